This design comes from an exercise in tuning for small area, a short achievable clock period and few clock cycles on the open sky130 flow, not from production work. Where RTL was checked, it was by simulation tests only, not by an equivalence proof against the original. The runs stand in the order in which they began. Some may have run side by side, so a run need not build on the results above it, and the first need not be the original design. The series may have gaps, and a smaller design here may also do less where the tests do not look. Function not checked in run 2: the RTL went through the layout flow alone. Power and IR drop assume default switching activity.

`flow/run.sh`:
```
#!/bin/bash
# synth_recipe.tcl (not shown) runs the flow's synth.tcl, then flattens the netlist and writes it again
# the make line also repeats each setting of config.mk as NAME=value (left out here)
make -C /OpenROAD-flow-scripts/flow DESIGN_CONFIG=/design/flow/config.mk WORK_HOME=/design/flow/orfs CLKGATE_MAP_FILE= SYNTH_SCRIPT=/design/flow/synth_recipe.tcl finish
```
`flow/config.mk`:
```
export PLATFORM = sky130hd
export DESIGN_NAME = acl_access_check_engine
export DESIGN_NICKNAME = acl_access_check_engine
export VERILOG_FILES = /design/flow/design.v
export SDC_FILE = /design/flow/constraint.sdc
export NUM_CORES = 4
export LEC_CHECK = 0
export CAP_MARGIN = 20
export CORE_MARGIN = 2
export CORE_UTILIZATION = 40
export PLACE_DENSITY = 0.6
export SLEW_MARGIN = 20
```
`flow/constraint.sdc`:
```
create_clock -name core_clock -period 5.0 [get_ports {clk_i}]
set_input_delay 1.0000 -clock core_clock [delete_from_list [all_inputs] [get_ports {clk_i}]]
set_output_delay 1.0000 -clock core_clock [all_outputs]
set_load 0.01 [all_outputs]
```
`flow/design.v`:
```
module acl_access_check_engine #(
  parameter int ENTRY_DEPTH = 32,
  parameter int GROUP_DEPTH = 16,
  parameter int ID_BITS     = 16
) (
  input  logic        clk_i,
  input  logic        rst_ni,
  input  logic        cfg_we_i,
  input  logic [2:0]  cfg_idx_i,
  input  logic [15:0] cfg_wdata_i,
  input  logic        req_valid_i,
  output logic        req_ready_o,
  input  logic [2:0]  req_mode_i,
  input  logic [15:0] req_sid_i,
  input  logic [6:0]  req_rights_i,
  input  logic        req_is_deny_i,
  input  logic        req_inherited_i,
  input  logic        req_keep_inherited_i,
  output logic        rsp_valid_o,
  input  logic        rsp_ready_i,
  output logic [1:0]  rsp_status_o,
  output logic        rsp_access_granted_o,
  output logic [2:0]  rsp_decision_reason_o,
  output logic [6:0]  rsp_granted_rights_o,
  output logic [6:0]  rsp_missing_rights_o,
  output logic [5:0]  rsp_deciding_entry_o
);
  typedef enum logic [2:0] {
    MODE_CLEAR     = 3'd0,
    MODE_ADD_GROUP = 3'd1,
    MODE_MARK      = 3'd2,
    MODE_ADD_ENTRY = 3'd3,
    MODE_SORT      = 3'd4,
    MODE_CUT       = 3'd5,
    MODE_EVAL      = 3'd6,
    MODE_NOP       = 3'd7
  } mode_e;
  typedef enum logic [2:0] {
    CFG_USER      = 3'd0,
    CFG_OWNER     = 3'd1,
    CFG_TOKEN_LVL = 3'd2,
    CFG_OBJ_LABEL = 3'd3,
    CFG_NO_RD_UP  = 3'd4,
    CFG_TAKE_PRIV = 3'd5,
    CFG_NULL_LIST = 3'd6,
    CFG_SPARE     = 3'd7
  } cfg_idx_e;
  typedef enum logic [1:0] {
    ST_OK         = 2'd0,
    ST_FULL       = 2'd1,
    ST_EMPTY_MASK = 2'd2,
    ST_SPARE      = 2'd3
  } status_e;
  typedef enum logic [2:0] {
    RSN_NONE      = 3'd0,
    RSN_INTEGRITY = 3'd1,
    RSN_OWNER     = 3'd2,
    RSN_NULL      = 3'd3,
    RSN_EMPTY     = 3'd4,
    RSN_DENY      = 3'd5,
    RSN_ALLOWS    = 3'd6,
    RSN_EXHAUSTED = 3'd7
  } reason_e;
  typedef enum logic [1:0] {
    M_NONE      = 2'd0,
    M_FULL      = 2'd1,
    M_DENY_ONLY = 2'd2,
    M_SPARE     = 2'd3
  } match_e;
  typedef enum logic [4:0] {
    S_IDLE,
    S_MARK_RD,
    S_MARK_CHK,
    S_SORT_I,
    S_SORT_E,
    S_SORT_J,
    S_SORT_PUT,
    S_CUT_RD,
    S_CUT_CHK,
    S_OWN_RD,
    S_OWN_CHK,
    S_ORE_RD,
    S_ORE_CHK,
    S_PRE,
    S_WALK_RD,
    S_WALK_CHK,
    S_WG_RD,
    S_WG_CHK,
    S_OUT
  } state_e;
  localparam logic [6:0]  WRITE_KIND      = 7'h6A;
  localparam logic [6:0]  READ_EXEC       = 7'h05;
  localparam logic [6:0]  OWNER_IMPLICIT  = 7'h30;
  localparam logic [6:0]  TAKE_OWNER      = 7'h40;
  localparam logic [15:0] ID_EVERYONE     = 16'd0;
  localparam logic [15:0] ID_OWNER_RIGHTS = 16'd1;
  typedef struct packed {
    logic [15:0] id;
    logic [6:0]  rights;
    logic        deny;
    logic        inh;
  } entry_t;
  typedef struct packed {
    logic [15:0] id;
    logic        deny_only;
  } group_t;
  typedef struct packed {
    logic [1:0] status;
    logic       granted;
    logic [2:0] reason;
    logic [6:0] granted_rights;
    logic [6:0] missing_rights;
    logic [5:0] deciding_entry;
  } rsp_t;
  function automatic logic [1:0] order_class(entry_t e);
    order_class = {e.inh, ~e.deny};
  endfunction
  localparam int EAW = (ENTRY_DEPTH > 1) ? $clog2(ENTRY_DEPTH) : 1;
  localparam int ECW = $clog2(ENTRY_DEPTH + 1);
  localparam int GAW = (GROUP_DEPTH > 1) ? $clog2(GROUP_DEPTH) : 1;
  localparam int GCW = $clog2(GROUP_DEPTH + 1);
  localparam logic [15:0] ID_MASK = 16'((64'd1 << ID_BITS) - 64'd1);
  localparam logic [5:0] NO_ENTRY = 6'(ENTRY_DEPTH);
  logic [24:0] e_mem [0:ENTRY_DEPTH-1];
  logic [16:0] g_mem [0:GROUP_DEPTH-1];
  entry_t e_rdata_q, e_wdata;
  group_t g_rdata_q, g_wdata;
  logic [EAW-1:0] e_raddr, e_waddr;
  logic [GAW-1:0] g_waddr;
  logic e_we, g_we;
  state_e state_q, state_d;
  logic [ECW-1:0] idx_q, idx_d, s_q, s_d, n_q, n_d, ecount_q, ecount_d;
  logic [GCW-1:0] gidx_q, gidx_d, gcount_q, gcount_d;
  entry_t cur_q, cur_d;
  logic [6:0]  req_q, req_d, given_q, given_d;
  logic [15:0] sid_q, sid_d;
  logic keep_q, keep_d, own_q, own_d, ore_q, ore_d;
  rsp_t pend_q, pend_d, out_q, out_d;
  logic ov_q, ov_d;
  logic [15:0] user_q, owner_q;
  logic [1:0]  tok_q, lbl_q;
  logic nru_q, priv_q, null_q;
  always_ff @(posedge clk_i or negedge rst_ni) begin
    if (!rst_ni) begin
      user_q  <= '0;
      owner_q <= '0;
      tok_q   <= 2'd1;
      lbl_q   <= 2'd1;
      nru_q   <= 1'b0;
      priv_q  <= 1'b0;
      null_q  <= 1'b0;
    end else if (cfg_we_i) begin
      unique case (cfg_idx_i)
        CFG_USER:      user_q  <= cfg_wdata_i & ID_MASK;
        CFG_OWNER:     owner_q <= cfg_wdata_i & ID_MASK;
        CFG_TOKEN_LVL: tok_q   <= cfg_wdata_i[1:0];
        CFG_OBJ_LABEL: lbl_q   <= cfg_wdata_i[1:0];
        CFG_NO_RD_UP:  nru_q   <= cfg_wdata_i[0];
        CFG_TAKE_PRIV: priv_q  <= cfg_wdata_i[0];
        CFG_NULL_LIST: null_q  <= cfg_wdata_i[0];
        default: ;
      endcase
    end
  end
  always_ff @(posedge clk_i) begin
    if (e_we) e_mem[e_waddr] <= e_wdata;
    e_rdata_q <= e_mem[e_raddr];
  end
  always_ff @(posedge clk_i) begin
    if (g_we) g_mem[g_waddr] <= g_wdata;
    g_rdata_q <= g_mem[gidx_q[GAW-1:0]];
  end
  logic in_acc, out_free, e_end, g_end, sort_end, cls_gt, s_last;
  logic e_full, g_full, integ_fail, quick, g_hit, apply_now;
  logic hit_deny, hit_allow, pre_grant;
  logic [6:0] forbid, refused, given_new, pre_given;
  logic [15:0] sid_m;
  entry_t ent_cur;
  match_e m;
  assign in_acc   = req_valid_i && req_ready_o;
  assign out_free = !ov_q || rsp_ready_i;
  assign e_end    = idx_q == ecount_q;
  assign g_end    = gidx_q == gcount_q;
  assign sort_end = idx_q >= ecount_q;
  assign cls_gt   = order_class(e_rdata_q) > order_class(cur_q);
  assign s_last   = s_q == ECW'(1);
  assign e_full   = ecount_q == ECW'(ENTRY_DEPTH);
  assign g_full   = gcount_q == GCW'(GROUP_DEPTH);
  assign sid_m    = req_sid_i & ID_MASK;
  assign forbid   = WRITE_KIND | (nru_q ? READ_EXEC : 7'd0);
  assign integ_fail = (tok_q < lbl_q) && ((req_rights_i & forbid) != 7'd0);
  assign ent_cur  = (state_q == S_WALK_CHK) ? e_rdata_q : cur_q;
  assign quick    = (e_rdata_q.id == ID_EVERYONE) || (e_rdata_q.id == user_q) ||
                    (e_rdata_q.id == ID_OWNER_RIGHTS);
  assign g_hit    = g_rdata_q.id == cur_q.id;
  always_comb begin
    m = M_NONE;
    apply_now = 1'b0;
    case (state_q)
      S_WALK_CHK: begin
        apply_now = quick;
        if ((e_rdata_q.id == ID_EVERYONE) || (e_rdata_q.id == user_q)) m = M_FULL;
        else if (own_q) m = M_FULL;
      end
      S_WG_RD: apply_now = g_end;
      S_WG_CHK: begin
        apply_now = g_hit;
        m = g_rdata_q.deny_only ? M_DENY_ONLY : M_FULL;
      end
      default: ;
    endcase
  end
  assign refused   = ent_cur.rights & req_q & ~given_q;
  assign given_new = given_q | (ent_cur.rights & req_q);
  assign hit_deny  = apply_now && (m != M_NONE) && ent_cur.deny && (refused != 7'd0);
  assign hit_allow = apply_now && (m == M_FULL) && !ent_cur.deny && (given_new == req_q);
  assign pre_given = (req_q & TAKE_OWNER & {7{priv_q}}) |
                     ((own_q && !ore_q) ? (req_q & OWNER_IMPLICIT) : 7'd0);
  assign pre_grant = (pre_given == req_q) || null_q || (ecount_q == '0);
  always_comb begin
    state_d = state_q;
    unique case (state_q)
      S_IDLE: begin
        if (in_acc) begin
          unique case (req_mode_i)
            MODE_MARK: state_d = S_MARK_RD;
            MODE_SORT: state_d = S_SORT_I;
            MODE_CUT:  state_d = S_CUT_RD;
            MODE_EVAL: state_d = ((req_rights_i == 7'd0) || integ_fail) ? S_OUT : S_OWN_RD;
            default:   state_d = S_OUT;
          endcase
        end
      end
      S_MARK_RD:  state_d = g_end ? S_OUT : S_MARK_CHK;
      S_MARK_CHK: state_d = S_MARK_RD;
      S_SORT_I:   state_d = sort_end ? S_OUT : S_SORT_E;
      S_SORT_E:   state_d = S_SORT_J;
      S_SORT_J:   state_d = cls_gt ? (s_last ? S_SORT_PUT : S_SORT_J) : S_SORT_I;
      S_SORT_PUT: state_d = S_SORT_I;
      S_CUT_RD:   state_d = e_end ? S_OUT : S_CUT_CHK;
      S_CUT_CHK:  state_d = S_CUT_RD;
      S_OWN_RD:   state_d = g_end ? S_ORE_RD : S_OWN_CHK;
      S_OWN_CHK:  state_d = S_OWN_RD;
      S_ORE_RD:   state_d = e_end ? S_PRE : S_ORE_CHK;
      S_ORE_CHK:  state_d = S_ORE_RD;
      S_PRE:      state_d = pre_grant ? S_OUT : S_WALK_RD;
      S_WALK_RD:  state_d = e_end ? S_OUT : S_WALK_CHK;
      S_WALK_CHK: state_d = !quick ? S_WG_RD : ((hit_deny || hit_allow) ? S_OUT : S_WALK_RD);
      S_WG_RD:    state_d = !g_end ? S_WG_CHK : ((hit_deny || hit_allow) ? S_OUT : S_WALK_RD);
      S_WG_CHK:   state_d = !g_hit ? S_WG_RD : ((hit_deny || hit_allow) ? S_OUT : S_WALK_RD);
      S_OUT:      state_d = out_free ? S_IDLE : S_OUT;
      default:    state_d = S_IDLE;
    endcase
  end
  always_comb begin
    idx_d = idx_q;  s_d = s_q;  n_d = n_q;  gidx_d = gidx_q;
    ecount_d = ecount_q;  gcount_d = gcount_q;
    cur_d = cur_q;  req_d = req_q;  given_d = given_q;  sid_d = sid_q;
    keep_d = keep_q;  own_d = own_q;  ore_d = ore_q;
    pend_d = pend_q;  out_d = out_q;
    ov_d = ov_q && !rsp_ready_i;
    e_we = 1'b0;  e_waddr = idx_q[EAW-1:0];  e_wdata = cur_q;
    g_we = 1'b0;  g_waddr = gidx_q[GAW-1:0];  g_wdata = g_rdata_q;
    e_raddr = idx_q[EAW-1:0];
    case (state_q)
      S_IDLE: begin
        if (in_acc) begin
          pend_d = '0;
          pend_d.status = ST_OK;
          pend_d.reason = RSN_NONE;
          pend_d.deciding_entry = NO_ENTRY;
          sid_d  = sid_m;
          req_d  = req_rights_i;
          keep_d = req_keep_inherited_i;
          gidx_d = '0;
          idx_d  = '0;
          n_d    = '0;
          own_d  = user_q == owner_q;
          ore_d  = 1'b0;
          unique case (req_mode_i)
            MODE_CLEAR: begin
              ecount_d = '0;
              gcount_d = '0;
            end
            MODE_ADD_GROUP: begin
              if (g_full) begin
                pend_d.status = ST_FULL;
              end else begin
                g_we     = 1'b1;
                g_waddr  = gcount_q[GAW-1:0];
                g_wdata.id        = sid_m;
                g_wdata.deny_only = 1'b0;
                gcount_d = gcount_q + GCW'(1);
              end
            end
            MODE_ADD_ENTRY: begin
              if (e_full) begin
                pend_d.status = ST_FULL;
              end else begin
                e_we     = 1'b1;
                e_waddr  = ecount_q[EAW-1:0];
                e_wdata.id     = sid_m;
                e_wdata.rights = req_rights_i;
                e_wdata.deny   = req_is_deny_i;
                e_wdata.inh    = req_inherited_i;
                ecount_d = ecount_q + ECW'(1);
              end
            end
            MODE_SORT: idx_d = ECW'(1);
            MODE_EVAL: begin
              if (req_rights_i == 7'd0) begin
                pend_d.status = ST_EMPTY_MASK;
              end else if (integ_fail) begin
                pend_d.reason = RSN_INTEGRITY;
                pend_d.missing_rights = req_rights_i & forbid;
              end
            end
            default: ;
          endcase
        end
      end
      S_MARK_CHK: begin
        if (g_rdata_q.id == sid_q) begin
          g_we    = 1'b1;
          g_wdata.deny_only = 1'b1;
        end
        gidx_d = gidx_q + GCW'(1);
      end
      S_SORT_E: begin
        cur_d   = e_rdata_q;
        s_d     = idx_q;
        e_raddr = EAW'(idx_q - ECW'(1));
      end
      S_SORT_J: begin
        e_raddr = EAW'(s_q - ECW'(2));
        e_we    = 1'b1;
        e_waddr = s_q[EAW-1:0];
        if (cls_gt) begin
          e_wdata = e_rdata_q;
          s_d     = s_q - ECW'(1);
        end else begin
          e_wdata = cur_q;
          idx_d   = idx_q + ECW'(1);
        end
      end
      S_SORT_PUT: begin
        e_we    = 1'b1;
        e_waddr = s_q[EAW-1:0];
        e_wdata = cur_q;
        idx_d   = idx_q + ECW'(1);
      end
      S_CUT_RD: begin
        if (e_end) ecount_d = n_q;
      end
      S_CUT_CHK: begin
        if (!(e_rdata_q.inh && !keep_q)) begin
          e_we    = 1'b1;
          e_waddr = n_q[EAW-1:0];
          e_wdata     = e_rdata_q;
          e_wdata.inh = 1'b0;
          n_d     = n_q + ECW'(1);
        end
        idx_d = idx_q + ECW'(1);
      end
      S_OWN_CHK: begin
        if (!g_rdata_q.deny_only && (g_rdata_q.id == owner_q)) own_d = 1'b1;
        gidx_d = gidx_q + GCW'(1);
      end
      S_ORE_CHK: begin
        if (e_rdata_q.id == ID_OWNER_RIGHTS) ore_d = 1'b1;
        idx_d = idx_q + ECW'(1);
      end
      S_PRE: begin
        given_d = pre_given;
        idx_d   = '0;
        if (pre_given == req_q) begin
          pend_d.granted = 1'b1;
          pend_d.reason  = RSN_OWNER;
          pend_d.granted_rights = req_q;
        end else if (null_q) begin
          pend_d.granted = 1'b1;
          pend_d.reason  = RSN_NULL;
          pend_d.granted_rights = req_q;
        end else if (ecount_q == '0) begin
          pend_d.reason = RSN_EMPTY;
          pend_d.granted_rights = pre_given;
          pend_d.missing_rights = req_q & ~pre_given;
        end
      end
      S_WALK_RD: begin
        if (e_end) begin
          pend_d.reason = RSN_EXHAUSTED;
          pend_d.granted_rights = given_q;
          pend_d.missing_rights = req_q & ~given_q;
        end
      end
      S_WG_CHK: begin
        if (!g_hit) gidx_d = gidx_q + GCW'(1);
      end
      S_OUT: begin
        if (out_free) begin
          out_d = pend_q;
          ov_d  = 1'b1;
        end
      end
      default: ;
    endcase
    if (state_q == S_WALK_CHK) begin
      cur_d  = e_rdata_q;
      gidx_d = '0;
    end
    if (apply_now) begin
      if (hit_deny) begin
        pend_d.reason = RSN_DENY;
        pend_d.granted_rights = given_q;
        pend_d.missing_rights = refused;
        pend_d.deciding_entry = 6'(idx_q);
      end else if (hit_allow) begin
        pend_d.granted = 1'b1;
        pend_d.reason  = RSN_ALLOWS;
        pend_d.granted_rights = req_q;
        pend_d.deciding_entry = 6'(idx_q);
      end else begin
        if ((m == M_FULL) && !ent_cur.deny) given_d = given_new;
        idx_d = idx_q + ECW'(1);
      end
    end
  end
  always_ff @(posedge clk_i or negedge rst_ni) begin
    if (!rst_ni) begin
      state_q  <= S_IDLE;
      ecount_q <= '0;
      gcount_q <= '0;
      ov_q     <= 1'b0;
    end else begin
      state_q  <= state_d;
      ecount_q <= ecount_d;
      gcount_q <= gcount_d;
      ov_q     <= ov_d;
    end
  end
  always_ff @(posedge clk_i) begin
    idx_q   <= idx_d;
    s_q     <= s_d;
    n_q     <= n_d;
    gidx_q  <= gidx_d;
    cur_q   <= cur_d;
    req_q   <= req_d;
    given_q <= given_d;
    sid_q   <= sid_d;
    keep_q  <= keep_d;
    own_q   <= own_d;
    ore_q   <= ore_d;
    pend_q  <= pend_d;
    out_q   <= out_d;
  end
  assign req_ready_o           = state_q == S_IDLE;
  assign rsp_valid_o           = ov_q;
  assign rsp_status_o          = out_q.status;
  assign rsp_access_granted_o  = out_q.granted;
  assign rsp_decision_reason_o = out_q.reason;
  assign rsp_granted_rights_o  = out_q.granted_rights;
  assign rsp_missing_rights_o  = out_q.missing_rights;
  assign rsp_deciding_entry_o  = out_q.deciding_entry;
endmodule
```
==> reports/qor.json, run 1 <==
{
  "rr_worst_depth": 6,
  "placed_cell_area_um2": 58300,
  "finClkSkew_ns": 0.0175,
  "portBuffers": 80,
  "max-cap-violations": 0,
  "grt_antenna_before_repair": 1,
  "synth_top_cells_by_area": "edfxtp_1 (65%), mux2i_1 (8.3%), mux4_2 (3.6%)",
  "floorplan.core_area_um2": 134000,
  "ios": 81,
  "starting_density": 0.403,
  "slew_limit_headroom": 0.271,
  "numnets_final": 3623,
  "clock_latency_ns": 0.76,
  "min-delay-path-class": "in -> async",
  "grt.total_usage": 0.196,
  "path_class": "reg -> reg",
  "tightestPinTransition_ns": 1.09,
  "place.detailed.hpwl_um": 87900,
  "detail_route.drc_violations": 0,
  "final.min_clock_period_ns": 4.39,
  "synthDominantCellAreaShare": 0.648,
  "gpl.final_weighted_congestion": 0.918,
  "final-max-slew-violation-count": 0,
  "grt_pass1_vias": 29600,
  "seq_area_frac_synth": 0.705,
  "synthMostInstantiatedCell": "edfxtp_1",
  "total_clock_sinks": 1303,
  "drive_gt1_frac": 0.181,
  "die_area_um2": 138000,
  "crit_path_start_kind": "flop",
  "post_cts_resized": 0,
  "ant_nets": 0,
  "ys.warnings.count": 1,
  "synth_largest_area_cell": "edfxtp_1",
  "clock_tree.htree_level_count": 4,
  "die_x_um": 371,
  "reg2reg_from": "state_q[2]$_DFFE_PN0P_",
  "worst_path_largest_cell_delay_ns": 0.82,
  "ys_async_sr_fraction": 0.0430,
  "post_synthesis_to_final_layout_area_growth_pct": 16.3,
  "crit_slowest_cell": "nor2_4",
  "routed_wl_um": 135000,
  "synth_nets": 3401,
  "grt_first_pass_wirelength_um": 199000,
  "regToRegEndpoint": "e_mem[30][17]$_DFFE_PP_",
  "number_of_flops_mapped_to_enable_cells_by_yosys": 1163,
  "cts_tree": "done",
  "avgViaCountPerCell": 5.55,
  "detailedRoute.firstPassIterationCount": 6,
  "quantity_of_hold_fixing_buffers_added_after_cts": 0,
  "critPathArrivalTime_ns": 4.76,
  "cts_buffer_depth": 3,
  "hold_violations": 0,
  "setup_repair_after_global_routing_missed_its_margin": "false",
  "fp-row-count": 134,
  "finalHoldWorstSlack_ns": 0.405,
  "post_cts_setup_repair_bufs": 0,
  "detail_route.iter0.violations": 2803,
  "power.density_nw_per_um2": 562,
  "post_route_cell_area_um2": 62700,
  "synthTopCellsByCount": "edfxtp_1 (1163), mux2i_1 (449), nor2_1 (163), a211oi_1 (105), mux2_2 (105)",
  "crit_fanout": 25,
  "dieHeight_um": 371,
  "vdd_ir_drop_max_v": 0.000367,
  "cp.required_ns": 5.37,
  "leftover_overflow_at_the_end_of_global_routing": 0,
  "worstPathCellList": "nor3_1, nand2_1, o221ai_1, a221oi_1, or3_1, nor2_4",
  "finalSetupViolCount": 0,
  "cts_inserted_buffers": 140,
  "num_vias": 30200,
  "synth.ff_latch_count": 1303,
  "reg2reg_slack_ns": 0.61,
  "clock_tree.root_cell": "clkbuf_16",
  "final_min_period_over_clock_period": 0.878,
  "postSynthAreaPerCell_um2": 16.2,
  "fmax_mhz": 228,
  "clk_pin_slew_worst_paths_ns": 0.06,
  "synth.cell_area_um2": 53900,
  "postSynthCellCount": 3326,
  "timing.setup.tns_ns": 0,
  "prevailing_post_synth_register_cell": "edfxtp_1",
  "critPathCaptureType": "flop",
  "post_synth_cell_types": 81,
  "routed_wirelength_normalized_by_instance_count_um": 24.8,
  "grt_start_max_net_pins": 101,
  "outcome": "timing/DRC/antenna clean",
  "p_leak_uw": 0.0229
}
## state kept, by name, summed over array words and instances, names as in the netlist, 17 cells and up
signal / cells
out_q: 26
cur_q: 25
g_rdata_q: 17
e_rdata_q: 25
e_mem: 800
g_mem: 272
pend_q: 26
## critical path: cells and delay by family, from the launching register on
kind	cells	cell delay, ns
simple gates	4	2.30
compound gates	2	1.15
flops	1	0.52
## layer usage
metal	track usage	routed length, um	vias to the layer above
met3	0.0330	8230	199
met4	0.0579	3420	0
met1	0.281	60800	15400
met5	0	0	-
li1	-	-	13600
met2	0.306	62400	971
## through the flow
step            util  setup WS [ns]  std cells  total power (uW)
6_report       0.469          0.608       5434             35300
3_5_place_dp   0.436          0.104       5173             25600
2_1_floorplan      -          0.749       3326             21600
3_3_place_gp   0.436          0.185       5173             25500
4_1_cts        0.469          0.718       5432             35500
5_1_grt        0.469          0.386       5433             36700
## placed cells by master, fill, tap and decap left out, drive strengths merged, types with 52 or more instances in the layout
cell / instances
clkinv: 52
inv: 71
a21oi: 93
o21ai: 84
o22ai: 72
dfrtp: 54
mux4: 87
nor2b: 68
xor2: 69
a211oi: 106
dfxtp: 84
nand2: 62
clkdlybuf4s50: 79
nor2: 163
mux2: 108
buf: 176
clkbuf: 193
mux2i: 449
edfxtp: 1163
## report_power, final
part           leakage (uW)  switching [uW]  total [uW]  internal (uW)
Sequential           0.0119            1040       15000          13900
Clock               0.00213            4240        9860           5620
Combinational       0.00889            6400       10400           4040
Total                0.0229           11700       35300          23600
## cells by family (layout without fill, tap and decap cells)
| family | after synthesis | in the layout | share of synthesized area |
|---|---|---|---|
| adder cells (fa/ha/maj) | 22 | 22 | 0.00511 |
| buffers and inverters | 238 | 577 | 0.0188 |
| XOR/XNOR | 97 | 97 | 0.0158 |
| flip-flops | 1303 | 1303 | 0.705 |
| multiplexers | 644 | 644 | 0.142 |
| AO/OA/AOI/OAI | 511 | 511 | 0.0636 |
| other | 0 | 1 | 0 |
| AND/OR/NAND/NOR | 511 | 511 | 0.0495 |
## worst max-delay path by stage
stage | slack (ns) | end | from | cells after the start
after floorplan | 0.75 | e_mem[20][0]$_DFFE_PP_ | req_mode_i[1] | 7
after global placement | 0.19 | e_mem[29][21]$_DFFE_PP_ | req_mode_i[0] | 7
after detailed placement | 0.10 | e_mem[29][21]$_DFFE_PP_ | req_mode_i[0] | 7
after CTS | 0.72 | e_mem[29][9]$_DFFE_PP_ | state_q[2]$_DFFE_PN0P_ | 6
after global routing | 0.39 | e_mem[31][9]$_DFFE_PP_ | ecount_q[0]$_DFFE_PN0P_ | 9
final | 0.61 | e_mem[30][17]$_DFFE_PP_ | state_q[2]$_DFFE_PN0P_ | 6
## cell type report
cell class	count	area (um^2)
inverters	63	236
clock inverters	66	495
multi-input cells	1785	15500
fillers	11400	70900
clock buffers	193	3870
well taps	1768	2210
diodes	1	2.50
repair buffers	255	2390
flip-flops and latches	1303	38000
Testbench counts, summed over its fixed seeds: cycles 860,144.
==> run 2: changes to the inputs <==
==> flow/design.v (replaced) <==
module acl_access_check_engine #(
  parameter int ENTRY_DEPTH = 32,
  parameter int GROUP_DEPTH = 16,
  parameter int ID_BITS     = 16
) (
  input  logic        clk_i,
  input  logic        rst_ni,
  input  logic        cfg_we_i,
  input  logic [2:0]  cfg_idx_i,
  input  logic [15:0] cfg_wdata_i,
  input  logic        req_valid_i,
  output logic        req_ready_o,
  input  logic [2:0]  req_mode_i,
  input  logic [15:0] req_sid_i,
  input  logic [6:0]  req_rights_i,
  input  logic        req_is_deny_i,
  input  logic        req_inherited_i,
  input  logic        req_keep_inherited_i,
  output logic        rsp_valid_o,
  input  logic        rsp_ready_i,
  output logic [1:0]  rsp_status_o,
  output logic        rsp_access_granted_o,
  output logic [2:0]  rsp_decision_reason_o,
  output logic [6:0]  rsp_granted_rights_o,
  output logic [6:0]  rsp_missing_rights_o,
  output logic [5:0]  rsp_deciding_entry_o
);
  localparam int NE = 32;
  localparam int NG = 16;
  localparam logic [2:0] MODE_CLEAR     = 3'd0;
  localparam logic [2:0] MODE_ADD_GROUP = 3'd1;
  localparam logic [2:0] MODE_MARK      = 3'd2;
  localparam logic [2:0] MODE_ADD_ENTRY = 3'd3;
  localparam logic [2:0] MODE_SORT      = 3'd4;
  localparam logic [2:0] MODE_CUT       = 3'd5;
  localparam logic [2:0] MODE_EVAL      = 3'd6;
  localparam logic [6:0] WRITE_KIND     = 7'h6A;
  localparam logic [6:0] READ_EXEC      = 7'h05;
  localparam logic [6:0] OWNER_IMPLICIT = 7'h30;
  localparam logic [6:0] TAKE_OWNER     = 7'h40;
  localparam logic [1:0] C_NONE = 2'd0;
  localparam logic [1:0] C_FULL = 2'd1;
  localparam logic [1:0] C_OWN  = 2'd2;
  localparam logic [1:0] C_DO   = 2'd3;
  localparam logic [1:0] F_RUN   = 2'd0;
  localparam logic [1:0] F_SWEEP = 2'd1;
  localparam logic [1:0] F_ROT   = 2'd2;
  localparam logic [1:0] F_PUT   = 2'd3;
  logic [15:0] user_q, owner_q;
  logic [1:0]  tok_q, lbl_q;
  logic        nru_q, priv_q, null_q;
  logic        pend_q;           
  logic        uo_q;             
  logic        gown_q;           
  always_ff @(posedge clk_i or negedge rst_ni) begin
    if (!rst_ni) begin
      user_q  <= '0;
      owner_q <= '0;
      tok_q   <= 2'd1;
      lbl_q   <= 2'd1;
      nru_q   <= 1'b0;
      priv_q  <= 1'b0;
      null_q  <= 1'b0;
    end else if (cfg_we_i) begin
      case (cfg_idx_i)
        3'd0: user_q  <= cfg_wdata_i;
        3'd1: owner_q <= cfg_wdata_i;
        3'd2: tok_q   <= cfg_wdata_i[1:0];
        3'd3: lbl_q   <= cfg_wdata_i[1:0];
        3'd4: nru_q   <= cfg_wdata_i[0];
        3'd5: priv_q  <= cfg_wdata_i[0];
        3'd6: null_q  <= cfg_wdata_i[0];
        default: ;
      endcase
    end
  end
  logic        a_v;
  logic [2:0]  a_mode;
  logic [15:0] a_sid;
  logic [6:0]  a_rt;
  logic        a_dn, a_ih, a_keep;
  logic        exec, busy, in_acc;
  logic [NE-1:0]      v;             
  logic [NE*16-1:0]   e_id;
  logic [NE*7-1:0]    e_rt;
  logic [NE-1:0]      e_dn, e_ih, e_o1, e_k, e_s;    
  logic [NE*2-1:0]    e_cat;
  logic [NG-1:0]      gv;            
  logic [NG*16-1:0]   g_id;
  logic [NG-1:0]      g_do;
  logic               smode_q;       
  logic               stale_q;       
  logic               h_v;
  logic [15:0]        h_id;
  logic [6:0]         h_rt;
  logic               h_dn, h_ih, h_k, h_s, h_o1;
  logic [1:0]         h_cat;
  logic [1:0]         fsm_q;
  logic [4:0]         step_q;
  logic               swp_q;         
  logic [15:0] x;
  logic [1:0]  xsrc;                 
  logic [NG-1:0] gm, gfirst;
  logic        x_any, x_do, x_ndo, x0, x1, xu, xo;
  logic [1:0]  x_cat;
  always_comb begin
    case (xsrc)
      2'd0: x = a_sid;
      2'd1: x = e_id[(NE-1)*16 +: 16];
      2'd2: x = h_id;
      default: x = owner_q;
    endcase
  end
  always_comb begin : b_grp
    logic seen;
    seen = 1'b0;
    x_do = 1'b0;
    x_ndo = 1'b0;
    for (int g = 0; g < NG; g++) begin
      gm[g] = gv[g] && (g_id[g*16 +: 16] == x);
      gfirst[g] = gm[g] && !seen;
      seen = seen | gm[g];
      if (gfirst[g]) x_do = g_do[g];
      if (gm[g] && !g_do[g]) x_ndo = 1'b1;
    end
    x_any = seen;
  end
  assign x0 = x == 16'd0;
  assign x1 = x == 16'd1;
  assign xu = x == user_q;
  assign xo = x == owner_q;
  assign x_cat = (x0 || xu) ? C_FULL : x1 ? C_OWN : x_any ? (x_do ? C_DO : C_FULL) : C_NONE;
  logic          ins;              
  logic          rot;              
  logic [1:0]    src0;             
  logic          v0;               
  logic          k0;               
  logic          do_clear, do_cut, do_sort, do_kzero;
  logic [NE-1:0] below_full;       
  logic [NE-1:0] sh;
  always_comb begin
    below_full[0] = 1'b1;
    for (int i = 1; i < NE; i++) below_full[i] = below_full[i-1] && v[i-1];
    for (int i = 0; i < NE; i++) sh[i] = rot || (ins && below_full[i]);
  end
  logic [15:0] n_id;
  logic [6:0]  n_rt;
  logic        n_dn, n_ih, n_k, n_dn0, n_s, n_o1;
  logic [1:0]  n_cat;
  logic        carry;              
  assign n_dn0 = n_dn;
  always_comb begin
    case (src0)
      2'd1: begin
        n_id = e_id[(NE-1)*16 +: 16]; n_rt = e_rt[(NE-1)*7 +: 7];
        n_dn = e_dn[NE-1]; n_ih = e_ih[NE-1]; n_k = e_k[NE-1]; n_s = e_s[NE-1];
        n_cat = carry ? e_cat[(NE-1)*2 +: 2] : x_cat; n_o1 = carry ? e_o1[NE-1] : x1;
      end
      2'd2: begin
        n_id = h_id; n_rt = h_rt; n_dn = h_dn; n_ih = h_ih; n_k = h_k; n_s = h_s;
        n_cat = h_cat; n_o1 = h_o1;
      end
      default: begin
        n_id = a_sid; n_rt = a_rt; n_dn = a_dn; n_ih = a_ih; n_k = k0; n_s = k0 && !a_dn;
        n_cat = x_cat; n_o1 = x1;
      end
    endcase
  end
  for (genvar i = 0; i < NE; i++) begin : g_row
    logic [15:0] p_id;
    logic [6:0]  p_rt;
    logic        p_dn, p_ih, p_k, p_o1, p_v, p_s;
    logic [1:0]  p_cat;
    if (i == 0) begin : g_first
      assign p_id = n_id; assign p_rt = n_rt; assign p_dn = n_dn; assign p_ih = n_ih;
      assign p_k = n_k; assign p_o1 = n_o1; assign p_cat = n_cat; assign p_v = v0;
      assign p_s = n_s;
    end else begin : g_next
      assign p_id = e_id[(i-1)*16 +: 16]; assign p_rt = e_rt[(i-1)*7 +: 7];
      assign p_dn = e_dn[i-1]; assign p_ih = e_ih[i-1]; assign p_k = e_k[i-1];
      assign p_o1 = e_o1[i-1]; assign p_cat = e_cat[(i-1)*2 +: 2]; assign p_v = v[i-1];
      assign p_s = e_s[i-1];
    end
    always_ff @(posedge clk_i) begin
      if (sh[i]) begin
        e_id[i*16 +: 16] <= p_id;
        e_rt[i*7 +: 7]   <= p_rt;
        e_dn[i]          <= p_dn;
        e_o1[i]          <= p_o1;
        e_cat[i*2 +: 2]  <= p_cat;
      end
      if (sh[i]) e_ih[i] <= p_ih;
      else if (do_cut) e_ih[i] <= 1'b0;
      if (do_kzero) e_k[i] <= 1'b0;
      else if (sh[i]) e_k[i] <= p_k;
      else if (do_sort) e_k[i] <= e_ih[i];
      if (do_kzero) e_s[i] <= 1'b0;
      else if (sh[i]) e_s[i] <= p_s;
      else if (do_sort) e_s[i] <= !e_dn[i];
    end
    always_ff @(posedge clk_i or negedge rst_ni) begin
      if (!rst_ni) v[i] <= 1'b0;
      else if (sh[i]) v[i] <= p_v;
      else if (do_clear) v[i] <= 1'b0;
      else if (do_cut && e_ih[i] && !a_keep) v[i] <= 1'b0;
    end
  end
  logic g_add, g_mark;
  for (genvar g = 0; g < NG; g++) begin : g_grp
    logic wr;
    if (g == 0) begin : g_w0
      assign wr = g_add && !gv[0];
    end else begin : g_wn
      assign wr = g_add && !gv[g] && gv[g-1];
    end
    always_ff @(posedge clk_i) begin
      if (wr) g_id[g*16 +: 16] <= a_sid;
      if (wr) g_do[g] <= 1'b0;
      else if (g_mark && gm[g]) g_do[g] <= 1'b1;
    end
  end
  logic [6:0]  F;
  logic        any_v, all_v;
  logic [NE-1:0] hit;
  logic [NE*7-1:0] a0, a1, c0, c1, P, miss;
  logic [6:0]  T0, T1;
  logic [NE*2-1:0] seg;
  assign F     = WRITE_KIND | (nru_q ? READ_EXEC : 7'd0);
  assign any_v = |v;
  assign all_v = &v;
  logic [NE*7-1:0] aa;
  logic [6:0] Tall;
  always_comb begin
    Tall = 7'd0;
    for (int i = 0; i < NE; i++) begin
      aa[i*7 +: 7] = af[i] ? e_rt[i*7 +: 7] : 7'd0;
      a0[i*7 +: 7] = (af[i] && !e_k[i]) ? e_rt[i*7 +: 7] : 7'd0;
      a1[i*7 +: 7] = (af[i] &&  e_k[i]) ? e_rt[i*7 +: 7] : 7'd0;
      Tall = Tall | aa[i*7 +: 7];
    end
  end
  always_comb begin : b_chain
    logic [NE*7-1:0] p0, p1;
    for (int i = 0; i < NE; i++) begin
      p0[i*7 +: 7] = a0[(NE-1-i)*7 +: 7];
      p1[i*7 +: 7] = a1[(NE-1-i)*7 +: 7];
    end
    for (int l = 0; l < 5; l++)
      for (int i = 0; i < NE; i++)
        if (((i >> l) & 1) == 1) begin
          p0[i*7 +: 7] = p0[i*7 +: 7] | p0[(((i >> (l+1)) << (l+1)) + (1 << l) - 1)*7 +: 7];
          p1[i*7 +: 7] = p1[i*7 +: 7] | p1[(((i >> (l+1)) << (l+1)) + (1 << l) - 1)*7 +: 7];
        end
    for (int i = 0; i < NE; i++) begin
      c0[i*7 +: 7] = (i == NE-1) ? 7'd0 : p0[(NE-2-i)*7 +: 7];
      c1[i*7 +: 7] = (i == NE-1) ? 7'd0 : p1[(NE-2-i)*7 +: 7];
    end
  end
  assign T0 = c0[0 +: 7] | a0[0 +: 7];
  assign T1 = c1[0 +: 7] | a1[0 +: 7];
  always_comb begin
    for (int i = 0; i < NE; i++) begin
      if (!smode_q) P[i*7 +: 7] = c0[i*7 +: 7];
      else if (!e_k[i]) P[i*7 +: 7] = e_dn[i] ? 7'd0 : c0[i*7 +: 7];
      else P[i*7 +: 7] = T0 | (e_dn[i] ? 7'd0 : c1[i*7 +: 7]);
      seg[i*2 +: 2] = {e_k[i], e_s[i]};
    end
  end
  logic [6:0] K, Rp1;
  assign K   = (priv_q ? TAKE_OWNER : 7'd0) | (pk ? OWNER_IMPLICIT : 7'd0);
  assign Rp1 = a_rt & ~K;
  always_comb begin
    for (int i = 0; i < NE; i++) begin
      miss[i*7 +: 7] = e_rt[i*7 +: 7] & Rp1 & ~P[i*7 +: 7];
      hit[i] = (dap[i] && (miss[i*7 +: 7] != 7'd0)) ||
               (af[i] && ((Rp1 & ~P[i*7 +: 7] & ~e_rt[i*7 +: 7]) == 7'd0));
    end
  end
  logic [1:0] st1;                 
  logic [2:0] kind1;               
  logic [6:0] G01;
  assign G01 = a_rt & K;
  always_comb begin
    st1 = 2'd0;
    if (a_mode == MODE_ADD_GROUP && gv[NG-1]) st1 = 2'd1;
    if (a_mode == MODE_ADD_ENTRY && all_v) st1 = 2'd1;
    if (a_mode != MODE_EVAL)                             kind1 = 3'd0;
    else if (a_rt == 7'd0)                               kind1 = 3'd1;
    else if ((tok_q < lbl_q) && ((a_rt & F) != 7'd0))    kind1 = 3'd2;
    else if (G01 == a_rt)                                kind1 = 3'd3;
    else if (null_q)                                     kind1 = 3'd4;
    else if (!any_v)                                     kind1 = 3'd5;
    else                                                 kind1 = 3'd6;
  end
  logic          p2_v;
  logic [2:0]    p2_kind;
  logic [1:0]    p2_st;
  logic [6:0]    p2_g0, p2_rp;
  logic [NE-1:0] p2_hit;
  logic [6:0]    R2, Rp2, G0;
  logic [3:0]    seg_any;
  logic [NE-1:0] first, bef;
  assign G0    = p2_g0;
  assign Rp2   = p2_rp;
  assign R2    = p2_g0 | p2_rp;
  logic [4*NE-1:0] hs, olds;
  always_comb begin : b_seg
    logic [4*NE-1:0] p;
    for (int q = 0; q < 4; q++)
      for (int i = 0; i < NE; i++)
        hs[q*NE + i] = p2_hit[i] && (seg[i*2 +: 2] == 2'(q));
    for (int q = 0; q < 4; q++) seg_any[q] = |hs[q*NE +: NE];
    for (int q = 0; q < 4; q++)
      for (int i = 0; i < NE; i++) p[q*NE + i] = hs[q*NE + NE-1-i];
    for (int l = 0; l < 5; l++)
      for (int q = 0; q < 4; q++)
        for (int i = 0; i < NE; i++)
          if (((i >> l) & 1) == 1)
            p[q*NE + i] = p[q*NE + i] | p[q*NE + ((i >> (l+1)) << (l+1)) + (1 << l) - 1];
    for (int q = 0; q < 4; q++)
      for (int i = 0; i < NE; i++)
        olds[q*NE + i] = (i == NE-1) ? 1'b0 : p[q*NE + NE-2-i];
  end
  logic [NE-1:0] earlier;
  always_comb begin
    for (int i = 0; i < NE; i++) begin
      case (seg[i*2 +: 2])
        2'd0: earlier[i] = olds[0*NE + i];
        2'd1: earlier[i] = seg_any[0] || olds[1*NE + i];
        2'd2: earlier[i] = seg_any[0] || seg_any[1] || olds[2*NE + i];
        default: earlier[i] = seg_any[0] || seg_any[1] || seg_any[2] || olds[3*NE + i];
      endcase
      first[i] = p2_hit[i] && !earlier[i];
      bef[i]   = v[i] && !earlier[i] && !p2_hit[i];
    end
  end
  logic [6:0] dP, drt;
  logic       d_dn;
  always_comb begin
    dP = 7'd0; drt = 7'd0; d_dn = 1'b0;
    for (int i = 0; i < NE; i++) begin
      if (bef[i]) dP = dP | aa[i*7 +: 7];
      if (first[i]) begin
        drt  = drt | e_rt[i*7 +: 7];
        d_dn = d_dn | e_dn[i];
      end
    end
  end
  logic          p3_v, p3_ddn, p3_any;
  logic [2:0]    p3_kind;
  logic [1:0]    p3_st;
  logic [6:0]    p3_g0, p3_rp, p3_ta, p3_drt, p3_dp;
  logic [NE-1:0] p3_bef;
  logic [6:0]  R3, G3, Gend3;
  logic        ix3;
  logic [19:0] rsp3;               
  assign R3    = p3_g0 | p3_rp;
  assign G3    = p3_g0 | (R3 & p3_dp);
  assign Gend3 = p3_g0 | (R3 & p3_ta);
  always_comb begin
    ix3 = 1'b0;
    case (p3_kind)
      3'd0: rsp3 = {p3_st, 1'b0, 3'd0, 7'd0, 7'd0};
      3'd1: rsp3 = {2'd2, 1'b0, 3'd0, 7'd0, 7'd0};
      3'd2: rsp3 = {2'd0, 1'b0, 3'd1, 7'd0, R3 & F};
      3'd3: rsp3 = {2'd0, 1'b1, 3'd2, R3, 7'd0};
      3'd4: rsp3 = {2'd0, 1'b1, 3'd3, R3, 7'd0};
      3'd5: rsp3 = {2'd0, 1'b0, 3'd4, p3_g0, p3_rp};
      default: begin
        ix3 = p3_any;
        if (!p3_any)     rsp3 = {2'd0, 1'b0, 3'd7, Gend3, R3 & ~Gend3};
        else if (p3_ddn) rsp3 = {2'd0, 1'b0, 3'd5, G3, p3_drt & p3_rp & ~p3_dp};
        else             rsp3 = {2'd0, 1'b1, 3'd6, R3, 7'd0};
      end
    endcase
  end
  logic [5:0] idx;
  always_comb begin : b_count
    logic [8*3-1:0] n;
    logic [4*4-1:0] s3;
    logic [2*5-1:0] s4;
    for (int i = 0; i < 8; i++) begin
      logic [3:0] b;
      b = p3_bef[4*i +: 4];
      n[i*3+2] = &b;
      n[i*3+1] = ((b[0] ^ b[1]) && (b[2] ^ b[3])) || ((b[0] && b[1]) ^ (b[2] && b[3]));
      n[i*3+0] = ^b;
    end
    for (int i = 0; i < 4; i++)  s3[i*4 +: 4] = {1'b0, n[2*i*3 +: 3]} + {1'b0, n[(2*i+1)*3 +: 3]};
    for (int i = 0; i < 2; i++)  s4[i*5 +: 5] = {1'b0, s3[2*i*4 +: 4]} + {1'b0, s3[(2*i+1)*4 +: 4]};
    idx = {1'b0, s4[0 +: 5]} + {1'b0, s4[5 +: 5]};
  end
  logic uo_n, gown_n, own_n;
  always_comb begin
    uo_n = uo_q;
    gown_n = gown_q;
    if (pend_q) begin
      uo_n   = xu;
      gown_n = x_ndo;
    end else if (fsm_q == F_RUN && exec) begin
      case (a_mode)
        MODE_CLEAR:     gown_n = 1'b0;
        MODE_ADD_GROUP: if (!gv[NG-1] && xo) gown_n = 1'b1;
        MODE_MARK:      if (xo) gown_n = 1'b0;
        default: ;
      endcase
    end
  end
  assign own_n = uo_n || gown_n;
  logic [NE-1:0] af, dap, nx_v, nx_dn, nx_o1, af_n, dap_n;
  logic [NE*2-1:0] nx_cat;
  logic pk, pk_n;
  always_comb begin
    for (int i = 0; i < NE; i++) begin
      if (sh[i]) begin
        nx_v[i]  = (i == 0) ? v0 : v[(i == 0) ? 0 : i-1];
        nx_dn[i] = (i == 0) ? n_dn0 : e_dn[(i == 0) ? 0 : i-1];
        nx_o1[i] = (i == 0) ? n_o1 : e_o1[(i == 0) ? 0 : i-1];
        nx_cat[i*2 +: 2] = (i == 0) ? n_cat : e_cat[((i == 0) ? 0 : i-1)*2 +: 2];
      end else begin
        nx_v[i]  = v[i] && !do_clear && !(do_cut && e_ih[i] && !a_keep);
        nx_dn[i] = e_dn[i];
        nx_o1[i] = e_o1[i];
        nx_cat[i*2 +: 2] = e_cat[i*2 +: 2];
      end
      af_n[i]  = nx_v[i] && !nx_dn[i] && ((nx_cat[i*2 +: 2] == C_FULL) ||
                 ((nx_cat[i*2 +: 2] == C_OWN) && own_n));
      dap_n[i] = nx_v[i] && nx_dn[i] && ((nx_cat[i*2 +: 2] == C_FULL) || (nx_cat[i*2 +: 2] == C_DO) ||
                 ((nx_cat[i*2 +: 2] == C_OWN) && own_n));
    end
    pk_n = own_n && !(|(nx_v & nx_o1));
  end
  always_ff @(posedge clk_i or negedge rst_ni) begin
    if (!rst_ni) begin
      af  <= '0;
      dap <= '0;
      pk  <= 1'b1;
    end else begin
      af  <= af_n;
      dap <= dap_n;
      pk  <= pk_n;
    end
  end
  logic need_sweep, need_mat;
  assign need_sweep = (a_mode == MODE_EVAL) && stale_q;
  assign need_mat   = smode_q && ((a_mode == MODE_SORT) || ((a_mode == MODE_ADD_ENTRY) && a_dn));
  logic o_v, stall, a2_v;
  logic [25:0] o_q;
  assign stall  = o_v && !rsp_ready_i;
  assign busy   = (fsm_q != F_RUN) || pend_q;
  logic fsm_go;
  assign fsm_go = !(p2_v && stall);
  assign exec   = a_v && !busy && !stall && !need_sweep && !need_mat;
  assign req_ready_o = !a2_v;
  assign in_acc = req_valid_i && req_ready_o;
  logic c_v, h_le;
  assign c_v  = v[NE-1];
  assign h_le = {h_k, !h_dn} <= {e_k[NE-1], !e_dn[NE-1]};
  always_comb begin
    ins = 1'b0; rot = 1'b0; src0 = 2'd0; v0 = 1'b1; k0 = smode_q;
    do_clear = 1'b0; do_cut = 1'b0; do_sort = 1'b0; do_kzero = 1'b0;
    g_add = 1'b0; g_mark = 1'b0;
    xsrc = 2'd0;
    if (pend_q) xsrc = 2'd3;
    carry = (fsm_q == F_ROT) || (fsm_q == F_PUT);
    case (fsm_q)
      F_SWEEP: begin
        rot = fsm_go; src0 = 2'd1; v0 = c_v; xsrc = 2'd1;
      end
      F_ROT: begin
        rot = fsm_go;
        if (!c_v || !h_v) begin
          src0 = 2'd1; v0 = 1'b0;                   
        end else if (h_le) begin
          src0 = 2'd2; v0 = 1'b1;                   
        end else begin
          src0 = 2'd1; v0 = 1'b1;                   
        end
      end
      F_PUT: begin
        ins = h_v && fsm_go; src0 = 2'd2; v0 = 1'b1;
        do_kzero = !swp_q && fsm_go;
      end
      default: begin
        if (exec) begin
          case (a_mode)
            MODE_CLEAR:     do_clear = 1'b1;
            MODE_ADD_GROUP: g_add = !gv[NG-1];
            MODE_MARK:      g_mark = 1'b1;
            MODE_ADD_ENTRY: ins = !all_v;
            MODE_SORT:      do_sort = 1'b1;
            MODE_CUT:       do_cut = 1'b1;
            default: ;
          endcase
        end
      end
    endcase
  end
  always_ff @(posedge clk_i or negedge rst_ni) begin
    if (!rst_ni) begin
      fsm_q   <= F_RUN;
      step_q  <= '0;
      swp_q   <= 1'b0;
      h_v     <= 1'b0;
      smode_q <= 1'b0;
      stale_q <= 1'b0;
      gv      <= '0;
      pend_q  <= 1'b0;
      uo_q    <= 1'b1;
      gown_q  <= 1'b0;
    end else begin
      pend_q <= cfg_we_i;
      uo_q   <= uo_n;
      gown_q <= gown_n;
      if (cfg_we_i && cfg_idx_i == 3'd0 && any_v) stale_q <= 1'b1;
      if (fsm_go) case (fsm_q)
        F_SWEEP: begin
          step_q <= step_q + 5'd1;
          if (step_q == 5'd31) begin
            fsm_q   <= F_RUN;
            stale_q <= 1'b0;
          end
        end
        F_ROT: begin
          if (c_v) begin
            if (!h_v) h_v <= 1'b1;
            else if (!h_le) swp_q <= 1'b1;
          end
          step_q <= step_q + 5'd1;
          if (step_q == 5'd31) fsm_q <= F_PUT;
        end
        F_PUT: begin
          h_v <= 1'b0;
          step_q <= '0;
          swp_q  <= 1'b0;
          if (swp_q) fsm_q <= F_ROT;
          else begin
            fsm_q   <= F_RUN;
            smode_q <= 1'b0;
          end
        end
        default: begin
          step_q <= '0;
          if (a_v && !busy) begin
            if (need_sweep) fsm_q <= F_SWEEP;
            else if (need_mat) begin
              fsm_q <= F_ROT;
              swp_q <= 1'b0;
            end
          end
          if (exec) begin
            case (a_mode)
              MODE_CLEAR: begin
                gv      <= '0;
                smode_q <= 1'b0;
                stale_q <= 1'b0;
              end
              MODE_ADD_GROUP: if (!gv[NG-1]) begin
                gv <= {gv[NG-2:0], 1'b1};
                if (any_v) stale_q <= 1'b1;
              end
              MODE_MARK: begin
                if (any_v) stale_q <= 1'b1;
              end
              MODE_SORT: smode_q <= 1'b1;
              default: ;
            endcase
          end
        end
      endcase
    end
  end
  always_ff @(posedge clk_i) begin
    if (fsm_go && fsm_q == F_ROT && c_v && (!h_v || h_le)) begin
      h_id <= e_id[(NE-1)*16 +: 16];
      h_rt <= e_rt[(NE-1)*7 +: 7];
      h_dn <= e_dn[NE-1];
      h_ih <= e_ih[NE-1];
      h_k  <= e_k[NE-1];
      h_s  <= e_s[NE-1];
      h_cat <= e_cat[(NE-1)*2 +: 2];
      h_o1 <= e_o1[NE-1];
    end
  end
  logic [28:0] a2_q;
  always_ff @(posedge clk_i or negedge rst_ni) begin
    if (!rst_ni) begin
      a_v  <= 1'b0;
      a2_v <= 1'b0;
    end else begin
      if (!a_v || exec) begin
        a_v  <= a2_v || in_acc;
        a2_v <= 1'b0;
      end else if (in_acc) begin
        a2_v <= 1'b1;
      end
    end
  end
  always_ff @(posedge clk_i) begin
    if (!a_v || exec) begin
      if (a2_v) {a_mode, a_sid, a_rt, a_dn, a_ih, a_keep} <= a2_q;
      else if (in_acc) begin
        a_mode <= req_mode_i;
        a_sid  <= req_sid_i;
        a_rt   <= req_rights_i;
        a_dn   <= req_is_deny_i;
        a_ih   <= req_inherited_i;
        a_keep <= req_keep_inherited_i;
      end
    end
    if (in_acc && a_v && !exec)
      a2_q <= {req_mode_i, req_sid_i, req_rights_i, req_is_deny_i, req_inherited_i,
               req_keep_inherited_i};
  end
  always_ff @(posedge clk_i or negedge rst_ni) begin
    if (!rst_ni) begin
      p2_v <= 1'b0;
      p3_v <= 1'b0;
      o_v  <= 1'b0;
    end else if (!stall) begin
      p2_v <= exec;
      p3_v <= p2_v;
      o_v  <= p3_v;
    end
  end
  always_ff @(posedge clk_i) begin
    if (!stall) begin
      p2_kind <= kind1;
      p2_st  <= st1;
      p2_g0  <= G01;
      p2_rp  <= Rp1;
      p2_hit <= hit;
      p3_kind <= p2_kind;
      p3_st  <= p2_st;
      p3_g0  <= p2_g0;
      p3_rp  <= p2_rp;
      p3_ta  <= Tall;
      p3_drt <= drt;
      p3_dp  <= dP;
      p3_ddn <= d_dn;
      p3_any <= |p2_hit;
      p3_bef <= bef;
      o_q    <= {rsp3, ix3 ? idx : 6'd32};
    end
  end
  assign rsp_valid_o           = o_v;
  assign rsp_status_o          = o_q[25:24];
  assign rsp_access_granted_o  = o_q[23];
  assign rsp_decision_reason_o = o_q[22:20];
  assign rsp_granted_rights_o  = o_q[19:13];
  assign rsp_missing_rights_o  = o_q[12:6];
  assign rsp_deciding_entry_o  = o_q[5:0];
endmodule
--- a/flow/config.mk
+++ b/flow/config.mk
@@ -8,5 +8,7 @@
 export CAP_MARGIN = 20
 export CORE_MARGIN = 2
-export CORE_UTILIZATION = 40
-export PLACE_DENSITY = 0.6
+export CORE_UTILIZATION = 55
+export GPL_TIMING_DRIVEN = 1
+export PLACE_DENSITY = 0.7
+export SETUP_SLACK_MARGIN = 0.2
 export SLEW_MARGIN = 20
==> reports/qor.json, run 2 <==
{
  "synth.ff_latch_count": {"value": 1632, "change": "+25%"},
  "post_synth_cell_types": {"value": 111, "change": "+37%"},
  "seq_area_frac_synth": {"value": 0.532, "change": "-0.173"},
  "postSynthCellCount": {"value": 8472, "change": "+150%"},
  "total_clock_sinks": {"value": 1632, "change": "+25%"},
  "portBuffers": {"value": 80, "change": "unchanged"},
  "die_x": {"value": 401, "unit": "um", "change": "+8.0%"},
  "fp-row-count": {"value": 145, "change": "+8.2%"},
  "dieHeight": {"value": 401, "unit": "um", "change": "+8.0%"},
  "quantity_of_hold_fixing_buffers_added_after_cts": {"value": 0, "change": "unchanged"},
  "synth.cell_area": {"value": 86600, "unit": "um^2", "change": "+61%"},
  "place.detailed.hpwl": {"value": 410000, "unit": "um", "change": "+370%"},
  "synthDominantCellAreaShare": {"value": 0.434, "change": "-0.213"},
  "ys.warnings.count": {"value": 1, "change": "unchanged"},
  "clock_tree.root_cell": "clkbuf_16",
  "synthMostInstantiatedCell": "edfxtp_1",
  "grt.total_usage": 0.875,
  "grt_first_pass_wirelength_um": 971000,
  "cts_inserted_buffers": {"value": 165, "change": "+18%"},
  "synth_largest_area_cell": "edfxtp_1",
  "placed_cell_area": {"value": 98500, "unit": "um^2", "change": "+69%"},
  "prevailing_post_synth_register_cell": "edfxtp_1",
  "synth_top_cells_by_area": "edfxtp_1 (43%), dfrtp_1 (4.8%), dfxtp_1 (4.8%)",
  "number_of_flops_mapped_to_enable_cells_by_yosys": {"value": 1253, "change": "+7.7%"},
  "outcome": "stopped before the end",
  "grt_start_max_net_pins": 87,
  "stop_stage": "global routing (5_1_grt)",
  "ios": {"value": 81, "change": "unchanged"},
  "first_error_message": "[ERROR GRT-0116] Global routing finished with congestion. Check the congestion regions in the DRC Viewer.",
  "gpl.final_weighted_congestion": {"value": 1.31, "change": "+43%"},
  "grt_pass1_vias": 106000,
  "postSynthAreaPerCell": {"value": 10.2, "unit": "um^2", "change": "-37%"},
  "synth_nets": {"value": 8591, "change": "+150%"},
  "synthTopCellsByCount": "edfxtp_1 (1253), nand2_1 (878), nor2_1 (582), clkbuf_1 (493), nand3_1 (436)",
  "clock_tree.htree_level_count": {"value": 4, "change": "unchanged"},
  "starting_density": {"value": 0.554, "change": "+0.150"},
  "leftover_overflow_at_the_end_of_global_routing": 5186,
  "cts_buffer_depth": {"value": 3, "change": "unchanged"},
  "ys_async_sr_fraction": {"value": 0.105, "change": "+0.0618"}
}
run 2: changes by cell type after synthesis, sizes merged, moves of 113 or more:
cell,change
nand2,+816
nor2,+422
clkbuf,+411
nand3,+401
mux2i,-362
a21oi,+303
inv,+285
o21ai,+267
a22oi,+210
nand4,+209
and2,+149
and3,+130
dfxtp,+124
dfrtp,+113
run 2: power groups by stage:
stage	Clock [uW]	Combinational, uW	Sequential [uW]
CTS	13600	38800	27100
detailed placement	0	37500	26900
global placement	0	36500	26300
floorplan	0	16500	24300
run 2: worst max path at each step:
stage | depth (start not counted) | slack [ns] | startpoint | end
CTS | 15 | 0.18 | p2_hit[30]$_DFFE_PN_ | p3_ddn$_DFFE_PN_
global placement | 14 | -0.24 | p2_hit[12]$_DFFE_PN_ | p3_ddn$_DFFE_PN_
floorplan | 17 | 0.47 | rsp_ready_i | af[22]$_DFF_PN0_
detailed placement | 14 | -0.30 | p2_hit[12]$_DFFE_PN_ | p3_ddn$_DFFE_PN_
run 2: logic make-up after synthesis:
family	after synthesis	synth area share
AO/OA/AOI/OAI	2287	0.190
AND/OR/NAND/NOR	3289	0.197
multiplexers	192	0.0237
XOR/XNOR	30	0.00303
buffers and inverters	976	0.0437
flip-flops	1632	0.532
adder cells (fa/ha/maj)	66	0.0110
run 2: per-stage QoR:
step | util | setup WS, ns | total power, uW | std cells
2_1_floorplan | - | 0.468 | 40800 | 8472
3_3_place_gp | 0.630 | -0.241 | 62800 | 11300
3_5_place_dp | 0.630 | -0.298 | 64500 | 11300
4_1_cts | 0.669 | 0.175 | 79500 | 11600
run 2: timing repair:
item | 4_1_cts
setup buffers | 10
endpoints found under the setup margin | 37
pin swaps | 5
resized for setup | 36
run 2: per-layer routing:
metal,GRT usage,overflow
met4,0.756,722
met3,0.810,1037
met5,0.665,196
met2,0.946,1476
met1,0.921,1755
==> run 3: changes to the inputs <==
--- a/flow/design.v
+++ b/flow/design.v
@@ -230,4 +230,6 @@
   assign all_v = &v;
   logic [NE*7-1:0] aa;
+  logic [NE-1:0] af;
+  assign af = af0 | af1;
   logic [6:0] Tall;
   always_comb begin
@@ -235,6 +237,6 @@
     for (int i = 0; i < NE; i++) begin
       aa[i*7 +: 7] = af[i] ? e_rt[i*7 +: 7] : 7'd0;
-      a0[i*7 +: 7] = (af[i] && !e_k[i]) ? e_rt[i*7 +: 7] : 7'd0;
-      a1[i*7 +: 7] = (af[i] &&  e_k[i]) ? e_rt[i*7 +: 7] : 7'd0;
+      a0[i*7 +: 7] = af0[i] ? e_rt[i*7 +: 7] : 7'd0;
+      a1[i*7 +: 7] = af1[i] ? e_rt[i*7 +: 7] : 7'd0;
       Tall = Tall | aa[i*7 +: 7];
     end
@@ -351,5 +353,5 @@
   logic [1:0]    p3_st;
   logic [6:0]    p3_g0, p3_rp, p3_ta, p3_drt, p3_dp;
-  logic [NE-1:0] p3_bef;
+  logic [8*3-1:0] p3_nib;         
   logic [6:0]  R3, G3, Gend3;
   logic        ix3;
@@ -376,16 +378,19 @@
   end
   logic [5:0] idx;
-  always_comb begin : b_count
-    logic [8*3-1:0] n;
-    logic [4*4-1:0] s3;
-    logic [2*5-1:0] s4;
+  logic [8*3-1:0] nib;
+  always_comb begin : b_nib
     for (int i = 0; i < 8; i++) begin
       logic [3:0] b;
-      b = p3_bef[4*i +: 4];
-      n[i*3+2] = &b;
-      n[i*3+1] = ((b[0] ^ b[1]) && (b[2] ^ b[3])) || ((b[0] && b[1]) ^ (b[2] && b[3]));
-      n[i*3+0] = ^b;
+      b = bef[4*i +: 4];
+      nib[i*3+2] = &b;
+      nib[i*3+1] = ((b[0] ^ b[1]) && (b[2] ^ b[3])) || ((b[0] && b[1]) ^ (b[2] && b[3]));
+      nib[i*3+0] = ^b;
     end
-    for (int i = 0; i < 4; i++)  s3[i*4 +: 4] = {1'b0, n[2*i*3 +: 3]} + {1'b0, n[(2*i+1)*3 +: 3]};
+  end
+  always_comb begin : b_count
+    logic [4*4-1:0] s3;
+    logic [2*5-1:0] s4;
+    for (int i = 0; i < 4; i++)
+      s3[i*4 +: 4] = {1'b0, p3_nib[2*i*3 +: 3]} + {1'b0, p3_nib[(2*i+1)*3 +: 3]};
     for (int i = 0; i < 2; i++)  s4[i*5 +: 5] = {1'b0, s3[2*i*4 +: 4]} + {1'b0, s3[(2*i+1)*4 +: 4]};
     idx = {1'b0, s4[0 +: 5]} + {1'b0, s4[5 +: 5]};
@@ -408,5 +413,5 @@
   end
   assign own_n = uo_n || gown_n;
-  logic [NE-1:0] af, dap, nx_v, nx_dn, nx_o1, af_n, dap_n;
+  logic [NE-1:0] af0, af1, dap, nx_v, nx_dn, nx_o1, nx_k, af_n, dap_n;
   logic [NE*2-1:0] nx_cat;
   logic pk, pk_n;
@@ -417,4 +422,5 @@
         nx_dn[i] = (i == 0) ? n_dn0 : e_dn[(i == 0) ? 0 : i-1];
         nx_o1[i] = (i == 0) ? n_o1 : e_o1[(i == 0) ? 0 : i-1];
+        nx_k[i]  = !do_kzero && ((i == 0) ? n_k : e_k[(i == 0) ? 0 : i-1]);
         nx_cat[i*2 +: 2] = (i == 0) ? n_cat : e_cat[((i == 0) ? 0 : i-1)*2 +: 2];
       end else begin
@@ -422,4 +428,5 @@
         nx_dn[i] = e_dn[i];
         nx_o1[i] = e_o1[i];
+        nx_k[i]  = !do_kzero && (do_sort ? e_ih[i] : e_k[i]);
         nx_cat[i*2 +: 2] = e_cat[i*2 +: 2];
       end
@@ -433,9 +440,11 @@
   always_ff @(posedge clk_i or negedge rst_ni) begin
     if (!rst_ni) begin
-      af  <= '0;
+      af0 <= '0;
+      af1 <= '0;
       dap <= '0;
       pk  <= 1'b1;
     end else begin
-      af  <= af_n;
+      af0 <= af_n & ~nx_k;
+      af1 <= af_n & nx_k;
       dap <= dap_n;
       pk  <= pk_n;
@@ -445,5 +454,5 @@
   assign need_sweep = (a_mode == MODE_EVAL) && stale_q;
   assign need_mat   = smode_q && ((a_mode == MODE_SORT) || ((a_mode == MODE_ADD_ENTRY) && a_dn));
-  logic o_v, stall, a2_v;
+  logic stall, o_v;
   logic [25:0] o_q;
   assign stall  = o_v && !rsp_ready_i;
@@ -452,5 +461,5 @@
   assign fsm_go = !(p2_v && stall);
   assign exec   = a_v && !busy && !stall && !need_sweep && !need_mat;
-  assign req_ready_o = !a2_v;
+  assign req_ready_o = !a_v || (!busy && !stall && !need_sweep && !need_mat);
   assign in_acc = req_valid_i && req_ready_o;
   logic c_v, h_le;
@@ -583,33 +592,18 @@
     end
   end
-  logic [28:0] a2_q;
   always_ff @(posedge clk_i or negedge rst_ni) begin
-    if (!rst_ni) begin
-      a_v  <= 1'b0;
-      a2_v <= 1'b0;
-    end else begin
-      if (!a_v || exec) begin
-        a_v  <= a2_v || in_acc;
-        a2_v <= 1'b0;
-      end else if (in_acc) begin
-        a2_v <= 1'b1;
-      end
-    end
+    if (!rst_ni) a_v <= 1'b0;
+    else if (in_acc) a_v <= 1'b1;
+    else if (exec) a_v <= 1'b0;
   end
   always_ff @(posedge clk_i) begin
-    if (!a_v || exec) begin
-      if (a2_v) {a_mode, a_sid, a_rt, a_dn, a_ih, a_keep} <= a2_q;
-      else if (in_acc) begin
-        a_mode <= req_mode_i;
-        a_sid  <= req_sid_i;
-        a_rt   <= req_rights_i;
-        a_dn   <= req_is_deny_i;
-        a_ih   <= req_inherited_i;
-        a_keep <= req_keep_inherited_i;
-      end
+    if (in_acc) begin
+      a_mode <= req_mode_i;
+      a_sid  <= req_sid_i;
+      a_rt   <= req_rights_i;
+      a_dn   <= req_is_deny_i;
+      a_ih   <= req_inherited_i;
+      a_keep <= req_keep_inherited_i;
     end
-    if (in_acc && a_v && !exec)
-      a2_q <= {req_mode_i, req_sid_i, req_rights_i, req_is_deny_i, req_inherited_i,
-               req_keep_inherited_i};
   end
   always_ff @(posedge clk_i or negedge rst_ni) begin
@@ -640,5 +634,5 @@
       p3_ddn <= d_dn;
       p3_any <= |p2_hit;
-      p3_bef <= bef;
+      p3_nib <= nib;
       o_q    <= {rsp3, ix3 ? idx : 6'd32};
     end
--- a/flow/config.mk
+++ b/flow/config.mk
@@ -8,7 +8,6 @@
 export CAP_MARGIN = 20
 export CORE_MARGIN = 2
-export CORE_UTILIZATION = 55
-export GPL_TIMING_DRIVEN = 1
-export PLACE_DENSITY = 0.7
-export SETUP_SLACK_MARGIN = 0.2
+export CORE_UTILIZATION = 40
+export MIN_ROUTING_LAYER = met2
+export PLACE_DENSITY = 0.6
 export SLEW_MARGIN = 20
==> reports/qor.json, run 3 <==
{
  "portBuffers": {"value": 80, "change": "unchanged"},
  "die_x": {"value": 466, "unit": "um", "change": "+16%"},
  "gpl.final_weighted_congestion": {"value": 1.45, "change": "+11%"},
  "grt_pass1_vias": 144000,
  "clock_tree.root_cell": "clkbuf_16",
  "grt.total_usage": 0.940,
  "postSynthAreaPerCell": {"value": 10.3, "unit": "um^2", "change": "+0.29%"},
  "grt_start_max_net_pins": 102,
  "synth.ff_latch_count": {"value": 1626, "change": "-0.37%"},
  "starting_density": {"value": 0.402, "change": "-0.151"},
  "synth_largest_area_cell": "edfxtp_1",
  "postSynthCellCount": {"value": 8315, "change": "-1.9%"},
  "post_synth_cell_types": {"value": 127, "change": "+14%"},
  "placed_cell_area": {"value": 101000, "unit": "um^2", "change": "+2.8%"},
  "synthTopCellsByCount": "edfxtp_1 (1216), nand2_1 (1050), nor2_1 (544), clkbuf_1 (423), a21oi_1 (394)",
  "outcome": "stopped before the end",
  "synth_top_cells_by_area": "edfxtp_1 (43%), dfrtp_1 (5.8%), dfxtp_1 (4.9%)",
  "ys_async_sr_fraction": {"value": 0.124, "change": "+0.0195"},
  "total_clock_sinks": {"value": 1626, "change": "-0.37%"},
  "cts_inserted_buffers": {"value": 175, "change": "+6.1%"},
  "stop_stage": "global routing (5_1_grt)",
  "ys.warnings.count": {"value": 1, "change": "unchanged"},
  "synthDominantCellAreaShare": {"value": 0.428, "change": "-0.00611"},
  "synthMostInstantiatedCell": "edfxtp_1",
  "fp-row-count": {"value": 169, "change": "+17%"},
  "leftover_overflow_at_the_end_of_global_routing": 3710,
  "seq_area_frac_synth": {"value": 0.536, "change": "+0.00455"},
  "place.detailed.hpwl": {"value": 448000, "unit": "um", "change": "+9.3%"},
  "synth.cell_area": {"value": 85300, "unit": "um^2", "change": "-1.6%"},
  "number_of_flops_mapped_to_enable_cells_by_yosys": {"value": 1216, "change": "-3.0%"},
  "first_error_message": "[ERROR GRT-0116] Global routing finished with congestion. Check the congestion regions in the DRC Viewer.",
  "clock_tree.htree_level_count": {"value": 4, "change": "unchanged"},
  "synth_nets": {"value": 8434, "change": "-1.8%"},
  "cts_buffer_depth": {"value": 3, "change": "unchanged"},
  "ios": {"value": 81, "change": "unchanged"},
  "dieHeight": {"value": 466, "unit": "um", "change": "+16%"},
  "grt_first_pass_wirelength_um": 976000,
  "prevailing_post_synth_register_cell": "edfxtp_1"
}
==> run 3: changes by cell type after synthesis, moves of 37 or more <==
cell      delta
a222oi_1    +42
nand2_1    +172
and2_1      -54
o21ai_0     +37
nand3_1    -101
nor2_1      -38
nand3b_1    -87
clkbuf_1    -70
edfxtp_1    -37
==> run 3: cells by family after synthesis <==
logic type | after synthesis | synth area share
compound gates | 2403 | 0.204
xor+xnor | 24 | 0.00247
fa+ha+maj | 66 | 0.0112
buf+inv | 930 | 0.0429
flops | 1626 | 0.536
mux | 143 | 0.0179
simple gates | 3123 | 0.185
==> run 3: worst max-delay path by stage <==
stage                                    start             endpoint  cells after the start
after floorplan                    rsp_ready_i         pk$_DFF_PN1_                     13
after global placement       af0[16]$_DFF_PN0_  p2_hit[3]$_DFFE_PN_                     13
after detailed placement     af0[14]$_DFF_PN0_  p2_hit[3]$_DFFE_PN_                     14
after CTS                 fsm_q[0]$_DFFE_PN0P_    af1[18]$_DFF_PN0_                     18
==> run 3: repair_timing <==
item                       CTS
setup buffers                0
setup endpoints to repair   57
pin swaps                    3
resized for setup           25
hold buffers                 0
hold endpoints to repair     0
gates cloned                 0
==> run 3: metrics by stage <==
step | worst slack [ns] | cells | setup TNS, ns | util
2_1_floorplan | -0.782 | 8315 | -35.37 | -
3_5_place_dp | -0.229 | 12200 | -2.03 | 0.478
3_3_place_gp | -0.569 | 12200 | -6.14 | 0.478
4_1_cts | 0.00265 | 12600 | 0 | 0.507
==> run 3: power by group through the flow <==
stage / Sequential [uW] / Combinational (uW) / Clock [uW]
CTS: 26900 / 47000 / 13900
detailed placement: 26900 / 46500 / 0
global placement: 26600 / 46600 / 0
floorplan: 24300 / 18700 / 0
==> run 3: per-layer routing <==
layer / GRT usage / GRT overflow
met5: 0.905 / 333
met3: 1.01 / 2273
met1: - / -
met2: 0.937 / 664
met4: 0.841 / 440
Testbench counts for the RTL of run 3, summed over its fixed seeds: cycles 40,850.
==> run 4: changes to the inputs <==
--- a/flow/config.mk
+++ b/flow/config.mk
@@ -8,6 +8,6 @@
 export CAP_MARGIN = 20
 export CORE_MARGIN = 2
-export CORE_UTILIZATION = 40
-export MIN_ROUTING_LAYER = met2
-export PLACE_DENSITY = 0.6
+export CORE_UTILIZATION = 30
+export PLACE_DENSITY = 0.55
+export SETUP_SLACK_MARGIN = 0.1
 export SLEW_MARGIN = 20
==> reports/qor.json, run 4 <==
{
  "outcome": "failed layout checks",
  "layout.failed_checks": "setup timing",
  "portBuffers": {"value": 80, "change": "unchanged"},
  "clock_tree.htree_level_count": {"value": 4, "change": "unchanged"},
  "final_cell_mix": "buf_4 (1651), edfxtp_1 (1216), nand2_1 (1043), nor2_1 (523), a21oi_1 (381)",
  "fmax_mhz": 195,
  "fin_ws_ns": -0.128,
  "layout_commonest_cell": "buf_4",
  "detail_route.drc_violations": 0,
  "grt_pass1_vias": 84000,
  "max-cap-violations": 0,
  "grt.total_usage": 0.427,
  "vdd_ir_drop_max_v": 0.000646,
  "final_min_period_over_clock_period": 1.03,
  "hold_violations": 0,
  "ios": {"value": 81, "change": "unchanged"},
  "synth_simple_gate_area_frac": {"value": 0.185, "change": "unchanged"},
  "gpl.final_weighted_congestion": {"value": 1.12, "change": "-23%"},
  "drive_gt1_frac": 0.255,
  "layout.area.seq_um2": 45700,
  "total_area_of_multi_input_combinational_cells_um2": 36900,
  "synthDominantCellAreaShare": {"value": 0.428, "change": "unchanged"},
  "grt_antenna_before_repair": 96,
  "total_clock_sinks": {"value": 1626, "change": "unchanged"},
  "starting_density": {"value": 0.302, "change": "-0.101"},
  "reg2reg_slack_ns": -0.13,
  "total_switching_power_uw": 47600,
  "tightestPinTransition_ns": 1.37,
  "grt_start_max_net_pins": 115,
  "die_area_um2": 288000,
  "regToRegEndpoint": "p2_hit[26]$_DFFE_PN_",
  "min-delay-path-class": "in -> async",
  "critPathArrivalTime_ns": 5.81,
  "p_int_uw": 46600,
  "synth_nets": {"value": 8434, "change": "unchanged"},
  "rr_worst_depth": 16,
  "power.density_nw_per_um2": 844,
  "postSynthCellCount": {"value": 8315, "change": "unchanged"},
  "placed_cell_area": {"value": 105000, "unit": "um^2", "change": "+3.3%"},
  "place.detailed.hpwl": {"value": 503000, "unit": "um", "change": "+12%"},
  "synthMuxAreaShare": {"value": 0.0179, "change": "unchanged"},
  "clock_tree.root_cell": "clkbuf_16",
  "quantity_of_hold_fixing_buffers_added_after_cts": {"value": 0, "change": "unchanged"},
  "clk_pin_slew_worst_paths_ns": 0.07,
  "cts_inserted_buffers": {"value": 192, "change": "+9.7%"},
  "cts_tree": "done",
  "portion_of_total_power_attributed_to_sequential_cells": 0.284,
  "number_of_flops_mapped_to_enable_cells_by_yosys": {"value": 1216, "change": "unchanged"},
  "die_x": {"value": 537, "unit": "um", "change": "+15%"},
  "post_route_cell_area_um2": 112000,
  "nFillCells": 27700,
  "final-max-slew-violation-count": 0,
  "reg2reg_from": "af0[14]$_DFF_PN0_",
  "synth_comb_area_leader": "compound AO/OA/AOI/OAI gates",
  "dieHeight": {"value": 537, "unit": "um", "change": "+15%"},
  "cts_buffer_depth": {"value": 4, "change": "+1"},
  "sw_frac_of_total": 0.505,
  "slew_limit_headroom": 0.0835,
  "synth_top_cells_by_area": "edfxtp_1 (43%), dfrtp_1 (5.8%), dfxtp_1 (4.9%)",
  "synth.ff_latch_count": {"value": 1626, "change": "unchanged"},
  "synth_largest_area_cell": "edfxtp_1",
  "num_vias": 89500,
  "layoutNonFillerInstCount": 13800,
  "synth.cell_area": {"value": 85300, "unit": "um^2", "change": "unchanged"},
  "critPathCaptureType": "flop",
  "synthXorXnorAreaFrac": {"value": 0.00247, "change": "unchanged"},
  "floorplan.core_area_um2": 283000,
  "cp.required_ns": 5.68,
  "setup_repair_after_global_routing_missed_its_margin": "true",
  "crit_path_start_kind": "flop",
  "seq_area_frac_synth": {"value": 0.536, "change": "unchanged"},
  "synth_fa_ha_area_frac": {"value": 0.0112, "change": "unchanged"},
  "clock_latency_ns": 0.93,
  "finalSetupViolCount": 6,
  "largest_reg_flops": 512,
  "synthMostInstantiatedCell": "edfxtp_1",
  "detail_route.iter0.violations": 15600,
  "ant_nets": 0,
  "leftover_overflow_at_the_end_of_global_routing": 0,
  "dp.cells": {"value": 13400, "change": "+9.6%"},
  "post_synthesis_compound_gate_area_fraction": {"value": 0.204, "change": "unchanged"},
  "finClkSkew_ns": 0.0821,
  "final.min_clock_period_ns": 5.13,
  "prevailing_post_synth_register_cell": "edfxtp_1",
  "routed_wl_um": 633000,
  "ys.warnings.count": {"value": 1, "change": "unchanged"},
  "power_frac_clock": 0.156,
  "avgViaCountPerCell": 6.48,
  "numnets_final": 9975,
  "path_class": "reg -> reg",
  "crit_fanout": 13,
  "top_regs": "e_id (512), g_id (256), e_rt (224)",
  "p_leak_uw": 0.0438,
  "fp-row-count": {"value": 195, "change": "+15%"},
  "synthTopCellsByCount": "edfxtp_1 (1216), nand2_1 (1050), nor2_1 (544), clkbuf_1 (423), a21oi_1 (394)",
  "postSynthAreaPerCell": {"value": 10.3, "unit": "um^2", "change": "unchanged"},
  "regMostFlops": "e_id",
  "post_synth_cell_types": {"value": 127, "change": "unchanged"},
  "combinational_power_share": 0.561,
  "ys_async_sr_fraction": {"value": 0.124, "change": "unchanged"},
  "routed_wirelength_normalized_by_instance_count_um": 45.9,
  "grt_first_pass_wirelength_um": 817000,
  "detailedRoute.firstPassIterationCount": 12,
  "post_synthesis_to_final_layout_area_growth_pct": 31.0
}
-- run 4: cell counts after synthesis --
No cell type changed its count.
-- run 4: kinds of logic (layout without fill, tap and decap cells) --
logic type	after synthesis	after routing
compound gates	2403	2403
xor+xnor	24	24
fa+ha+maj	66	66
buf+inv	930	2629
flops	1626	1626
mux	143	143
other cells	0	39
simple gates	3123	3123
-- run 4: worst max-delay path by stage --
stage | cells after the start | slack, ns | to | from
2_1_floorplan | 13 | -0.78 | pk$_DFF_PN1_ | rsp_ready_i
3_3_place_gp | 16 | -1.49 | p2_hit[3]$_DFFE_PN_ | af0[25]$_DFF_PN0_
3_5_place_dp | 16 | -0.77 | p2_hit[12]$_DFFE_PN_ | af0[29]$_DFF_PN0_
4_1_cts | 18 | 0.07 | p2_hit[8]$_DFFE_PN_ | af0[30]$_DFF_PN0_
5_1_grt | 20 | 0.07 | af0[9]$_DFF_PN0_ | fsm_q[1]$_DFFE_PN0P_
6_report | 16 | -0.13 | p2_hit[26]$_DFFE_PN_ | af0[14]$_DFF_PN0_
-- run 4: through the flow --
| stage | setup TNS (ns) | total power, uW | hold WS (ns) | worst slack (ns) | utilization |
|---|---|---|---|---|---|
| 2_1_floorplan | -35.23 | 43000 | 0.400 | -0.782 | - |
| 3_3_place_gp | -24.38 | 76400 | 0.400 | -1.49 | 0.370 |
| 3_5_place_dp | -16.52 | 76200 | 0.405 | -0.773 | 0.370 |
| 4_1_cts | 0 | 91200 | 0.00248 | 0.0700 | 0.393 |
| 5_1_grt | 0 | 95200 | 0.0616 | 0.0709 | 0.395 |
| 6_report | -0.315 | 94200 | 0.0375 | -0.128 | 0.395 |
-- run 4: power by group through the flow --
stage	registers, uW	clock network (uW)	logic (uW)
floorplan	24300	0	18700
CTS	26500	14900	49800
global route	26900	15300	53000
global placement	26600	0	49800
finish	26700	14700	52800
detailed placement	26700	0	49500
-- run 4: final cells by class --
| class | instances | share of cell area |
|---|---|---|
| repair buffers | 1888 | 0.145 |
| clock buffers | 250 | 0.0471 |
| well taps | 3743 | 0.0419 |
| flip-flops and latches | 1626 | 0.410 |
| inverters | 389 | 0.0139 |
| diodes | 39 | 0.000874 |
| multi-input cells | 5759 | 0.331 |
| clock inverters | 102 | 0.0104 |
-- run 4: timing repair --
item | 4_1_cts | 5_1_grt
hold endpoints to repair | 0 | 0
cloned | 0 | 1
pin swaps | 7 | 20
endpoints found under the setup margin | 134 | 115
gates resized for setup | 47 | 89
setup buffers | 2 | 6
-- run 4: layer usage --
| layer | track usage | routed length [um] | vias up |
|---|---|---|---|
| met5 | 0 | 302 | - |
| met4 | 0.308 | 56100 | 36 |
| met3 | 0.133 | 72500 | 1803 |
| met2 | 0.611 | 257000 | 6963 |
| met1 | 0.542 | 247000 | 45400 |
| li1 | - | - | 35300 |
-- run 4: worst max-delay path, cell delays in order, from the launching register on --
cell	delay, ns
dfrtp_2	0.54
buf_4	0.28
buf_4	0.20
a222oi_1	0.82
and3_1	0.34
buf_4	0.23
and3_2	0.29
nand4_1	0.12
buf_4	0.18
a21o_1	0.21
buf_12	0.20
a21oi_1	0.32
o221ai_1	0.32
o21ai_1	0.37
a221o_1	0.19
nand2_1	0.07
o21ai_2	0.16
==> run 5: changes to the inputs <==
--- a/flow/config.mk
+++ b/flow/config.mk
@@ -9,5 +9,5 @@
 export CORE_MARGIN = 2
 export CORE_UTILIZATION = 30
+export MIN_ROUTING_LAYER = met2
 export PLACE_DENSITY = 0.55
-export SETUP_SLACK_MARGIN = 0.1
 export SLEW_MARGIN = 20
==> reports/qor.json, run 5 <==
{
  "dieHeight": {"value": 537, "unit": "um", "change": "unchanged"},
  "cts_buffer_depth": {"value": 4, "change": "unchanged"},
  "grt_first_pass_wirelength_um": 1170000,
  "grt_start_max_net_pins": 75,
  "synthTopCellsByCount": "edfxtp_1 (1216), nand2_1 (1050), nor2_1 (544), clkbuf_1 (423), a21oi_1 (394)",
  "die_x": {"value": 537, "unit": "um", "change": "unchanged"},
  "quantity_of_hold_fixing_buffers_added_after_cts": {"value": 0, "change": "unchanged"},
  "prevailing_post_synth_register_cell": "edfxtp_1",
  "clock_tree.root_cell": "clkbuf_16",
  "ys_async_sr_fraction": {"value": 0.124, "change": "unchanged"},
  "starting_density": {"value": 0.302, "change": "unchanged"},
  "synth_largest_area_cell": "edfxtp_1",
  "postSynthAreaPerCell": {"value": 10.3, "unit": "um^2", "change": "unchanged"},
  "synth.ff_latch_count": {"value": 1626, "change": "unchanged"},
  "postSynthCellCount": {"value": 8315, "change": "unchanged"},
  "gpl.final_weighted_congestion": {"value": 1.48, "change": "+33%"},
  "stop_stage": "global routing (5_1_grt)",
  "ios": {"value": 81, "change": "unchanged"},
  "place.detailed.hpwl": {"value": 541000, "unit": "um", "change": "+7.6%"},
  "grt.total_usage": 0.855,
  "synth_nets": {"value": 8434, "change": "unchanged"},
  "post_synth_cell_types": {"value": 127, "change": "unchanged"},
  "clock_tree.htree_level_count": {"value": 4, "change": "unchanged"},
  "grt_pass1_vias": 154000,
  "synthDominantCellAreaShare": {"value": 0.428, "change": "unchanged"},
  "synthMostInstantiatedCell": "edfxtp_1",
  "number_of_flops_mapped_to_enable_cells_by_yosys": {"value": 1216, "change": "unchanged"},
  "first_error_message": "[ERROR GRT-0116] Global routing finished with congestion. Check the congestion regions in the DRC Viewer.",
  "fp-row-count": {"value": 195, "change": "unchanged"},
  "synth.cell_area": {"value": 85300, "unit": "um^2", "change": "unchanged"},
  "seq_area_frac_synth": {"value": 0.536, "change": "unchanged"},
  "total_clock_sinks": {"value": 1626, "change": "unchanged"},
  "outcome": "stopped before the end",
  "leftover_overflow_at_the_end_of_global_routing": 5073,
  "ys.warnings.count": {"value": 1, "change": "unchanged"},
  "synth_top_cells_by_area": "edfxtp_1 (43%), dfrtp_1 (5.8%), dfxtp_1 (4.9%)",
  "cts_inserted_buffers": {"value": 195, "change": "+1.6%"},
  "portBuffers": {"value": 80, "change": "unchanged"}
}
## run 5: cell counts after synthesis
No cell type changed its count.
## run 5: worst min-delay path by stage
| stage | end | slack (ns) | cells after the start |
|---|---|---|---|
| 4_1_cts | v[11]$_DFFE_PN0P_ | 0.08 | 1 |
| 3_5_place_dp | e_id[186]$_DFFE_PP_ | 0.40 | 0 |
| 3_3_place_gp | e_id[363]$_DFFE_PN_ | 0.40 | 0 |
| 2_1_floorplan | e_id[100]$_DFFE_PP_ | 0.40 | 0 |
## run 5: repair_timing
item / in CTS
pin swaps: 9
endpoints found under the hold margin: 0
setup endpoints to repair: 131
gates resized for setup: 42
setup buffers: 7
## run 5: stage by stage
| stage | area (um^2) | instances | power [uW] | utilization | worst slack, ns |
|---|---|---|---|---|---|
| 2_1_floorplan | 85800 | 8315 | 43000 | - | -0.782 |
| 3_5_place_dp | 107000 | 13700 | 78600 | 0.378 | -0.725 |
| 4_1_cts | 114000 | 14100 | 94400 | 0.403 | 0.00325 |
| 3_3_place_gp | 107000 | 13700 | 78700 | 0.378 | -0.832 |
## run 5: power groups by stage
stage	Combinational, uW	Clock (uW)	Sequential (uW)
CTS	52100	15400	26900
detailed placement	51700	0	26900
global placement	51900	0	26800
floorplan	18700	0	24300
## run 5: per-layer routing
metal | overflow | track usage
met1 | - | -
met3 | 3942 | 0.979
met2 | 374 | 0.855
met5 | 502 | 0.774
met4 | 255 | 0.665
## run 5: kinds of logic after synthesis
group / share of synthesized area
DFF: 0.536
AOI/OAI and AO/OA: 0.204
buffers and inverters: 0.0429
adders and majority gates: 0.0112
and+or+nand+nor: 0.185
muxes: 0.0179
xor gates and xnor gates: 0.00247
==> run 6: changes to the inputs <==
--- a/flow/design.v
+++ b/flow/design.v
@@ -223,6 +223,6 @@
   logic        any_v, all_v;
   logic [NE-1:0] hit;
-  logic [NE*7-1:0] a0, a1, c0, c1, P, miss;
-  logic [6:0]  T0, T1;
+  logic [NE*7-1:0] a0, a1, c0, c1;
+  logic [6:0]  T0;
   logic [NE*2-1:0] seg;
   assign F     = WRITE_KIND | (nru_q ? READ_EXEC : 7'd0);
@@ -259,11 +259,13 @@
     end
   end
-  assign T0 = c0[0 +: 7] | a0[0 +: 7];
-  assign T1 = c1[0 +: 7] | a1[0 +: 7];
+  always_comb begin
+    T0 = 7'd0;
+    for (int i = 0; i < NE; i++) T0 = T0 | a0[i*7 +: 7];
+  end
+  logic [NE*7-1:0] Pd, Pa;
   always_comb begin
     for (int i = 0; i < NE; i++) begin
-      if (!smode_q) P[i*7 +: 7] = c0[i*7 +: 7];
-      else if (!e_k[i]) P[i*7 +: 7] = e_dn[i] ? 7'd0 : c0[i*7 +: 7];
-      else P[i*7 +: 7] = T0 | (e_dn[i] ? 7'd0 : c1[i*7 +: 7]);
+      Pd[i*7 +: 7] = e_k[i] ? T0 : (smode_q ? 7'd0 : c0[i*7 +: 7]);
+      Pa[i*7 +: 7] = e_k[i] ? (T0 | c1[i*7 +: 7]) : c0[i*7 +: 7];
       seg[i*2 +: 2] = {e_k[i], e_s[i]};
     end
@@ -273,9 +275,7 @@
   assign Rp1 = a_rt & ~K;
   always_comb begin
-    for (int i = 0; i < NE; i++) begin
-      miss[i*7 +: 7] = e_rt[i*7 +: 7] & Rp1 & ~P[i*7 +: 7];
-      hit[i] = (dap[i] && (miss[i*7 +: 7] != 7'd0)) ||
-               (af[i] && ((Rp1 & ~P[i*7 +: 7] & ~e_rt[i*7 +: 7]) == 7'd0));
-    end
+    for (int i = 0; i < NE; i++)
+      hit[i] = (dap[i] && ((e_rt[i*7 +: 7] & Rp1 & ~Pd[i*7 +: 7]) != 7'd0)) ||
+               (af[i] && ((~Rp1 | e_rt[i*7 +: 7] | Pa[i*7 +: 7]) == 7'h7F));
   end
   logic [1:0] st1;                 
@@ -396,5 +396,5 @@
     idx = {1'b0, s4[0 +: 5]} + {1'b0, s4[5 +: 5]};
   end
-  logic uo_n, gown_n, own_n;
+  logic uo_n, gown_n;
   always_comb begin
     uo_n = uo_q;
@@ -412,45 +412,34 @@
     end
   end
-  assign own_n = uo_n || gown_n;
-  logic [NE-1:0] af0, af1, dap, nx_v, nx_dn, nx_o1, nx_k, af_n, dap_n;
-  logic [NE*2-1:0] nx_cat;
-  logic pk, pk_n;
-  always_comb begin
-    for (int i = 0; i < NE; i++) begin
-      if (sh[i]) begin
-        nx_v[i]  = (i == 0) ? v0 : v[(i == 0) ? 0 : i-1];
-        nx_dn[i] = (i == 0) ? n_dn0 : e_dn[(i == 0) ? 0 : i-1];
-        nx_o1[i] = (i == 0) ? n_o1 : e_o1[(i == 0) ? 0 : i-1];
-        nx_k[i]  = !do_kzero && ((i == 0) ? n_k : e_k[(i == 0) ? 0 : i-1]);
-        nx_cat[i*2 +: 2] = (i == 0) ? n_cat : e_cat[((i == 0) ? 0 : i-1)*2 +: 2];
-      end else begin
-        nx_v[i]  = v[i] && !do_clear && !(do_cut && e_ih[i] && !a_keep);
-        nx_dn[i] = e_dn[i];
-        nx_o1[i] = e_o1[i];
-        nx_k[i]  = !do_kzero && (do_sort ? e_ih[i] : e_k[i]);
-        nx_cat[i*2 +: 2] = e_cat[i*2 +: 2];
-      end
-      af_n[i]  = nx_v[i] && !nx_dn[i] && ((nx_cat[i*2 +: 2] == C_FULL) ||
-                 ((nx_cat[i*2 +: 2] == C_OWN) && own_n));
-      dap_n[i] = nx_v[i] && nx_dn[i] && ((nx_cat[i*2 +: 2] == C_FULL) || (nx_cat[i*2 +: 2] == C_DO) ||
-                 ((nx_cat[i*2 +: 2] == C_OWN) && own_n));
+  logic [NE-1:0] af0, af1, dap, af_n, dap_n;
+  logic pk, pk_n, own, chg, mod_q;
+  assign own = uo_q || gown_q;
+  always_comb begin
+    for (int i = 0; i < NE; i++) begin
+      af_n[i]  = v[i] && !e_dn[i] && ((e_cat[i*2 +: 2] == C_FULL) ||
+                 ((e_cat[i*2 +: 2] == C_OWN) && own));
+      dap_n[i] = v[i] && e_dn[i] && ((e_cat[i*2 +: 2] == C_FULL) || (e_cat[i*2 +: 2] == C_DO) ||
+                 ((e_cat[i*2 +: 2] == C_OWN) && own));
     end
-    pk_n = own_n && !(|(nx_v & nx_o1));
+    pk_n = own && !(|(v & e_o1));
   end
   always_ff @(posedge clk_i or negedge rst_ni) begin
     if (!rst_ni) begin
-      af0 <= '0;
-      af1 <= '0;
-      dap <= '0;
-      pk  <= 1'b1;
+      af0   <= '0;
+      af1   <= '0;
+      dap   <= '0;
+      pk    <= 1'b1;
+      mod_q <= 1'b0;
     end else begin
-      af0 <= af_n & ~nx_k;
-      af1 <= af_n & nx_k;
-      dap <= dap_n;
-      pk  <= pk_n;
+      af0   <= af_n & ~e_k;
+      af1   <= af_n & e_k;
+      dap   <= dap_n;
+      pk    <= pk_n;
+      mod_q <= chg;
     end
   end
-  logic need_sweep, need_mat;
+  logic need_sweep, need_mat, need_fresh;
   assign need_sweep = (a_mode == MODE_EVAL) && stale_q;
+  assign need_fresh = (a_mode == MODE_EVAL) && mod_q;
   assign need_mat   = smode_q && ((a_mode == MODE_SORT) || ((a_mode == MODE_ADD_ENTRY) && a_dn));
   logic stall, o_v;
@@ -460,6 +449,8 @@
   logic fsm_go;
   assign fsm_go = !(p2_v && stall);
-  assign exec   = a_v && !busy && !stall && !need_sweep && !need_mat;
-  assign req_ready_o = !a_v || (!busy && !stall && !need_sweep && !need_mat);
+  assign exec   = a_v && !busy && !stall && !need_sweep && !need_mat && !need_fresh;
+  assign req_ready_o = !a_v || (!busy && !stall && !need_sweep && !need_mat && !need_fresh);
+  assign chg = ins || rot || do_clear || do_cut || do_sort || do_kzero || pend_q ||
+               g_add || g_mark;
   assign in_acc = req_valid_i && req_ready_o;
   logic c_v, h_le;
--- a/flow/config.mk
+++ b/flow/config.mk
@@ -8,6 +8,6 @@
 export CAP_MARGIN = 20
 export CORE_MARGIN = 2
-export CORE_UTILIZATION = 30
-export MIN_ROUTING_LAYER = met2
-export PLACE_DENSITY = 0.55
+export CORE_UTILIZATION = 40
+export PLACE_DENSITY = 0.62
+export SETUP_SLACK_MARGIN = 0.6
 export SLEW_MARGIN = 20
==> reports/qor.json, run 6 <==
{
  "prevailing_post_synth_register_cell": "edfxtp_1",
  "crit_family": "simple AND/OR/NAND/NOR gates",
  "layout_commonest_cell": "edfxtp_1",
  "portBuffers": {"value": 80, "change": "unchanged"},
  "path_class": "reg -> reg",
  "crit_path_start_kind": "flop",
  "min-delay-path-class": "in -> async",
  "fmax_mhz": 222,
  "portion_of_total_power_attributed_to_sequential_cells": 0.320,
  "grt_first_pass_wirelength_um": 642000,
  "finClkSkew_ns": 0.0610,
  "p_leak_uw": 0.0385,
  "seq_area_frac_synth": {"value": 0.578, "change": "+0.0415"},
  "clock_latency_ns": 0.88,
  "fp-row-count": {"value": 165, "change": "-15%"},
  "tightestPinTransition_ns": 1.25,
  "reg2reg_from": "af0[9]$_DFF_PN0_",
  "floorplan.core_area_um2": 202000,
  "reg2reg_slack_ns": 0.49,
  "crit_fanout": 10,
  "final.min_clock_period_ns": 4.51,
  "final_cell_mix": "edfxtp_1 (1344), buf_4 (1156), nand2_1 (797), nor2_1 (547), a21oi_1 (322)",
  "p_int_uw": 44900,
  "post_synthesis_to_final_layout_area_growth_pct": 24.4,
  "ys.warnings.count": {"value": 1, "change": "unchanged"},
  "clock_tree.root_cell": "clkbuf_16",
  "detailedRoute.firstPassIterationCount": 9,
  "largest_reg_flops": 512,
  "ys_async_sr_fraction": {"value": 0.125, "change": "+0.000538"},
  "synth.ff_latch_count": {"value": 1627, "change": "+0.062%"},
  "setup_repair_after_global_routing_missed_its_margin": "true",
  "cts_inserted_buffers": {"value": 179, "change": "-8.2%"},
  "cts_tree": "done",
  "synth.cell_area": {"value": 81400, "unit": "um^2", "change": "-4.5%"},
  "report.power.total_uw": 87500,
  "critPathArrivalTime_ns": 5.05,
  "slew_limit_headroom": 0.155,
  "routed_wirelength_normalized_by_instance_count_um": 43.2,
  "synthTopCellsByCount": "edfxtp_1 (1344), nand2_1 (799), nor2_1 (555), clkbuf_1 (433), a21oi_1 (324)",
  "combinational_power_share": 0.522,
  "avgViaCountPerCell": 7.02,
  "cp.required_ns": 5.54,
  "grt_antenna_before_repair": 68,
  "routed_wl_um": 485000,
  "regMostFlops": "e_id",
  "grt.total_usage": 0.458,
  "drive_gt1_frac": 0.216,
  "post_synth_cell_types": {"value": 109, "change": "-14%"},
  "hold_violations": 0,
  "worstPathCellList": "buf_4, a22o_1, a221oi_2, nand4_1, buf_4, nor3_2, buf_4, and4_2, and3_1, buf_12, nand4_1, or2_4, a31oi_2, o41ai_4",
  "clock_tree.htree_level_count": {"value": 4, "change": "unchanged"},
  "number_of_flops_mapped_to_enable_cells_by_yosys": {"value": 1344, "change": "+11%"},
  "top_regs": "e_id (512), g_id (256), e_rt (224)",
  "ios": {"value": 81, "change": "unchanged"},
  "critPathCaptureType": "flop",
  "ant_nets": 0,
  "gpl.final_weighted_congestion": {"value": 1.17, "change": "-21%"},
  "synth_top_cells_by_area": "edfxtp_1 (50%), dfrtp_1 (6.1%), nand2_1 (3.7%)",
  "place.detailed.hpwl": {"value": 372000, "unit": "um", "change": "-31%"},
  "postSynthCellCount": {"value": 7377, "change": "-11%"},
  "finalSetupViolCount": 0,
  "path_buf_inv": 4,
  "die_area_um2": 207000,
  "worst_path_largest_cell_delay_ns": 0.53,
  "final_min_period_over_clock_period": 0.902,
  "die_x": {"value": 455, "unit": "um", "change": "-15%"},
  "dieHeight": {"value": 455, "unit": "um", "change": "-15%"},
  "crit_slowest_cell": "a221oi_2",
  "cts_buffer_depth": {"value": 3, "change": "-1"},
  "rr_worst_depth": 14,
  "synthDominantCellAreaShare": {"value": 0.496, "change": "+0.0675"},
  "detail_route.iter0.violations": 15100,
  "synth_largest_area_cell": "edfxtp_1",
  "finalHoldWorstSlack_ns": 0.0682,
  "total_switching_power_uw": 42600,
  "synthMostInstantiatedCell": "edfxtp_1",
  "power.density_nw_per_um2": 864,
  "leftover_overflow_at_the_end_of_global_routing": 0,
  "postSynthAreaPerCell": {"value": 11.0, "unit": "um^2", "change": "+7.6%"},
  "total_clock_sinks": {"value": 1627, "change": "+0.062%"},
  "sw_frac_of_total": 0.487,
  "vdd_ir_drop_max_v": 0.000574,
  "power_frac_clock": 0.158,
  "final-max-slew-violation-count": 0,
  "max-cap-violations": 0,
  "detail_route.drc_violations": 0,
  "outcome": "timing/DRC/antenna clean",
  "regToRegEndpoint": "p2_hit[1]$_DFFE_PN_",
  "num_vias": 78900,
  "numnets_final": 8478,
  "grt_pass1_vias": 72400,
  "critPathMostFrequentCell": "buf_4",
  "starting_density": {"value": 0.402, "change": "+0.101"},
  "clk_pin_slew_worst_paths_ns": 0.06,
  "synth_nets": {"value": 7495, "change": "-11%"},
  "layout.core_utilization": 0.501,
  "grt_start_max_net_pins": 86
}
[run 6: cell types whose count changed after synthesis, sizes merged, moves of 82 or more]
| cell | previous run | this run |
|---|---|---|
| inv | 380 | 171 |
| nand2 | 1051 | 799 |
| nand3b | 27 | 109 |
| o21ai | 393 | 209 |
| edfxtp | 1216 | 1344 |
| dfxtp | 208 | 80 |
| nor2b | 145 | 52 |
[run 6: per-layer routing]
| metal | wire, um | GRT usage |
|---|---|---|
| met3 | 68500 | 0.175 |
| met5 | 280 | 0 |
| met2 | 193000 | 0.629 |
| met1 | 179000 | 0.583 |
| met4 | 45500 | 0.340 |
[run 6: kinds of logic (layout without fill, tap and decap cells)]
logic type               after synthesis  in the layout  share of synthesized area
AND/OR/NAND/NOR                     2734           2734                      0.169
AO/OA/AOI/OAI                       1969           1969                      0.176
flip-flops                          1627           1627                      0.578
buffers and inverters                724           1861                     0.0347
XOR/XNOR                             138            138                     0.0148
multiplexers                         120            120                     0.0152
adder cells (fa/ha/maj)               65             65                     0.0116
other                                  0             49                          0
[run 6: how the worst max path moves through the flow]
stage / start / to / slack [ns] / cells past startpoint
2_1_floorplan: rsp_ready_i / e_cat[62]$_DFFE_PP_ / 0.60 / 11
3_3_place_gp: p2_hit[12]$_DFFE_PN_ / p3_ddn$_DFFE_PN_ / -0.40 / 15
3_5_place_dp: p2_hit[12]$_DFFE_PN_ / p3_ddn$_DFFE_PN_ / -0.39 / 15
4_1_cts: p2_hit[18]$_DFFE_PN_ / p3_dp[5]$_DFFE_PN_ / 0.59 / 15
5_1_grt: p2_hit[23]$_DFFE_PN_ / p3_dp[3]$_DFFE_PN_ / 0.51 / 17
6_report: af0[9]$_DFF_PN0_ / p2_hit[1]$_DFFE_PN_ / 0.49 / 14
[run 6: timing repair]
action | 4_1_cts | 5_1_grt
pin swaps | 27 | 40
setup buffers | 32 | 44
resized for setup | 90 | 131
hold buffers | 0 | 0
setup endpoints to repair | 202 | 182
[run 6: worst reg2reg max path, cell delays in order (launching register included)]
cell and delay [ns]:
dfrtp_2 0.46, buf_4 0.19, a22o_1 0.25, a221oi_2 0.53, nand4_1 0.34, buf_4 0.31
nor3_2 0.23, buf_4 0.16, and4_2 0.28, and3_1 0.25, buf_12 0.20, nand4_1 0.26
or2_4 0.36, a31oi_2 0.24, o41ai_4 0.13
[run 6: cell type report]
type	instances	area, um^2
fill	18200	101000
sequential	1627	47100
multi-input combinational	5026	32500
timing repair buffer	1343	11400
clock buffer	226	4770
tap	2672	3340
clock inverter	109	1330
inverter	183	692
antenna	49	123
[run 6: power by group through the flow]
stage	registers (uW)	logic, uW	clock network (uW)
finish	28000	45700	13800
global route	28200	45700	14500
CTS	27700	42100	13900
detailed placement	27800	41400	0
global placement	27800	41500	0
floorplan	25300	17400	0
[run 6: metrics by stage]
stage	TNS, ns	std cells	cell area (um^2)	worst slack (ns)
2_1_floorplan	0	7377	81400	0.601
3_3_place_gp	-3.76	10800	93500	-0.401
3_5_place_dp	-5.18	10800	93500	-0.386
4_1_cts	0	11100	100000	0.586
5_1_grt	0	11200	101000	0.511
6_report	0	11200	101000	0.492
Testbench counts for the RTL of run 6, summed over its fixed seeds: cycles 42,443.

[what the ideal ports hide]
The results above use ideal ports. As a check the final layouts listed here were re-extracted and re-timed, cells and wires unchanged.
Step 1, drivers: a clkbuf_16 drives clk_i and a buf_2 each remaining input, both assumed.
Step 2, shift: input delay + t, output delay - t, t = (earliest + latest rising clock arrival at the registers) / 2. This alone moves slack from input paths to output paths.
Slacks: ideal / step 1 / step 2; pairs: ideal / step 1.
run	t (ns)	setup slack, ns	hold WS [ns]	clock arrival spread, ns	worst register clock-pin slew, ns	worst data-port slew with drivers (ns)
run 1	0.827	0.608 / 0.608 / 0.060	0.405 / 0.350 / 0.418	0.024 / 0.025	0.06 / 0.06	0.06
run 4	1.002	-0.128 / -0.128 / -0.128	0.038 / -0.023 / 0.396	0.084 / 0.084	0.07 / 0.07	0.07
run 6	0.945	0.492 / 0.492 / 0.152	0.068 / 0.027 / 0.403	0.061 / 0.061	0.07 / 0.07	0.13
For run 1, which loses most, drivers alone change the setup slack by 0.000 ns; drivers and shift together by -0.548 ns.
